Source: an optimization exercise on an open RTL-to-GDS flow (aim: small area). Production flows keep margins and buffers that such runs may drop. Function was checked by simulation only, so behaviour that the tests miss may differ from the original. Runs are listed by start time; runs that overlapped did not see each other's results, and the first one shown may already differ from the original design. Some runs may be left out. An edit can pass the tests and still lose a function that they never use. The flow treats the clock pin as an ideal source, which a real chip does not have.

<file path="config.mk">
export PLATFORM = sky130hd
export DESIGN_NAME = axi_frame_dispatch_top
export DESIGN_NICKNAME = axi_frame_dispatch_top
export VERILOG_FILES = /design/flow/design.v
export SDC_FILE = /design/flow/constraint.sdc
export NUM_CORES = 4
export LEC_CHECK = 0
export CAP_MARGIN = 20
export CORE_MARGIN = 2
export CORE_UTILIZATION = 40
export SLEW_MARGIN = 20
</file>
<file path="constraint.sdc">
create_clock -name core_clock -period 6.0 [get_ports {s_aclk}]
set_input_delay 1.2000 -clock core_clock [delete_from_list [all_inputs] [get_ports {s_aclk}]]
set_output_delay 1.2000 -clock core_clock [all_outputs]
set_load 0.01 [all_outputs]
</file>
<file path="design.v">
package axi_frame_dispatch_pkg;
   typedef enum logic [1:0] {
      IDLE   = 2'd0,
      ACTIVE = 2'd1,
      DROP   = 2'd2
   } state_t;
   localparam logic MODE_TDEST = 1'b0;
   localparam logic MODE_RR    = 1'b1;
endpackage
module pg_fifo #(
   parameter int WIDTH = 257,
   parameter int DEPTH = 4
) (
   input  logic             clk,
   input  logic             rst_n,
   input  logic             push,
   input  logic [WIDTH-1:0] wdata,
   output logic             full,
   output logic [WIDTH-1:0] rdata,
   output logic             rvalid,
   input  logic             pop
);
   localparam int AW = $clog2(DEPTH);
   typedef logic [AW-1:0] ptr_t;
   typedef logic [AW:0]   cnt_t;
   logic [WIDTH-1:0] mem [DEPTH];
   ptr_t wr_ptr, rd_ptr;
   cnt_t count;
   logic do_push, load;
   assign full    = (count + cnt_t'(rvalid)) >= cnt_t'(DEPTH);
   assign do_push = push && !full;
   assign load    = (count != '0) && (!rvalid || pop);
   always_ff @(posedge clk) begin
      if (do_push) mem[wr_ptr] <= wdata;
   end
   always_ff @(posedge clk or negedge rst_n) begin
      if (!rst_n) begin
         wr_ptr <= '0;
         rd_ptr <= '0;
         count  <= '0;
         rvalid <= 1'b0;
         rdata  <= '0;
      end else begin
         if (do_push) wr_ptr <= wr_ptr + ptr_t'(1);
         if (load) begin
            rd_ptr <= rd_ptr + ptr_t'(1);
            rdata  <= mem[rd_ptr];
            rvalid <= 1'b1;
         end else if (pop) begin
            rvalid <= 1'b0;
         end
         count <= count + cnt_t'(do_push) - cnt_t'(load);
      end
   end
endmodule
module axi_frame_dispatch #(
   parameter int IP_AMT       = 2,
   parameter int DATA_W       = 256,
   parameter int AXIS_TID_W   = 2,
   parameter int AXIS_TDEST_W = (IP_AMT > 1) ? $clog2(IP_AMT) : 1,
   parameter int FIFO_DEPTH   = 4,
   parameter int FRAME_PGNUM  = 9600,
   parameter int PGCNT_W      = $clog2(FRAME_PGNUM)
) (
   input  logic                     s_aclk,
   input  logic                     s_aresetn,
   input  logic                     mode_i,
   input  logic [AXIS_TID_W-1:0]    s_tid_i,
   input  logic [AXIS_TDEST_W-1:0]  s_tdest_i,
   input  logic [DATA_W-1:0]        s_tdata_i,
   input  logic [DATA_W/8-1:0]      s_tkeep_i,
   input  logic                     s_tlast_i,
   input  logic                     s_tvalid_i,
   output logic                     s_tready_o,
   output logic [IP_AMT*DATA_W-1:0] pg_data_o,
   output logic [IP_AMT-1:0]        pg_last_o,
   output logic [IP_AMT-1:0]        pg_valid_o,
   input  logic [IP_AMT-1:0]        pg_ready_i,
   output logic [IP_AMT-1:0]        frame_done_o,
   output logic [IP_AMT-1:0]        frame_err_o,
   output logic                     drop_o
);
   typedef logic [AXIS_TDEST_W-1:0] dest_t;
   typedef logic [AXIS_TDEST_W:0]   dest_ext_t;
   typedef logic [PGCNT_W-1:0]      pgcnt_t;
   localparam pgcnt_t LAST_IDX = pgcnt_t'(FRAME_PGNUM - 1);
   axi_frame_dispatch_pkg::state_t state, state_nxt;
   dest_t   dest_q, rr_ptr, cand_dest;
   pgcnt_t  pg_cnt, beat_idx;
   logic    illegal, sel_full, accept, legal_acc, at_limit, frame_end;
   logic [IP_AMT-1:0] full, push;
   logic [DATA_W:0]   push_word;
   logic    unused_inputs;
   assign unused_inputs = ^{s_tid_i, s_tkeep_i};
   always_comb begin
      cand_dest = dest_q;
      illegal   = 1'b0;
      beat_idx  = pg_cnt;
      if (state == axi_frame_dispatch_pkg::IDLE) begin
         cand_dest = (mode_i == axi_frame_dispatch_pkg::MODE_RR) ? rr_ptr : s_tdest_i;
         illegal   = (mode_i == axi_frame_dispatch_pkg::MODE_TDEST) && ({1'b0, s_tdest_i} >= dest_ext_t'(IP_AMT));
         beat_idx  = '0;
      end
   end
   always_comb begin
      sel_full = 1'b0;
      for (int k = 0; k < IP_AMT; k++) begin
         if (cand_dest == dest_t'(k)) sel_full = full[k];
      end
   end
   always_ff @(posedge s_aclk or negedge s_aresetn) begin
      if (!s_aresetn) state <= axi_frame_dispatch_pkg::IDLE;
      else            state <= state_nxt;
   end
   always_comb begin
      state_nxt = state;
      if (accept) begin
         unique case (state)
            axi_frame_dispatch_pkg::IDLE, axi_frame_dispatch_pkg::ACTIVE: begin
               if (s_tlast_i)                state_nxt = axi_frame_dispatch_pkg::IDLE;
               else if (illegal || at_limit) state_nxt = axi_frame_dispatch_pkg::DROP;
               else                          state_nxt = axi_frame_dispatch_pkg::ACTIVE;
            end
            axi_frame_dispatch_pkg::DROP:    if (s_tlast_i) state_nxt = axi_frame_dispatch_pkg::IDLE;
            default: state_nxt = axi_frame_dispatch_pkg::IDLE;
         endcase
      end
   end
   always_comb begin
      s_tready_o = 1'b0;
      unique case (state)
         axi_frame_dispatch_pkg::IDLE:    s_tready_o = illegal || !sel_full;
         axi_frame_dispatch_pkg::ACTIVE:  s_tready_o = !sel_full;
         axi_frame_dispatch_pkg::DROP:    s_tready_o = 1'b1;
         default: s_tready_o = 1'b0;
      endcase
      s_tready_o = s_tready_o && s_aresetn;
   end
   assign accept    = s_tvalid_i && s_tready_o;
   assign legal_acc = accept && (state != axi_frame_dispatch_pkg::DROP) && !illegal;
   assign at_limit  = (beat_idx == LAST_IDX);
   assign frame_end = legal_acc && (s_tlast_i || at_limit);
   assign push_word = {s_tlast_i || at_limit, s_tdata_i};
   always_comb begin
      push = '0;
      for (int k = 0; k < IP_AMT; k++) begin
         push[k] = legal_acc && (cand_dest == dest_t'(k));
      end
   end
   always_ff @(posedge s_aclk or negedge s_aresetn) begin
      if (!s_aresetn) begin
         dest_q       <= '0;
         rr_ptr       <= '0;
         pg_cnt       <= '0;
         frame_done_o <= '0;
         frame_err_o  <= '0;
         drop_o       <= 1'b0;
      end else begin
         frame_done_o <= '0;
         frame_err_o  <= '0;
         drop_o       <= accept && illegal;
         if (legal_acc) begin
            dest_q <= cand_dest;
            pg_cnt <= frame_end ? '0 : beat_idx + pgcnt_t'(1);
         end
         if (frame_end) begin
            rr_ptr <= (rr_ptr == dest_t'(IP_AMT - 1)) ? '0 : rr_ptr + dest_t'(1);
            if (s_tlast_i && at_limit) frame_done_o <= push;
            else                       frame_err_o  <= push;
         end
      end
   end
   for (genvar k = 0; k < IP_AMT; k++) begin : g_ch
      logic [DATA_W:0] rd_word;
      pg_fifo #(
         .WIDTH (DATA_W + 1),
         .DEPTH (FIFO_DEPTH)
      ) u_fifo (
         .clk    (s_aclk),
         .rst_n  (s_aresetn),
         .push   (push[k]),
         .wdata  (push_word),
         .full   (full[k]),
         .rdata  (rd_word),
         .rvalid (pg_valid_o[k]),
         .pop    (pg_ready_i[k] && pg_valid_o[k])
      );
      assign pg_data_o[(k+1)*DATA_W-1 -: DATA_W] = rd_word[DATA_W-1:0];
      assign pg_last_o[k] = rd_word[DATA_W];
   end
endmodule
module axi_frame_dispatch_top (
   input  logic           s_aclk,
   input  logic           s_aresetn,
   input  logic           mode_i,
   input  logic [1:0]     s_tid_i,
   input  logic [1:0]     s_tdest_i,
   input  logic [255:0]   s_tdata_i,
   input  logic [31:0]    s_tkeep_i,
   input  logic           s_tlast_i,
   input  logic           s_tvalid_i,
   output logic           s_tready_o,
   output logic [767:0]   pg_data_o,
   output logic [2:0]     pg_last_o,
   output logic [2:0]     pg_valid_o,
   input  logic [2:0]     pg_ready_i,
   output logic [2:0]     frame_done_o,
   output logic [2:0]     frame_err_o,
   output logic           drop_o
);
   axi_frame_dispatch #(
      .IP_AMT       (3),
      .DATA_W       (256),
      .AXIS_TID_W   (2),
      .AXIS_TDEST_W (2),
      .FIFO_DEPTH   (4),
      .FRAME_PGNUM  (9600)
   ) u_dispatch (
      .s_aclk       (s_aclk),
      .s_aresetn    (s_aresetn),
      .mode_i       (mode_i),
      .s_tid_i      (s_tid_i),
      .s_tdest_i    (s_tdest_i),
      .s_tdata_i    (s_tdata_i),
      .s_tkeep_i    (s_tkeep_i),
      .s_tlast_i    (s_tlast_i),
      .s_tvalid_i   (s_tvalid_i),
      .s_tready_o   (s_tready_o),
      .pg_data_o    (pg_data_o),
      .pg_last_o    (pg_last_o),
      .pg_valid_o   (pg_valid_o),
      .pg_ready_i   (pg_ready_i),
      .frame_done_o (frame_done_o),
      .frame_err_o  (frame_err_o),
      .drop_o       (drop_o)
   );
endmodule
</file>
<file path="run.sh">
#!/bin/bash
# synth_recipe.tcl (not shown) runs the flow's synth.tcl, then flattens the netlist and writes it again
# the make line also repeats each setting of config.mk as NAME=value (left out here)
make -C /OpenROAD-flow-scripts/flow DESIGN_CONFIG=/design/flow/config.mk WORK_HOME=/design/flow/orfs CLKGATE_MAP_FILE= SYNTH_SCRIPT=/design/flow/synth_recipe.tcl finish
</file>
==> run notes, run 1 <==
* Initial Util at between 40% and 50%
* CTS root buf: clkbuf_16
* First-pass DRT Iterations at 5
* Share of post-route cells with drive strength above 1 at between 30% and 40%
* CP peak stage delay at about 0.6 ns
* Largest area contributor in the netlist: edfxtp_1
* Global-route wire length before repair at a little over 500 mm
* Grt ovf at 0
* Vias at around 66,000
* Fin. max-slew vios at 0
* Fin nets at ~7,600
* Setup CP Type: in -> out
* Core Region at 353,000 µm²
* Tightest Hold Check Type: in -> async
* Die height at 600 µm
* Largest cells by area after synthesis: edfxtp_1 65%, dfrtp_1 14%, mux4_2 12%, mux2_2 6.2%, buf_2 0.50%
* CTS Buffer Depth at 4
* GRT Util Overall at about a fifth
* Layout fillers at between 20,000 and 30,000
* DRC viols at 0
* Post-CTS Resized at 0
* Worst setup SP type: primary input
* Most instantiated cells after synthesis: 3,084 x edfxtp_1, 822 x dfrtp_1, 776 x mux2_2, 771 x mux4_2, 141 x buf_2
* Synth Flop Type: edfxtp_1
* Avg WL per Cell at 29.5 µm
* Sequential share of the synthesized area at 79.7%
* Ys async rst share at a little over a fifth
* Worst-Skew Late Latency at 0.96 ns
* Status: complete, no violations
* Area Overhead vs Synth at 21.8%
* Setup bufs post-CTS at 0
* Final Cycle Share at around nine tenths
* Final ANT Viol Nets at 0
* CTS Hold Buffers Added at 0
* Cts bufs inserted at roughly 400
* Post-Place Worst Slack at 0.690 ns
* RSZ-0062 raised after global routing: false
* Synthesized area per cell at approximately 24 µm²
* Fmax at between 150 and 200 MHz
* Row Count at roughly 220
* CTS sink cnt at just under 4,000
* Post-synth EDFFs at 3,084
* FF+latch count, synth at between 3,000 and 4,000
* CP arrival at 4.25 ns
* Critical Path Slowest Stage Cell: clkdlybuf4s50_1
* Vias in the first global route at 68,600
* Setup crit end kind: primary output
* Share of the synthesized area in the top cell type at 65.2%
* Final Hold Fails at 0
* Measured slew at the worst slew-check pin at about 1.3 ns
* Die X at approximately 600 µm
* CTS tree: done
* Number of max-cap violations at 0
* Cell variety after synth at 56
* Slack of the critical path at between 0.5 and 0.6 ns
* CP dominant cell by count: clkdlybuf4s50_1
* Crit-path cells: clkdlybuf4s50_1 -> mux2_2 -> mux2i_4 -> mux2i_1 -> nor2_1 -> o32ai_1 -> and2_1 -> clkdlybuf4s50_1
* YS warnings at 2
* Largest fanout on the critical path at 8
* Post-Route WL at between 300 and 400 mm
* Final setup viols at 0
* Clock skew at between 0.05 and 0.06 ns
* Syn Inst Count at 5,946
* Dpl hpwl at about 220 mm
* H-tree depth at 5
* Synthesized Nets at ~6,300
* Min cycle time layout at 5.45 ns
* Critical path required time at approximately 4.8 ns
* Worst slew margin at around 15%
* GP Congestion at around 0.78
* Via density at 5.34
* Count of input and output buffers at ~1,000
* Most common cell in the netlist: edfxtp_1
* CTS clk-pin slew, worst paths at roughly 0.060 ns
* Number of antenna violations at the first check in global routing at 22
* Post-synthesis cell area at between 100,000 and 150,000 µm²
* Largest net degree at the start of global routing at between 100 and 150
* Top-level I/O count at 1,082
* Die area at roughly 360,000 µm²
* Drt initial violations at 5,480
-- cells by family after synthesis --
logic type                 share of synthesized area (%)
AOI/OAI and AO/OA                                  0.270
buffers and inverters                              0.946
DFF                                                 79.7
muxes                                               18.4
adders and majority gates                          0.210
and+or+nand+nor                                    0.378
xor gates and xnor gates                           0.129
-- path summary, 6_finish.rpt --
path	from	slack [ns]	end	depth (start not counted)
hold reg to reg	u_dispatch.pg_cnt[13]$_DFFE_PN0N_	0.49	u_dispatch.pg_cnt[13]$_DFFE_PN0N_	1
min in group core_clock	u_dispatch.pg_cnt[13]$_DFFE_PN0N_	0.49	u_dispatch.pg_cnt[13]$_DFFE_PN0N_	1
hold / removal	s_aresetn	0.15	u_dispatch.g_ch[2].u_fifo.wr_ptr[1]$_DFFE_PN0P_	1
setup reg to reg	u_dispatch.state[1]$_DFFE_PN0P_	2.25	u_dispatch.g_ch[2].u_fifo.mem[0][56]$_DFFE_PP_	7
setup / recovery	mode_i	0.55	s_tready_o	8
max in group asynchronous	s_aresetn	3.20	u_dispatch.g_ch[1].u_fifo.rdata[2]$_DFFE_PN0P_	4
-- sequential cells by signal (all words and copies together), names as in the netlist, 3 cells and up --
name                           flops
u_dispatch.g_ch.u_fifo.count       9
u_dispatch.g_ch.u_fifo.rdata     771
u_dispatch.pg_cnt                 14
u_dispatch.frame_done_o            3
u_dispatch.g_ch.u_fifo.rvalid      3
u_dispatch.g_ch.u_fifo.wr_ptr      6
u_dispatch.g_ch.u_fifo.mem      3084
u_dispatch.frame_err_o             3
u_dispatch.g_ch.u_fifo.rd_ptr      6
-- layout make-up --
cell class,instances,area [µm²],area share (%)
flip-flops and latches,3906,113000,65.4
clock buffers,564,11300,6.51
clock inverters,189,2100,1.22
multi-input cells,1740,27600,16.0
diodes,16,40.0,0.0231
well taps,4730,5920,3.42
repair buffers,1218,12700,7.37
inverters,29,109,0.0629
-- routing by layer --
layer / vias to the layer above / global-route usage [%] / wire (µm)
met5: - / 0 / 27
met4: 4 / 5.35 / 9850
met3: 441 / 3.86 / 23100
met2: 2130 / 32.9 / 180000
met1: 36400 / 27.2 / 152000
li1: 27200 / - / -
-- through the flow --
| stage | std cells | setup TNS [ns] | hold WS, ns | utilization (%) | area (µm²) |
|---|---|---|---|---|---|
| finish | 12400 | 0 | 0.152 | 49.0 | 173000 |
| CTS | 12400 | 0 | 0.0644 | 49.0 | 173000 |
| floorplan | 5946 | -4039.66 | 0.440 | - | 142000 |
| global placement | 11600 | 0 | 0.468 | 45.2 | 160000 |
| global route | 12400 | 0 | 0.103 | 49.0 | 173000 |
| detailed placement | 11600 | 0 | 0.478 | 45.2 | 160000 |
-- placed cells by master, fill, tap and decap left out, drive strengths merged, types with 11 or more instances in the layout --
| master | netlist | layout |
|---|---|---|
| clkdlybuf4s50 | 0 | 1046 |
| nor2 | 16 | 16 |
| clkbuf | 120 | 564 |
| dfrtp | 822 | 822 |
| o21ai | 15 | 15 |
| xnor2 | 16 | 16 |
| ha | 19 | 19 |
| inv | 29 | 40 |
| nand3 | 11 | 11 |
| buf | 151 | 172 |
| nand2 | 20 | 20 |
| mux4 | 771 | 771 |
| edfxtp | 3084 | 3084 |
| diode | 0 | 16 |
| clkinv | 0 | 139 |
| and2 | 17 | 17 |
| mux2 | 776 | 776 |
| bufinv | 0 | 31 |
-- worst max-delay path, delay by kind of cell --
kind | cells | cell delay, ns
AND/OR/NAND/NOR | 2 | 0.43
buffers and inverters | 2 | 1.19
multiplexers | 3 | 1.11
AO/OA/AOI/OAI | 1 | 0.31
Power of run 1 is not shown: the default activity estimate is doubtful for this run.
==> run 2: changes to the inputs <==
--- a/design.v
+++ b/design.v
@@ -10,4 +10,3 @@
 module pg_fifo #(
-   parameter int WIDTH = 257,
-   parameter int DEPTH = 4
+   parameter int WIDTH = 257
 ) (
@@ -22,14 +21,19 @@
 );
-   localparam int AW = $clog2(DEPTH);
-   typedef logic [AW-1:0] ptr_t;
-   typedef logic [AW:0]   cnt_t;
-   logic [WIDTH-1:0] mem [DEPTH];
-   ptr_t wr_ptr, rd_ptr;
-   cnt_t count;
-   logic do_push, load;
-   assign full    = (count + cnt_t'(rvalid)) >= cnt_t'(DEPTH);
-   assign do_push = push && !full;
-   assign load    = (count != '0) && (!rvalid || pop);
+   logic [WIDTH-1:0] mem0, mem1, mem2;
+   logic [2:0] wr_sel, rd_sel;
+   logic [1:0] count;    
+   logic load;
+   logic [2:0] we, rs;
+   assign full = (count == 2'd3) && rvalid;
+   assign load = (count != 2'd0) && (!rvalid || pop);
+   assign we   = wr_sel & {3{push}};
+   assign rs   = rd_sel & {3{load}};
    always_ff @(posedge clk) begin
-      if (do_push) mem[wr_ptr] <= wdata;
+      if (we[0]) mem0 <= wdata;
+      if (we[1]) mem1 <= wdata;
+      if (we[2]) mem2 <= wdata;
+   end
+   always_ff @(posedge clk) begin
+      rdata <= (mem0 & {WIDTH{rs[0]}}) | (mem1 & {WIDTH{rs[1]}}) |
+               (mem2 & {WIDTH{rs[2]}}) | (rdata & {WIDTH{!load}});
    end
@@ -37,12 +41,10 @@
       if (!rst_n) begin
-         wr_ptr <= '0;
-         rd_ptr <= '0;
+         wr_sel <= 3'b001;
+         rd_sel <= 3'b001;
          count  <= '0;
          rvalid <= 1'b0;
-         rdata  <= '0;
       end else begin
-         if (do_push) wr_ptr <= wr_ptr + ptr_t'(1);
+         if (push) wr_sel <= {wr_sel[1:0], wr_sel[2]};
          if (load) begin
-            rd_ptr <= rd_ptr + ptr_t'(1);
-            rdata  <= mem[rd_ptr];
+            rd_sel <= {rd_sel[1:0], rd_sel[2]};
             rvalid <= 1'b1;
@@ -51,3 +53,3 @@
          end
-         count <= count + cnt_t'(do_push) - cnt_t'(load);
+         count <= count + 2'(push) - 2'(load);
       end
@@ -175,4 +177,3 @@
       pg_fifo #(
-         .WIDTH (DATA_W + 1),
-         .DEPTH (FIFO_DEPTH)
+         .WIDTH (DATA_W + 1)
       ) u_fifo (
==> run 2 against run 1 <==
Via count is 7.3% lower. Sequential share of layout area is 1.1 points higher. Global-route usage is 2.1 points higher. Register-to-register slack better by 0.24 ns. Routed wire length is 18% lower. Synthesized cell count is 2.9% higher. Worst setup slack better by 0.60 ns. Sequential cell count is 768 lower. Final cell count is 12% lower. Count of clock-buffer cells in the layout is 102 lower. Highest routed layer unchanged.
==> run notes, run 2 <==
* Status: complete, no violations
* Largest net degree at the start of global routing at roughly 180
* Measured slew at the worst slew-check pin at roughly 1.3 ns
* Synthesized Nets at approximately 6,400
* Final ANT Viol Nets at 0
* Met3 Use GR at 6.39%
* Start point of the critical path: mode_i
* Crit-path leading delay family: buffers and inverters
* Drt initial violations at 8,956
* Worst setup endpoint: s_tready_o
* Min cycle time layout at between 4 and 5 ns
* Final Hold Fails at 0
* Number of antenna violations at the first check in global routing at 31
* Die area at 264,000 µm²
* Critical path required time at between 4 and 5 ns
* H-tree depth at 5
* Die height at 513 µm
* Sum Neg Setup Slack at 0 ns
* Synth Flop Type: edfxtp_1
* Grt ovf at 0
* Count of input and output buffers at between 1,000 and 1,500
* Largest fanout on the critical path at 6
* Adder-cell share of the synthesized area at 0.0844%
* Worst r2r dst: u_dispatch.g_ch[2].u_fifo.mem1[40]$_DFFE_PP_
* Cts bufs inserted at between 300 and 400
* Final Cycle Share at between 80% and 90%
* Top Usage Layer GRT: met2
* Via density at roughly 5.6
* Top-level I/O count at around 1,100
* Worst-Skew Late Latency at ~0.96 ns
* Instance count on the critical path at 8
* Sequential share of the synthesized area at between 80 and 90%
* Setup bufs post-CTS at 0
* Most common cell after layout, fill and taps aside: edfxtp_1
* DRC viols at 0
* Die X at 513 µm
* Number of max-cap violations at 0
* CP arrival at between 3 and 4 ns
* GP Congestion at roughly 0.82
* Worst R2R Path Depth at 7
* FF+latch count, synth at between 3,000 and 4,000
* Avg WL per Cell at 27.4 µm
* Core Region at between 200,000 and 300,000 µm²
* Largest family of logic cells by synthesized area: compound AO/OA/AOI/OAI gates
* First-pass DRT Iterations at 9
* GR Util met1 at 29.5%
* Share of the synthesized area in the top cell type at 66.9%
* Simple-Gate Fraction of Synth Area at 3.38%
* Post-synth EDFFs at between 2,000 and 2,500
* Dpl hpwl at about 180 mm
* Share of post-route cells with drive strength above 1 at 9.03%
* Setup CP Type: in -> out
* Worst reg2reg path startpoint: u_dispatch.state[0]$_DFFE_PN0P_
* CTS Hold Buffers Added at 0
* Global-route wire length before repair at 426 mm
* M2 GR Usage at about a third
* CTS clk-pin slew, worst paths at 0.06 ns
* Post-CTS Resized at 0
* CTS tree: done
* YS warnings at 2
* Largest cells by area after synthesis: edfxtp_1 67%, dfxtp_1 15%, a222oi_1 7.4%, o21ai_0 3.7%, nand2_1 3.0%
* Fin nets at around 7,500
* WP buf/inv at 2
* Vias at just over 60,000
* Cell variety after synth at 59
* Largest area contributor in the netlist: edfxtp_1
* Worst setup SP type: primary input
* Tightest Hold Check Type: in -> async
* Critical Path Slowest Stage Cell: clkdlybuf4s50_1
* Initial Util at roughly 40%
* Layout fillers at between 20,000 and 25,000
* CTS Buffer Depth at 4
* Final setup viols at 0
* Clock skew at approximately 0.087 ns
* Commonest non-fill, non-tap cells in the layout: 2,313 x edfxtp_1, 1,046 x clkdlybuf4s50_1, 821 x nand2_1
* RSZ-0062 raised after global routing: false
* Area Overhead vs Synth at 24.9%
* Vias in the first global route at just under 60,000
* Setup crit end kind: primary output
* Ys async rst share at roughly 1.7%
* Reg2Reg Setup Slack at about 2.5 ns
* Mux contribution to synthesized area at less than 1%
* Syn Inst Count at about 6,000
* Row Count at between 150 and 200
* Worst slew margin at between 10% and 20%
* GRT Util Overall at a little over a fifth
* Crit-path cells: clkdlybuf4s50_1 -> mux2_4 -> a211o_1 -> a21o_1 -> and2_1 -> a21o_1 -> and2_1 -> clkdlybuf4s50_1
* Fin. max-slew vios at 0
* CTS root buf: clkbuf_16
* Most common cell in the netlist: edfxtp_1
* Fmax at about 210 MHz
* CP peak stage delay at ~0.53 ns
* Post-Route WL at between 200 and 300 mm
* Post-synthesis xor/xnor area fraction at less than 1%
* Synthesized area per cell at roughly 17 µm²
* CTS sink cnt at roughly 3,100
* Post-synthesis compound-gate area fraction at between 10% and 20%
* Post-synthesis cell area at 104,000 µm²
* Most instantiated cells after synthesis: 2,313 x edfxtp_1, 821 x nand2_1, 773 x o21ai_0, 771 x a222oi_1, 771 x dfxtp_1
## run 2: cell types whose count changed in the layout (fill, tap and decap cells not counted), moves of 69 or more
cell / change
a222oi_1: +771
dfxtp_1: +771
nand2_1: +801
mux2_2: -776
dfrtp_1: -774
o21ai_0: +762
mux4_2: -771
clkbuf_16: -69
edfxtp_1: -771
## run 2: cells by family after synthesis
logic type                 count (synthesis)
AOI/OAI and AO/OA                       1602
buffers and inverters                    463
xor gates and xnor gates                   8
adders and majority gates                  7
DFF                                     3138
muxes                                      5
and+or+nand+nor                          894
## run 2: routing by layer
layer | vias to the layer above | part of all wire, %
li1 | 26900 | -
met1 | 31200 | 40
met2 | 2848 | 47
met3 | 378 | 10
met4 | 36 | 2.4
met5 | - | 0.078
## run 2: worst min-delay path by stage
stage | slack (ns) | from | cells after the start | end
floorplan | 0.44 | u_dispatch.g_ch[2].u_fifo.wr_sel[1]$_DFFE_PN0N_ | 1 | u_dispatch.g_ch[2].u_fifo.wr_sel[1]$_DFFE_PN0N_
global placement | 0.43 | u_dispatch.g_ch[2].u_fifo.rdata[182]$_DFF_P_ | 2 | u_dispatch.g_ch[2].u_fifo.rdata[182]$_DFF_P_
detailed placement | 0.44 | u_dispatch.g_ch[0].u_fifo.rdata[63]$_DFF_P_ | 2 | u_dispatch.g_ch[0].u_fifo.rdata[63]$_DFF_P_
CTS | 0.36 | s_aresetn | 2 | u_dispatch.state[1]$_DFFE_PN0P_
global route | 0.44 | s_aresetn | 2 | u_dispatch.g_ch[1].u_fifo.count[0]$_DFF_PN0_
finish | 0.44 | s_aresetn | 2 | u_dispatch.state[1]$_DFFE_PN0P_
## run 2: final cells by class
type                            count  area [µm²]  area share (%)
Clock buffer                      462        9250            7.14
Sequential cell                  3138       86300            66.6
Timing Repair Buffer             1213       12500            9.63
Inverter                           17        68.8          0.0531
Tap cell                         3402        4260            3.28
Antenna cell                       18        45.0          0.0348
Multi-Input combinational cell   2516       15800            12.2
Clock inverter                    129        1420            1.10
## run 2: worst register-to-register path: cells and delay by family, from the launching register on
family / cells / cell delay (ns)
simple gates: 3 / 1.58
flops: 1 / 0.54
compound gates: 1 / 0.27
buf+inv: 3 / 0.77
## run 2: metrics by stage
| step | cells | setup slack, ns | util (%) | area (µm²) | hold WS [ns] |
|---|---|---|---|---|---|
| after detailed placement | 10300 | 1.17 | 45.9 | 119000 | 0.441 |
| after floorplan | 6117 | 0.176 | - | 104000 | 0.441 |
| final | 10900 | 1.16 | 50.1 | 130000 | 0.444 |
| after global routing | 10900 | 1.08 | 50.1 | 130000 | 0.440 |
| after CTS | 10900 | 1.16 | 50.1 | 130000 | 0.362 |
| after global placement | 10300 | 1.15 | 45.9 | 119000 | 0.434 |
Power of run 2 is not shown: the default activity estimate is doubtful for this run.
==> run 3: changes to the inputs <==
==> flow/run.sh (new file) <==
#!/bin/bash
set -euo pipefail
cd "$(dirname "$0")/.."
export BUFFER_PORTS_ARGS="-buffer_cell sky130_fd_sc_hd__buf_1"
export CTS_ARGS="-sink_clustering_enable -repair_clock_nets -dont_use_dummy_load"
bash standard.sh > standard.log 2>&1
==> standard.sh (new file) <==
#!/bin/bash
# synth_recipe.tcl (not shown) runs the flow's synth.tcl, then flattens the netlist and writes it again
# the make line also repeats each setting of config.mk as NAME=value (left out here)
make -C /OpenROAD-flow-scripts/flow DESIGN_CONFIG=/design/flow/config.mk WORK_HOME=/design/flow/orfs CLKGATE_MAP_FILE= SYNTH_SCRIPT=/design/flow/synth_recipe.tcl "${@:-finish}"
removed: run.sh
==> run 3 against run 2 <==
Fmax increased by 14%. Core utilization fell by 3.5 points. Worst setup slack gained 0.59 ns. Final cell count down 2.6%. Synthesized cell count unchanged. Sequential cell count unchanged. Critical path type is now reg -> out. Critical endpoint unchanged. Largest cell class unchanged. Highest routed layer unchanged.
==> run notes, run 3 <==
* Status: complete, no violations
* Most common cell after layout, fill and taps aside: edfxtp_1
* Fmax at between 200 and 250 MHz
* Vias in the first global route at about 60,000
* First-pass DRT Iterations at 10
* Row Count at 187
* Grt ovf at 0
* Post-Route WL at 296 mm
* CTS Buffer Depth at 4
* YS warnings at 2
* Share of post-route cells with drive strength above 1 at ~7.1%
* CTS clk-pin slew, worst paths at 0.06 ns
* Synth Flop Type: edfxtp_1
* Util after Layout at 46.6%
* CTS Hold Buffers Added at 0
* Final Non-Filler Cells at around 11,000
* Final setup viols at 0
* Setup crit end kind: primary output
* FF+latch count, synth at 3,138
* Measured slew at the worst slew-check pin at roughly 1.3 ns
* Initial Util at between 40% and 50%
* Adder-cell share of the synthesized area at less than 1%
* Syn Inst Count at between 6,000 and 7,000
* Largest area contributor in the netlist: edfxtp_1
* Post-synthesis xor/xnor area fraction at less than 1%
* Start point of the critical path: u_dispatch.state[0]$_DFFE_PN0P_
* Vias at 61,000
* CTS root buf: clkbuf_16
* Drt initial violations at ~9,600
* Worst-Skew Late Latency at 0.98 ns
* Die X at 513 µm
* Final Hold Fails at 0
* Share of the synthesized area in the top cell type at 66.9%
* Mux contribution to synthesized area at less than 1%
* H-tree depth at 5
* Most common cell in the netlist: edfxtp_1
* Placed cell count at roughly 10,000
* Largest family of logic cells by synthesized area: compound AO/OA/AOI/OAI gates
* Cts bufs inserted at ~330
* Post-CTS Resized at 0
* Most instantiated cells after synthesis: 2,313 x edfxtp_1, 821 x nand2_1, 773 x o21ai_0, 771 x a222oi_1, 771 x dfxtp_1
* Count of input and output buffers at about 1,000
* Number of antenna violations at the first check in global routing at 32
* Final ANT Viol Nets at 0
* Area Overhead vs Synth at 16.1%
* GP Congestion at slightly above 0.8
* Core Region at ~260,000 µm²
* Fin nets at about 7,500
* Commonest non-fill, non-tap cells in the layout: 2,313 x edfxtp_1, 1,046 x buf_1, 821 x nand2_1
* Number of max-cap violations at 0
* Ys async rst share at 1.72%
* Cell variety after synth at between 50 and 60
* GRT Util Overall at 21.7%
* Largest cells by area after synthesis: edfxtp_1 67%, dfxtp_1 15%, a222oi_1 7.4%, o21ai_0 3.7%, nand2_1 3.0%
* Post-synth EDFFs at 2,313
* Largest fanout on the critical path at 13
* Setup CP Type: reg -> out
* Critical path required time at around 4.8 ns
* Area of the multi-input gates at 15,800 µm²
* CTS sink cnt at ~3,100
* Simple-Gate Fraction of Synth Area at between 3 and 4%
* RSZ-0062 raised after global routing: false
* Via density at 5.74
* CP arrival at 3.05 ns
* DRC viols at 0
* Clock skew at 0.112 ns
* Worst slew margin at between 15 and 20%
* CTS tree: done
* Layout fillers at ~22,000
* Tightest Hold Check Type: in -> async
* Top-level I/O count at ~1,100
* Register Area at 86,300 µm²
* Synthesized area per cell at between 15 and 20 µm²
* Die height at between 500 and 600 µm
* Die area at about 260,000 µm²
* Setup bufs post-CTS at 0
* Global-route wire length before repair at between 400 and 500 mm
* Final Cycle Share at a little under three quarters
* Synthesized Nets at around 6,400
* Min cycle time layout at roughly 4.3 ns
* Worst reg2reg path startpoint: u_dispatch.state[0]$_DFFE_PN0P_
* Avg WL per Cell at approximately 28 µm
* Post-synthesis compound-gate area fraction at 11.6%
* Worst setup SP type: flip-flop
* Largest net degree at the start of global routing at roughly 200
* Dpl hpwl at 179 mm
* Post-synthesis cell area at about 100,000 µm²
* Sequential share of the synthesized area at ~83%
* Fin. max-slew vios at 0
* Sum Neg Setup Slack at 0 ns
run 3: routing by layer:
| metal | share of wire [%] | routed length, µm | vias to the layer above | track usage [%] |
|---|---|---|---|---|
| met5 | 0.062 | 185 | - | 0 |
| met3 | 11 | 33400 | 417 | 6.75 |
| li1 | - | - | 26600 | - |
| met4 | 2.5 | 7510 | 28 | 5.70 |
| met1 | 39 | 116000 | 30900 | 28.8 |
| met2 | 47 | 139000 | 3050 | 34.6 |
run 3: cells by family after synthesis:
kind of cell / Yosys count
compound gates: 1602
xor+xnor: 8
fa+ha+maj: 7
buf+inv: 463
flops: 3138
mux: 5
simple gates: 894
run 3: final timing paths:
| check | to | slack (ns) | depth (start not counted) |
|---|---|---|---|
| setup / recovery | s_tready_o | 1.75 | 7 |
| hold / removal | u_dispatch.g_ch[1].u_fifo.rvalid$_DFFE_PN0P_ | 0.45 | 2 |
| setup reg to reg | u_dispatch.g_ch[1].u_fifo.mem1[5]$_DFFE_PP_ | 2.27 | 5 |
| hold reg to reg | u_dispatch.g_ch[2].u_fifo.rdata[152]$_DFF_P_ | 0.45 | 2 |
| max in group asynchronous | u_dispatch.g_ch[2].u_fifo.rd_sel[1]$_DFFE_PN0P_ | 4.92 | 2 |
| min in group core_clock | u_dispatch.g_ch[2].u_fifo.rdata[152]$_DFF_P_ | 0.45 | 2 |
run 3: cell type report:
type / instances / area share [%]
Tap cell: 3402 / 3.53
Sequential cell: 3138 / 71.6
Clock buffer: 331 / 6.87
Multi-Input combinational cell: 2516 / 13.1
Timing Repair Buffer: 1191 / 4.78
Antenna cell: 22 / 0.0457
Inverter: 17 / 0.0571
run 3: metrics by stage:
step | cell area (µm²) | setup WS [ns] | hold slack (ns)
2_1_floorplan | 104000 | 0.176 | 0.441
3_3_place_gp | 112000 | 1.72 | 0.434
3_5_place_dp | 112000 | 1.70 | 0.440
4_1_cts | 120000 | 1.69 | 0.409
5_1_grt | 120000 | 1.53 | 0.463
6_report | 121000 | 1.75 | 0.445
run 3: worst max-delay path, stage by stage (launching register included):
cell     delay, ns
dfrtp_1       0.54
or2_1         0.45
o21ai_2       0.28
a21o_1        0.17
and2_1        0.27
a21o_1        0.15
and2_1        0.11
buf_1         0.15
Power of run 3 is not shown: the default activity estimate is doubtful for this run.
==> run 4: changes to the inputs <==
==> flow/run.sh (replaced) <==
#!/bin/bash
set -euo pipefail
cd "$(dirname "$0")/.."
export BUFFER_PORTS_ARGS="-buffer_cell sky130_fd_sc_hd__buf_1"
export CTS_ARGS="-sink_clustering_enable -repair_clock_nets -dont_use_dummy_load -buf_list sky130_fd_sc_hd__clkbuf_16 -sink_clustering_size 30 -sink_clustering_max_diameter 60"
bash standard.sh > standard.log 2>&1
--- a/config.mk
+++ b/config.mk
@@ -9,3 +9,3 @@
 export CORE_MARGIN = 2
-export CORE_UTILIZATION = 40
+export CORE_UTILIZATION = 50
 export SLEW_MARGIN = 20
==> run 4 against run 3 <==
Largest cell class unchanged. Critical path type is now in -> out. Critical endpoint unchanged. Worst setup slack got worse by 0.059 ns. Critical path depth increased by 1. Global-route usage increased by 4.6 points. Hold slack improved by 0.0018 ns. Still clean on timing, DRC and antenna.
==> run notes, run 4 <==
* First-pass DRT Iterations at 10
* Post-CTS Resized at 0
* Share of post-route cells with drive strength above 1 at approximately 4.4%
* Commonest non-fill, non-tap cells in the layout: 2,313 x edfxtp_1, 1,046 x buf_1, 821 x nand2_1
* Worst hold start: u_dispatch.g_ch[0].u_fifo.rdata[235]$_DFF_P_
* Final Non-Filler Cells at between 9,000 and 10,000
* Post-synth EDFFs at around 2,300
* Vias at about 60,000
* Met2 WL post-DR at ~130 mm
* RSZ-0062 raised after global routing: false
* CP arrival at 3.11 ns
* CTS Buffer Depth at 3
* Critical path required time at 4.80 ns
* Die X at 460 µm
* Global-route wire length before repair at roughly 400 mm
* Cell variety after synth at 59
* Setup crit end kind: primary output
* Worst-Skew Late Latency at 0.88 ns
* Fin nets at around 7,300
* Setup bufs post-CTS at 0
* Measured slew at the worst slew-check pin at 1.29 ns
* Number of max-cap violations at 0
* Slack of the critical path at approximately 1.7 ns
* Post-Place Worst Slack at 1.54 ns
* Number of antenna violations at the first check in global routing at 44
* Drt initial violations at between 8,000 and 9,000
* GRT Util Overall at between 20% and 30%
* CTS Hold Buffers Added at 0
* Most instantiated cells after synthesis: 2,313 x edfxtp_1, 821 x nand2_1, 773 x o21ai_0, 771 x a222oi_1, 771 x dfxtp_1
* Post-route cell area at approximately 120,000 µm²
* Count of input and output buffers at 1,047
* Top-level I/O count at 1,082
* GP Congestion at ~0.81
* YS warnings at 2
* Reg2Reg Setup Slack at ~2.4 ns
* Synthesized Nets at around 6,400
* Final Hold Fails at 0
* Fmax at ~230 MHz
* Final setup viols at 0
* Avg WL per Cell at a little under 30 µm
* Worst R2R Path Depth at 5
* Largest net degree at the start of global routing at approximately 220
* Ys async rst share at around 1.7%
* Layout fillers at around 16,000
* FF+latch count, synth at around 3,100
* Die height at ~460 µm
* Synth Flop Type: edfxtp_1
* Dpl hpwl at 169 mm
* CTS sink cnt at roughly 3,100
* Area Overhead vs Synth at 11.0%
* Cts bufs inserted at 172
* Sequential share of the synthesized area at between 80% and 90%
* Largest area contributor in the netlist: edfxtp_1
* Min cycle time layout at between 4 and 5 ns
* DRC viols at 0
* Placed cell areas at between 100,000 and 150,000 µm²
* Worst r2r dst: u_dispatch.g_ch[1].u_fifo.mem1[92]$_DFFE_PP_
* Final ANT Viol Nets at 0
* H-tree depth at 4
* Worst reg2reg path startpoint: u_dispatch.state[0]$_DFFE_PN0P_
* Fin. max-slew vios at 0
* Wl on met1 at about 110 mm
* Most common cell after layout, fill and taps aside: edfxtp_1
* CTS tree: done
* Placed cell count at around 9,500
* Syn Inst Count at slightly above 6,000
* Grt ovf at 0
* Status: complete, no violations
* Clock skew at roughly 0.13 ns
* Die area at 211,000 µm²
* Hold Crit Depth at 2
* Largest cells by area after synthesis: edfxtp_1 67%, dfxtp_1 15%, a222oi_1 7.4%, o21ai_0 3.7%, nand2_1 3.0%
* Min-Delay Endpoint: u_dispatch.g_ch[0].u_fifo.rdata[235]$_DFF_P_
* Synthesized area per cell at 17.0 µm²
* Worst setup SP type: primary input
* Via density at just over 6
* Row Count at about 170
* Top routing layer in use: met5
* Core Region at approximately 210,000 µm²
* Met3 routed wirelength at ~32 mm
* Worst slew margin at 14.2%
* Post-Route WL at 286 mm
* Tightest Hold Check Type: reg -> reg
* Share of the synthesized area in the top cell type at about two thirds
* Vias in the first global route at 56,400
* Final Cycle Share at 71.9%
* CTS root buf: clkbuf_16
* Most common cell in the netlist: edfxtp_1
* Initial Util at 50.2%
* Sum Neg Setup Slack at 0 ns
* Largest fanout on the critical path at 6
* Post-synthesis cell area at between 100,000 and 150,000 µm²
* CTS clk-pin slew, worst paths at 0.06 ns
* Setup CP Type: in -> out
-- run 4: final cells by class --
class	count	area, µm²	area share, %
Clock buffer	172	4300	3.74
Tap cell	2704	3380	2.94
Antenna cell	18	45.0	0.0391
Sequential cell	3138	86300	74.9
Inverter	17	68.8	0.0597
Multi-Input combinational cell	2516	15800	13.7
Timing Repair Buffer	1144	5350	4.64
-- run 4: routing by layer --
metal / up-vias / GRT usage (%)
li1: 26200 / -
met5: - / 0
met4: 40 / 8.84
met1: 30400 / 34.5
met2: 2654 / 41.4
met3: 408 / 8.41
-- run 4: how the worst max path moves through the flow --
stage | depth (start not counted) | end | start
global route | 7 | s_tready_o | u_dispatch.state[0]$_DFFE_PN0P_
detailed placement | 6 | u_dispatch.g_ch[1].u_fifo.mem1[89]$_DFFE_PP_ | mode_i
CTS | 8 | s_tready_o | mode_i
finish | 8 | s_tready_o | mode_i
floorplan | 7 | u_dispatch.g_ch[2].u_fifo.mem1[0]$_DFFE_PP_ | mode_i
global placement | 6 | u_dispatch.g_ch[1].u_fifo.mem1[5]$_DFFE_PP_ | mode_i
-- run 4: kinds of logic after synthesis --
family                     Yosys count  share of synthesized area [%]
DFF                               3138                           83.1
xor gates and xnor gates             8                         0.0675
AOI/OAI and AO/OA                 1602                           11.6
adders and majority gates            7                         0.0844
muxes                                5                         0.0542
and+or+nand+nor                    894                           3.38
buffers and inverters              463                           1.74
-- run 4: metrics by stage --
step	util (%)	hold WS, ns
2_1_floorplan	-	0.441
3_3_place_gp	53.7	0.432
3_5_place_dp	53.7	0.440
4_1_cts	55.7	0.455
5_1_grt	55.8	0.478
6_report	55.8	0.447
-- run 4: critical path, stage by stage --
cell and delay [ns]:
buf_1 0.29, mux2_4 0.37, a211o_1 0.29, a21o_1 0.19, and2_1 0.22, a21o_1 0.19
and2_1 0.20, buf_1 0.15
Power of run 4 is not shown: the default activity estimate is doubtful for this run.
==> run 5: changes to the inputs <==
--- a/config.mk
+++ b/config.mk
@@ -9,3 +9,3 @@
 export CORE_MARGIN = 2
-export CORE_UTILIZATION = 50
+export CORE_UTILIZATION = 65
 export SLEW_MARGIN = 20
==> run 5 against run 4 <==
Non-clock buffer count down 8. Hold slack better by 0.0077 ns. Clock skew down 0.049 ns. Sequential cell count unchanged. Register-to-register slack about the same. Sequential share of layout area up 0.97 points. Still clean on timing, DRC and antenna. Worst setup slack worse by 0.065 ns. Critical endpoint unchanged. Core utilization up 16 points. First-iteration DRC count up 5.5%.
==> run notes, run 5 <==
* Final setup viols at 0
* YS warnings at 2
* Worst-Skew Late Latency at 0.80 ns
* Fmax at roughly 230 MHz
* Final Non-Filler Cells at 9,059
* Status: complete, no violations
* Post-CTS Resized at 0
* Syn Inst Count at approximately 6,100
* Most common cell after layout, fill and taps aside: edfxtp_1
* DRC viols at 0
* Top Usage Layer GRT: met2
* Setup bufs post-CTS at 0
* Hold Crit Depth at 2
* Worst slew margin at 21.4%
* Row Count at 146
* Vias at 60,200
* Most common cell in the netlist: edfxtp_1
* Reg2Reg Setup Slack at 2.42 ns
* Critical path required time at between 4 and 5 ns
* Ys async rst share at around 1.7%
* Dpl hpwl at 168 mm
* Grt ovf at 0
* Fin nets at ~7,300
* Tightest Hold Check Type: reg -> reg
* Largest fanout on the critical path at 6
* Setup CP Type: in -> out
* Share of the synthesized area in the top cell type at 66.9%
* Setup crit end kind: primary output
* Global-route wire length before repair at about 390 mm
* Vias in the first global route at roughly 56,000
* Post-synthesis cell area at between 100,000 and 150,000 µm²
* Avg WL per Cell at 30.2 µm
* GP Congestion at 0.820
* Post-route cell area at ~110,000 µm²
* RSZ-0062 raised after global routing: false
* Share of post-route cells with drive strength above 1 at roughly 4.0%
* Sequential share of the synthesized area at 83.1%
* Drt initial violations at slightly above 9,000
* M2 GR Usage at about half
* Largest cells by area after synthesis: edfxtp_1 67%, dfxtp_1 15%, a222oi_1 7.4%, o21ai_0 3.7%, nand2_1 3.0%
* CTS tree: done
* CTS Buffer Depth at 3
* Placed cell count at between 8,000 and 9,000
* Min cycle time layout at approximately 4.4 ns
* Initial Util at approximately 65%
* Final Cycle Share at approximately 73%
* GRT Util Overall at 32.9%
* Commonest non-fill, non-tap cells in the layout: 2,313 x edfxtp_1, 1,046 x buf_1, 821 x nand2_1
* CTS Hold Buffers Added at 0
* Synthesized Nets at between 6,000 and 7,000
* First-pass DRT Iterations at 10
* Synthesized area per cell at 17.0 µm²
* Number of max-cap violations at 0
* Final ANT Viol Nets at 0
* Count of input and output buffers at ~1,000
* Number of antenna violations at the first check in global routing at approximately 50
* CTS clk-pin slew, worst paths at around 0.070 ns
* Die X at approximately 400 µm
* Layout fillers at approximately 10,000
* Worst R2R Path Depth at 5
* Measured slew at the worst slew-check pin at between 1 and 1.5 ns
* Synth Flop Type: edfxtp_1
* GR Util met1 at a little over two fifths
* Worst setup SP type: primary input
* Fin Hold WS at between 0.4 and 0.5 ns
* Placed cell areas at 110,000 µm²
* Largest net degree at the start of global routing at approximately 220
* Via density at approximately 6.6
* FF+latch count, synth at roughly 3,100
* CTS root buf: clkbuf_16
* Fin. max-slew vios at 0
* Post-Route WL at ~270 mm
* Cts bufs inserted at 150
* Top-level I/O count at 1,082
* Sum Neg Setup Slack at 0 ns
* Clock skew at 0.0784 ns
* Core Region at about 160,000 µm²
* CTS sink cnt at 3,138
* Area Overhead vs Synth at 9.59%
* Most instantiated cells after synthesis: 2,313 x edfxtp_1, 821 x nand2_1, 773 x o21ai_0, 771 x a222oi_1, 771 x dfxtp_1
* Die height at roughly 400 µm
* Cell variety after synth at 59
* Final Hold Fails at 0
* Die area at approximately 160,000 µm²
* CP arrival at between 3 and 4 ns
* H-tree depth at 4
* Largest area contributor in the netlist: edfxtp_1
* Met3 Use GR at around a tenth
* Post-synth EDFFs at about 2,300
run 5: cell types whose count changed in the layout (fill, tap and decap cells not counted), sizes merged:
cell	change
clkbuf	-22
diode	+12
buf	-8
run 5: cell families after synthesis:
group,share of synthesized area [%]
multiplexers,0.0542
XOR/XNOR,0.0675
adder cells (fa/ha/maj),0.0844
flip-flops,83.1
AND/OR/NAND/NOR,3.38
buffers and inverters,1.74
AO/OA/AOI/OAI,11.6
run 5: per-stage QoR:
step | util (%) | worst slack [ns]
after floorplan | - | 0.176
after global placement | 69.3 | 1.56
after detailed placement | 69.3 | 1.54
after CTS | 71.7 | 1.62
after global routing | 71.7 | 1.60
final | 71.7 | 1.62
run 5: final timing paths:
| check | start | end |
|---|---|---|
| min in group asynchronous | s_aresetn | u_dispatch.g_ch[1].u_fifo.wr_sel[1]$_DFFE_PN0N_ |
| hold / removal | u_dispatch.g_ch[0].u_fifo.rdata[216]$_DFF_P_ | u_dispatch.g_ch[0].u_fifo.rdata[216]$_DFF_P_ |
| max in group asynchronous | s_aresetn | u_dispatch.g_ch[2].u_fifo.rd_sel[1]$_DFFE_PN0P_ |
| hold reg to reg | u_dispatch.g_ch[0].u_fifo.rdata[216]$_DFF_P_ | u_dispatch.g_ch[0].u_fifo.rdata[216]$_DFF_P_ |
| setup / recovery | mode_i | s_tready_o |
| setup reg to reg | u_dispatch.state[0]$_DFFE_PN0P_ | u_dispatch.g_ch[1].u_fifo.mem1[133]$_DFFE_PP_ |
run 5: worst max-delay path, cell delays in order:
cell	delay [ns]
buf_1	0.30
mux2_4	0.36
a211o_1	0.30
a21o_1	0.19
and2_1	0.23
a21o_1	0.21
and2_1	0.22
buf_1	0.16
run 5: per-layer routing:
metal / wire length [µm] / up-vias
met2: 130000 / 2998
met4: 13500 / 46
li1: - / 26100
met5: 328 / -
met1: 99900 / 30600
met3: 30500 / 474
run 5: cell type report:
type                            count  area [µm²]  area share (%)
Antenna cell                       30        75.1          0.0660
Tap cell                         2072        2590            2.28
Multi-Input combinational cell   2516       15800            13.9
Clock buffer                      150        3750            3.30
Timing Repair Buffer             1136        5190            4.56
Sequential cell                  3138       86300            75.9
Inverter                           17        68.8          0.0605
Power of run 5 is not shown: the default activity estimate is doubtful for this run.
==> run 6: changes to the inputs <==
--- a/design.v
+++ b/design.v
@@ -9,2 +9,42 @@
 endpackage
+module pg_slot_next #(
+   parameter int WIDTH = 257
+) (
+   input  logic [WIDTH-1:0] wdata,
+   input  logic             we,
+   input  logic [WIDTH-1:0] q,
+   input  logic             keep,
+   output logic [WIDTH-1:0] d
+);
+   assign d = (wdata & {WIDTH{we}}) | (q & {WIDTH{keep}});
+endmodule
+module pg_sel3_n #(
+   parameter int WIDTH = 257
+) (
+   input  logic [WIDTH-1:0] m0,
+   input  logic [WIDTH-1:0] m1,
+   input  logic [WIDTH-1:0] m2,
+   input  logic [2:0]       sel,
+   output logic [WIDTH-1:0] y_n
+);
+   assign y_n = ~((m0 & {WIDTH{sel[0]}}) | (m1 & {WIDTH{sel[1]}}) | (m2 & {WIDTH{sel[2]}}));
+endmodule
+module pg_hold_n #(
+   parameter int WIDTH = 257
+) (
+   input  logic [WIDTH-1:0] q,
+   input  logic             hold,
+   output logic [WIDTH-1:0] h_n
+);
+   assign h_n = ~(q & {WIDTH{hold}});
+endmodule
+module pg_out_next #(
+   parameter int WIDTH = 257
+) (
+   input  logic [WIDTH-1:0] y_n,
+   input  logic [WIDTH-1:0] h_n,
+   output logic [WIDTH-1:0] d
+);
+   assign d = ~(y_n & h_n);
+endmodule
 module pg_fifo #(
@@ -22,6 +62,7 @@
    logic [WIDTH-1:0] mem0, mem1, mem2;
+   logic [WIDTH-1:0] mem0_d, mem1_d, mem2_d, rdata_d, rsel_n, rhold_n;
    logic [2:0] wr_sel, rd_sel;
    logic [1:0] count;    
-   logic load;
-   logic [2:0] we, rs;
+   logic load, hold;
+   logic [2:0] we, rs, keep;
    assign full = (count == 2'd3) && rvalid;
@@ -30,10 +71,15 @@
    assign rs   = rd_sel & {3{load}};
+   assign keep = ~(we | rs);
+   assign hold = !load && rvalid;
+   pg_slot_next #(.WIDTH(WIDTH)) u_n0 (.wdata(wdata), .we(we[0]), .q(mem0), .keep(keep[0]), .d(mem0_d));
+   pg_slot_next #(.WIDTH(WIDTH)) u_n1 (.wdata(wdata), .we(we[1]), .q(mem1), .keep(keep[1]), .d(mem1_d));
+   pg_slot_next #(.WIDTH(WIDTH)) u_n2 (.wdata(wdata), .we(we[2]), .q(mem2), .keep(keep[2]), .d(mem2_d));
+   pg_sel3_n    #(.WIDTH(WIDTH)) u_rs (.m0(mem0), .m1(mem1), .m2(mem2), .sel(rs), .y_n(rsel_n));
+   pg_hold_n    #(.WIDTH(WIDTH)) u_rh (.q(rdata), .hold(hold), .h_n(rhold_n));
+   pg_out_next  #(.WIDTH(WIDTH)) u_no (.y_n(rsel_n), .h_n(rhold_n), .d(rdata_d));
    always_ff @(posedge clk) begin
-      if (we[0]) mem0 <= wdata;
-      if (we[1]) mem1 <= wdata;
-      if (we[2]) mem2 <= wdata;
-   end
-   always_ff @(posedge clk) begin
-      rdata <= (mem0 & {WIDTH{rs[0]}}) | (mem1 & {WIDTH{rs[1]}}) |
-               (mem2 & {WIDTH{rs[2]}}) | (rdata & {WIDTH{!load}});
+      mem0  <= mem0_d;
+      mem1  <= mem1_d;
+      mem2  <= mem2_d;
+      rdata <= rdata_d;
    end
--- a/config.mk
+++ b/config.mk
@@ -11 +11,2 @@
 export SLEW_MARGIN = 20
+export SYNTH_HIERARCHICAL = 1
==> run 6 against run 5 <==
Routed wire length is 31% higher. Fmax is 4.5% higher. Count of clock-buffer cells in the layout is 5 higher. Design area is 2.6% lower. Critical endpoint is now u_dispatch.g_ch[1].u_fifo.mem0[183]$_DFF_P_. Global-route usage is 7.6 points higher. First-iteration DRC count is 49% higher. Clock skew is 0.023 ns lower. Die area is 2.9% higher. Via count is 37% higher. Worst setup slack better by 0.19 ns. Final cell count is 27% higher. Non-clock buffer count is 20 higher. Still clean.
==> run notes, run 6 <==
* Die area at about 170,000 µm²
* Worst setup SP type: flip-flop
* Crit-path cells: or2_1 -> o21ai_1 -> a41o_1 -> or2_1 -> nor2_1 -> and2_4 -> a21oi_4 -> buf_12 -> a22o_1
* CTS sink cnt at 3,138
* Number of antenna violations at the first check in global routing at 63
* DRC viols at 0
* Min cycle time layout at approximately 4.2 ns
* Dpl hpwl at between 150 and 200 mm
* Fin. max-slew vios at 0
* Setup crit end kind: flip-flop
* Largest cells by area after synthesis: dfxtp_1 58%, a22o_1 19%, a222oi_1 7.2%, buf_6 6.5%, nand2_1 5.5%
* Top-level I/O count at about 1,100
* Setup CP Type: reg -> reg
* Final Hold Fails at 0
* Crit-path leading delay family: compound AO/OA/AOI/OAI gates
* Critical path required time at around 6.8 ns
* H-tree depth at 4
* Largest net degree at the start of global routing at 177
* Sequential share of the synthesized area at 59.1%
* GRT Util Overall at approximately 41%
* Sum Neg Setup Slack at 0 ns
* Post-synthesis cell area at ~110,000 µm²
* Grt ovf at 0
* Status: complete, no violations
* Final ANT Viol Nets at 0
* Critical Path Slowest Stage Cell: buf_12
* Fin Hold WS at 0.445 ns
* Die X at roughly 410 µm
* Fmax at around 240 MHz
* Final setup viols at 0
* Syn Inst Count at about 8,900
* Most common cell after layout, fill and taps aside: dfxtp_1
* Synthesized area per cell at 12.0 µm²
* Worst slew margin at 18.6%
* CTS tree: done
* RSZ-0062 raised after global routing: false
* Vias at 82,400
* CP arrival at about 5.0 ns
* Row Count at about 150
* Post-synth EDFFs at 0
* Measured slew at the worst slew-check pin at ~1.2 ns
* Tightest Hold Check Type: reg -> reg
* Most common cell in the netlist: dfxtp_1
* Via density at about 7.2
* Post-CTS Resized at 0
* Core Region at 163,000 µm²
* Largest area contributor in the netlist: dfxtp_1
* CTS clk-pin slew, worst paths at about 0.11 ns
* Global-route wire length before repair at approximately 520 mm
* Post-Route WL at ~360 mm
* CTS Hold Buffers Added at 0
* Share of post-route cells with drive strength above 1 at around 3.5%
* Area Overhead vs Synth at 3.76%
* Fin nets at slightly below 10,000
* Initial Util at about 66%
* Setup bufs post-CTS at 0
* Cts bufs inserted at between 150 and 200
* FF+latch count, synth at roughly 3,100
* WP buf/inv at 1
* Cell variety after synth at 59
* Final Cycle Share at 69.8%
* CP peak stage delay at 0.80 ns
* CTS root buf: clkbuf_16
* Share of the synthesized area in the top cell type at approximately 58%
* Most instantiated cells after synthesis: 3,084 x dfxtp_1, 2,314 x a22o_1, 1,559 x nand2_1, 771 x a222oi_1, 620 x buf_6
* GP Congestion at between 0.8 and 0.9
* CP dominant cell by count: or2_1
* Synth Flop Type: dfxtp_1
* First-pass DRT Iterations at 13
* Commonest non-fill, non-tap cells in the layout: 3,084 x dfxtp_1, 2,314 x a22o_1, 1,559 x nand2_1
* Count of input and output buffers at 1,047
* Synthesized Nets at between 9,000 and 10,000
* Clock skew at about 0.055 ns
* YS warnings at 8
* Worst-Skew Late Latency at between 0.8 and 0.9 ns
* Drt initial violations at 13,800
* Avg WL per Cell at approximately 31 µm
* CTS Buffer Depth at 3
* Die height at a little over 400 µm
* Vias in the first global route at slightly below 80,000
* Ys async rst share at under 10%
* Number of max-cap violations at 0
* Largest fanout on the critical path at 151
* Util after Layout at 68.0%
run 6: stage by stage:
stage | std cells | instance area, µm² | setup slack, ns
detailed placement | 11300 | 107000 | 1.17
CTS | 11500 | 111000 | 1.93
global placement | 11300 | 107000 | 1.21
floorplan | 8866 | 107000 | 2.14
finish | 11500 | 111000 | 1.81
global route | 11500 | 111000 | 1.75
run 6: worst register-to-register path, delay by kind of cell (launching register included):
kind	cells	cell delay, ns
AO/OA/AOI/OAI	4	1.79
buffers and inverters	1	0.80
flip-flops	1	0.52
AND/OR/NAND/NOR	4	1.03
run 6: area by class of cell:
| type | count | area [µm²] |
|---|---|---|
| multi-input cells | 4840 | 35400 |
| inverters | 6 | 22.5 |
| well taps | 2175 | 2720 |
| fillers | 12400 | 52100 |
| flip-flops and latches | 3138 | 63100 |
| diodes | 53 | 133 |
| repair buffers | 1156 | 5540 |
| clock buffers | 155 | 3880 |
run 6: cells by family after synthesis:
| kind of cell | after synthesis | share of synthesized area, % |
|---|---|---|
| mux | 24 | 0.252 |
| simple gates | 1652 | 6.02 |
| flops | 3138 | 59.1 |
| buf+inv | 888 | 7.90 |
| fa+ha+maj | 4 | 0.0469 |
| compound gates | 3156 | 26.7 |
| xor+xnor | 4 | 0.0328 |
run 6: worst paths after layout:
kind	cells past startpoint	end	slack (ns)	from
setup / recovery	9	u_dispatch.g_ch[1].u_fifo.mem0[183]$_DFF_P_	1.81	u_dispatch.state[1]$_DFFE_PN0P_
hold / removal	2	u_dispatch.g_ch[1].u_fifo.rdata[228]$_DFF_P_	0.45	u_dispatch.g_ch[1].u_fifo.mem2[228]$_DFF_P_
setup reg to reg	9	u_dispatch.g_ch[1].u_fifo.mem0[183]$_DFF_P_	1.81	u_dispatch.state[1]$_DFFE_PN0P_
hold reg to reg	2	u_dispatch.g_ch[1].u_fifo.rdata[228]$_DFF_P_	0.45	u_dispatch.g_ch[1].u_fifo.mem2[228]$_DFF_P_
max in group asynchronous	2	u_dispatch.g_ch[2].u_fifo.wr_sel[2]$_DFFE_PN0P_	4.94	s_aresetn
min in group asynchronous	2	u_dispatch.drop_o$_DFF_PN0_	0.52	s_aresetn
run 6: layer usage:
metal	wire length, µm	global-route usage [%]
met5	207	0
met4	22200	24.5
met3	42800	11.7
met2	155000	59.7
met1	139000	52.8
Power of run 6 is not shown: the default activity estimate is doubtful for this run.
==> run 7: changes to the inputs <==
--- a/config.mk
+++ b/config.mk
@@ -7,6 +7,6 @@
 export LEC_CHECK = 0
-export CAP_MARGIN = 20
+export CAP_MARGIN = 5
 export CORE_MARGIN = 2
 export CORE_UTILIZATION = 65
-export SLEW_MARGIN = 20
+export SLEW_MARGIN = 5
 export SYNTH_HIERARCHICAL = 1
==> run 7 against run 6 <==
Still clean. Count of clock-buffer cells in the layout unchanged. Hold slack got worse by 0.0035 ns. Worst setup slack improved by 0.012 ns. Largest cell class unchanged.
==> run notes, run 7 <==
* Commonest non-fill, non-tap cells in the layout: 3,084 x dfxtp_1, 2,314 x a22o_1, 1,559 x nand2_1
* CTS clk-pin slew, worst paths at ~0.11 ns
* Util after Layout at between 60% and 70%
* Die height at between 400 and 500 µm
* Critical path required time at a little under 7 ns
* Post-Route WL at between 300 and 400 mm
* Global-route wire length before repair at between 500 and 600 mm
* Die area at between 150,000 and 200,000 µm²
* Slack of the critical path at between 1.5 and 2 ns
* CTS Buffer Depth at 3
* Most instantiated cells after synthesis: 3,084 x dfxtp_1, 2,314 x a22o_1, 1,559 x nand2_1, 771 x a222oi_1, 620 x buf_6
* Synth Flop Type: dfxtp_1
* Largest cells by area after synthesis: dfxtp_1 58%, a22o_1 19%, a222oi_1 7.2%, buf_6 6.5%, nand2_1 5.5%
* Largest net degree at the start of global routing at around 180
* Min cycle time layout at 4.18 ns
* Number of max-cap violations at 0
* Worst-Skew Late Latency at 0.86 ns
* Final Cycle Share at 69.6%
* Grt ovf at 0
* Number of antenna violations at the first check in global routing at 63
* Final Hold Fails at 0
* Most common cell in the netlist: dfxtp_1
* CTS tree: done
* Largest fanout on the critical path at around 150
* Sequential share of the synthesized area at 59.1%
* Via density at between 7 and 8
* DRC viols at 0
* Area Overhead vs Synth at 3.74%
* CTS root buf: clkbuf_16
* Count of input and output buffers at between 1,000 and 1,500
* Ys async rst share at 1.72%
* Tightest Hold Check Type: reg -> reg
* Post-CTS Resized at 0
* CTS sink cnt at 3,138
* Post-synthesis cell area at about 110,000 µm²
* Syn Inst Count at approximately 9,000
* Setup CP Type: reg -> reg
* Fin. max-slew vios at 0
* Cts bufs inserted at between 150 and 200
* Cell variety after synth at 59
* Fin nets at approximately 9,600
* Row Count at 148
* Final ANT Viol Nets at 0
* Drt initial violations at 13,900
* Share of post-route cells with drive strength above 1 at about 3.5%
* Synthesized area per cell at 12.0 µm²
* CP arrival at about 5.0 ns
* Measured slew at the worst slew-check pin at 1.33 ns
* YS warnings at 8
* GRT Util Overall at 40.5%
* CTS Hold Buffers Added at 0
* Vias at between 80,000 and 90,000
* Initial Util at roughly 66%
* Dpl hpwl at around 200 mm
* Worst slew margin at approximately 11%
* Status: complete, no violations
* Top-level I/O count at about 1,100
* Setup crit end kind: flip-flop
* Setup bufs post-CTS at 0
* Die X at 409 µm
* Share of the synthesized area in the top cell type at about 58%
* Final setup viols at 0
* Post-Place Worst Slack at roughly 1.2 ns
* Vias in the first global route at between 70,000 and 80,000
* FF+latch count, synth at about 3,100
* Clock skew at between 0.05 and 0.06 ns
* GP Congestion at ~0.87
* Synthesized Nets at ~9,200
* First-pass DRT Iterations at 10
* Sum Neg Setup Slack at 0 ns
* H-tree depth at 4
* Avg WL per Cell at ~31 µm
* Most common cell after layout, fill and taps aside: dfxtp_1
* RSZ-0062 raised after global routing: false
* Fmax at between 200 and 250 MHz
* Core Region at around 160,000 µm²
* Post-synth EDFFs at 0
* Worst setup SP type: flip-flop
* Largest area contributor in the netlist: dfxtp_1
## run 7: kinds of logic after synthesis
family,Yosys count,share of synthesized area [%]
compound gates,3156,26.7
flops,3138,59.1
simple gates,1652,6.02
buf+inv,888,7.90
mux,24,0.252
xor+xnor,4,0.0328
fa+ha+maj,4,0.0469
## run 7: worst paths after layout
kind / startpoint / to / slack [ns] / cells past startpoint
max: u_dispatch.state[1]$_DFFE_PN0P_ / u_dispatch.g_ch[1].u_fifo.mem0[210]$_DFF_P_ / 1.82 / 9
min: u_dispatch.g_ch[1].u_fifo.mem2[228]$_DFF_P_ / u_dispatch.g_ch[1].u_fifo.rdata[228]$_DFF_P_ / 0.44 / 2
max reg2reg: u_dispatch.state[1]$_DFFE_PN0P_ / u_dispatch.g_ch[1].u_fifo.mem0[210]$_DFF_P_ / 1.82 / 9
min reg2reg: u_dispatch.g_ch[1].u_fifo.mem2[228]$_DFF_P_ / u_dispatch.g_ch[1].u_fifo.rdata[228]$_DFF_P_ / 0.44 / 2
max in group asynchronous: s_aresetn / u_dispatch.g_ch[2].u_fifo.wr_sel[1]$_DFFE_PN0P_ / 4.93 / 2
min in group asynchronous: s_aresetn / u_dispatch.frame_done_o[2]$_DFF_PN0_ / 0.51 / 2
## run 7: cell type report
class,count,area [µm²]
well taps,2175,2720
clock buffers,155,3880
flip-flops and latches,3138,63100
fillers,12400,52200
inverters,6,22.5
diodes,51,128
multi-input cells,4840,35400
repair buffers,1154,5520
## run 7: through the flow
stage	area [µm²]	std cells	hold WS (ns)
CTS	111000	11500	0.443
finish	111000	11500	0.442
global placement	107000	11300	0.427
global route	111000	11500	0.462
floorplan	107000	8866	0.439
detailed placement	107000	11300	0.430
## run 7: routing by layer
| layer | GRT usage (%) | up-vias | part of all wire [%] |
|---|---|---|---|
| met5 | 0 | - | 0.054 |
| met4 | 24.5 | 30 | 6.2 |
| met3 | 11.7 | 839 | 12 |
| met2 | 59.7 | 5501 | 43 |
| met1 | 52.8 | 41300 | 39 |
| li1 | - | 34800 | - |
## run 7: critical path, cell delays in order, from the launching register on
cell	delay, ns
dfrtp_1	0.52
or2_1	0.40
o21ai_1	0.41
a41o_1	0.25
or2_1	0.19
nor2_1	0.19
and2_4	0.23
a21oi_4	0.72
buf_12	0.81
a22o_1	0.26
Power of run 7 is not shown: the default activity estimate is doubtful for this run.
==> run 8: changes to the inputs <==
--- a/config.mk
+++ b/config.mk
@@ -9,3 +9,3 @@
 export CORE_MARGIN = 2
-export CORE_UTILIZATION = 65
+export CORE_UTILIZATION = 80
 export SLEW_MARGIN = 5
==> run 8 against run 7 <==
Still clean on timing, DRC and antenna. Critical path depth is the same. Hold slack lost 0.0040 ns. Die area shrank 19%. Global-route usage grew 9.0 points. Fmax shrank 4.4%. Routed wire length shrank 0.66%. Core utilization grew 15 points. Critical endpoint is now u_dispatch.g_ch[2].u_fifo.mem1[159]$_DFF_P_. Highest routed layer unchanged.
==> run notes, run 8 <==
* Status: complete, no violations
* Global-route wire length before repair at approximately 520 mm
* Fin. max-slew vios at 0
* Die X at between 300 and 400 µm
* Min cycle time layout at between 4 and 5 ns
* Cell variety after synth at between 50 and 60
* CTS sink cnt at around 3,100
* Row Count at around 130
* Setup crit end kind: flip-flop
* Worst r2r dst: u_dispatch.g_ch[2].u_fifo.mem1[159]$_DFF_P_
* CTS tree: done
* FF+latch count, synth at ~3,100
* Die height at ~370 µm
* Worst slew margin at under 10%
* Area of the multi-input gates at between 30,000 and 40,000 µm²
* Dpl hpwl at slightly above 200 mm
* Post-synth EDFFs at 0
* RSZ-0062 raised after global routing: false
* Fmax at approximately 230 MHz
* Fin nets at a little under 10,000
* CTS Buffer Depth at 3
* WP buf/inv at 2
* Setup bufs post-CTS at 0
* Initial Util at approximately four fifths
* Drt initial violations at 19,200
* Critical path required time at 6.74 ns
* Die area at 136,000 µm²
* Reg2Reg Setup Slack at between 1.5 and 2 ns
* Worst hold start: u_dispatch.g_ch[2].u_fifo.mem2[101]$_DFF_P_
* CTS clk-pin slew, worst paths at about 0.11 ns
* Crit-path leading delay family: simple AND/OR/NAND/NOR gates
* Sequential share of the synthesized area at ~59%
* Core Region at around 130,000 µm²
* Via density at 7.74
* Final setup viols at 0
* Largest cells by area after synthesis: dfxtp_1 58%, a22o_1 19%, a222oi_1 7.2%, buf_6 6.5%, nand2_1 5.5%
* Final Cycle Share at between 70% and 80%
* Most instantiated cells after synthesis: 3,084 x dfxtp_1, 2,314 x a22o_1, 1,559 x nand2_1, 771 x a222oi_1, 620 x buf_6
* CP arrival at 5.11 ns
* YS warnings at 8
* Number of max-cap violations at 0
* Grt ovf at 0
* Measured slew at the worst slew-check pin at ~1.4 ns
* Largest net degree at the start of global routing at about 170
* H-tree depth at 4
* Setup CP Type: reg -> reg
* Layout fillers at about 7,700
* Share of post-route cells with drive strength above 1 at between 3 and 4%
* Hold Crit Depth at 2
* Top-level I/O count at between 1,000 and 1,500
* Util after Layout at 83.2%
* Count of input and output buffers at 1,047
* Worst-Skew Late Latency at approximately 0.84 ns
* Worst R2R Path Depth at 9
* DRC viols at 0
* Ys async rst share at ~1.7%
* Avg WL per Cell at approximately 32 µm
* Cts bufs inserted at between 100 and 150
* Synthesized area per cell at around 12 µm²
* Share of the synthesized area in the top cell type at roughly 58%
* Worst setup SP type: flip-flop
* Most common cell after layout, fill and taps aside: dfxtp_1
* Post-Route WL at about 360 mm
* Number of antenna violations at the first check in global routing at slightly above 70
* Crit-path cells: or2_1 -> o21ai_1 -> a41o_1 -> or2_1 -> nor2_1 -> and2_4 -> buf_12 -> buf_12 -> a22o_1
* Most common cell in the netlist: dfxtp_1
* Critical Path Slowest Stage Cell: nor2_1
* Sum Neg Setup Slack at 0 ns
* Register Area at approximately 63,000 µm²
* Worst reg2reg path startpoint: u_dispatch.state[1]$_DFFE_PN0P_
* Post-synthesis cell area at between 100,000 and 150,000 µm²
* CTS Hold Buffers Added at 0
* GP Congestion at just under 0.9
* Min-Delay Endpoint: u_dispatch.g_ch[2].u_fifo.rdata[101]$_DFF_P_
* Final Hold Fails at 0
* Largest area contributor in the netlist: dfxtp_1
* GRT Util Overall at roughly 50%
* Vias in the first global route at slightly above 80,000
* Vias at around 86,000
* CP peak stage delay at 0.65 ns
* Post-CTS Resized at 0
* Synthesized Nets at around 9,000
* Area Overhead vs Synth at 3.52%
* Tightest Hold Check Type: reg -> reg
* Commonest non-fill, non-tap cells in the layout: 3,084 x dfxtp_1, 2,314 x a22o_1, 1,559 x nand2_1
* Synth Flop Type: dfxtp_1
* Largest fanout on the critical path at between 90 and 100
* First-pass DRT Iterations at 13
* CTS root buf: clkbuf_16
* Clock skew at ~0.058 ns
* Final ANT Viol Nets at 0
* Syn Inst Count at 8,866
[run 8: layer usage]
layer  global-route usage, %  routed length, µm  up-vias  share of wire [%]
met5                       0                233        -              0.065
met4                    36.2              28200       36                7.9
met3                    17.5              55800     1450                 16
met2                    70.7             150000     8143                 42
met1                    62.2             123000    41800                 34
li1                        -                  -    34800                  -
[run 8: worst max path at each step]
stage	cells after the start	endpoint	slack, ns	startpoint
finish	9	u_dispatch.g_ch[2].u_fifo.mem1[159]$_DFF_P_	1.63	u_dispatch.state[1]$_DFFE_PN0P_
global route	10	u_dispatch.g_ch[2].u_fifo.mem1[178]$_DFF_P_	1.63	u_dispatch.state[1]$_DFFE_PN0P_
CTS	10	u_dispatch.g_ch[2].u_fifo.mem1[178]$_DFF_P_	1.90	u_dispatch.state[1]$_DFFE_PN0P_
detailed placement	11	u_dispatch.g_ch[2].u_fifo.mem1[178]$_DFF_P_	1.19	mode_i
global placement	11	u_dispatch.g_ch[2].u_fifo.mem1[194]$_DFF_P_	1.29	mode_i
floorplan	14	u_dispatch.g_ch[0].u_fifo.mem0[216]$_DFF_P_	2.14	mode_i
[run 8: layout make-up]
cell class | instances | share of cell area, %
Timing Repair Buffer | 1182 | 5.40
Multi-Input combinational cell | 4840 | 32.0
Tap cell | 1768 | 2.00
Inverter | 6 | 0.0204
Sequential cell | 3138 | 57.1
Clock buffer | 147 | 3.33
Antenna cell | 60 | 0.136
[run 8: worst min-delay path: stages, from the launching register on]
cell and delay (ns):
dfxtp_1 0.33, a222oi_1 0.07, nand2_1 0.07
[run 8: cells by family (layout without fill, tap and decap cells)]
family	Yosys count	count (layout)	synth area share [%]
compound gates	3156	3156	26.7
xor+xnor	4	4	0.0328
fa+ha+maj	4	4	0.0469
buf+inv	888	1335	7.90
flops	3138	3138	59.1
mux	24	24	0.252
other cells	0	60	0
simple gates	1652	1652	6.02
[run 8: through the flow]
step / setup slack, ns / instance area (µm²) / instances / hold WS (ns)
5_1_grt: 1.63 / 111000 / 11100 / 0.458
2_1_floorplan: 2.14 / 107000 / 8866 / 0.439
3_3_place_gp: 1.29 / 107000 / 10900 / 0.427
3_5_place_dp: 1.19 / 107000 / 10900 / 0.430
4_1_cts: 1.90 / 110000 / 11100 / 0.433
6_report: 1.63 / 111000 / 11100 / 0.438
Power of run 8 is not shown: the default activity estimate is doubtful for this run.
==> run 9: changes to the inputs <==
==> flow/run.sh (replaced) <==
#!/bin/bash
set -euo pipefail
cd "$(dirname "$0")/.."
export BUFFER_PORTS_ARGS="-buffer_cell sky130_fd_sc_hd__buf_1"
export CTS_ARGS="-sink_clustering_enable -repair_clock_nets -dont_use_dummy_load -buf_list sky130_fd_sc_hd__clkbuf_16 -sink_clustering_size 30 -sink_clustering_max_diameter 100"
bash standard.sh > standard.log 2>&1
--- a/config.mk
+++ b/config.mk
@@ -7,6 +7,6 @@
 export LEC_CHECK = 0
-export CAP_MARGIN = 5
+export CAP_MARGIN = 20
 export CORE_MARGIN = 2
-export CORE_UTILIZATION = 80
-export SLEW_MARGIN = 5
+export CORE_UTILIZATION = 65
+export SLEW_MARGIN = 20
 export SYNTH_HIERARCHICAL = 1
==> run 9 against run 8 <==
Still clean on timing, DRC and antenna. First-iteration DRC count shrank 27%. Count of clock-buffer cells in the layout down 33. Register-to-register slack improved by 0.12 ns. Critical path depth is the same. Design area down 0.70%. Hold slack better by 0.011 ns. Routed wire length rose by 0.47%. Global-route usage shrank 9.2 points. Via count shrank 4.6%. Sequential cell count stayed put. Clock skew fell by 0.0016 ns. Highest routed layer unchanged.
==> run notes, run 9 <==
* Clock skew at between 0.05 and 0.06 ns
* Crit-path leading delay family: compound AO/OA/AOI/OAI gates
* Post-synthesis cell area at roughly 110,000 µm²
* Final setup viols at 0
* Row Count at approximately 150
* GR Util met1 at a little over half
* Setup crit end kind: flip-flop
* Post-CTS Resized at 0
* Final Cycle Share at a little under three quarters
* H-tree depth at 3
* Dpl hpwl at roughly 200 mm
* Worst setup SP type: flip-flop
* M2 GR Usage at between 50% and 60%
* GRT Util Overall at between 40% and 50%
* Critical Path Slowest Stage Cell: buf_12
* Synthesized area per cell at about 12 µm²
* Die X at slightly above 400 µm
* YS warnings at 8
* Worst R2R Path Depth at 9
* Critical path required time at 6.72 ns
* Share of the synthesized area in the top cell type at between 50% and 60%
* Synthesized Nets at 9,170
* Top-level I/O count at roughly 1,100
* Met3 Use GR at around a tenth
* Final ANT Viol Nets at 0
* Initial Util at roughly 66%
* Fmax at approximately 240 MHz
* Instance count on the critical path at 9
* Largest area contributor in the netlist: dfxtp_1
* Die area at ~170,000 µm²
* Reg2Reg Setup Slack at 1.75 ns
* Measured slew at the worst slew-check pin at between 1 and 1.5 ns
* Fin nets at roughly 9,600
* Worst setup endpoint: u_dispatch.g_ch[1].u_fifo.mem0[124]$_DFF_P_
* Largest net degree at the start of global routing at roughly 180
* Commonest non-fill, non-tap cells in the layout: 3,084 x dfxtp_1, 2,314 x a22o_1, 1,559 x nand2_1
* CP peak stage delay at roughly 0.8 ns
* Synth Flop Type: dfxtp_1
* Drt initial violations at between 10,000 and 15,000
* Count of input and output buffers at about 1,000
* Vias in the first global route at between 70,000 and 80,000
* Most instantiated cells after synthesis: 3,084 x dfxtp_1, 2,314 x a22o_1, 1,559 x nand2_1, 771 x a222oi_1, 620 x buf_6
* Cts bufs inserted at 114
* Final Hold Fails at 0
* Post-Route WL at about 360 mm
* Avg WL per Cell at approximately 31 µm
* FF+latch count, synth at ~3,100
* CTS Hold Buffers Added at 0
* CTS clk-pin slew, worst paths at roughly 0.12 ns
* Share of post-route cells with drive strength above 1 at under 10%
* Setup CP Type: reg -> reg
* CTS tree: done
* CP dominant cell by count: or2_1
* RSZ-0062 raised after global routing: false
* Crit-path cells: or2_1 -> o21ai_1 -> a41o_1 -> or2_1 -> nor2_1 -> and2_4 -> a21oi_4 -> buf_12 -> a22o_1
* Cell variety after synth at between 50 and 60
* Global-route wire length before repair at ~520 mm
* WP buf/inv at 1
* CTS root buf: clkbuf_16
* Status: complete, no violations
* Post-synth EDFFs at 0
* Area Overhead vs Synth at 2.80%
* Most common cell in the netlist: dfxtp_1
* Grt ovf at 0
* Sum Neg Setup Slack at 0 ns
* Via density at a little over 7
* Die height at 409 µm
* Worst slew margin at between 15 and 20%
* CP arrival at just under 5 ns
* GP Congestion at 0.872
* Number of max-cap violations at 0
* Largest fanout on the critical path at between 150 and 200
* Tightest Hold Check Type: reg -> reg
* Vias at roughly 82,000
* DRC viols at 0
* Core Region at between 150,000 and 200,000 µm²
* Largest cells by area after synthesis: dfxtp_1 58%, a22o_1 19%, a222oi_1 7.2%, buf_6 6.5%, nand2_1 5.5%
* Number of antenna violations at the first check in global routing at 63
* CTS sink cnt at around 3,100
* Worst r2r dst: u_dispatch.g_ch[1].u_fifo.mem0[124]$_DFF_P_
* Most common cell after layout, fill and taps aside: dfxtp_1
* Ys async rst share at ~1.7%
* Start point of the critical path: u_dispatch.state[1]$_DFFE_PN0P_
* Worst reg2reg path startpoint: u_dispatch.state[1]$_DFFE_PN0P_
* Fin. max-slew vios at 0
* Setup bufs post-CTS at 0
* Min cycle time layout at between 4 and 5 ns
* Top Usage Layer GRT: met2
* Syn Inst Count at 8,866
* First-pass DRT Iterations at 10
* CTS Buffer Depth at 3
* Sequential share of the synthesized area at around 59%
* Worst-Skew Late Latency at about 0.83 ns
[run 9: area by class of cell]
| type | instances | area, µm² |
|---|---|---|
| Clock buffer | 114 | 2850 |
| Fill cell | 12500 | 53200 |
| Antenna cell | 52 | 130 |
| Timing Repair Buffer | 1156 | 5540 |
| Inverter | 6 | 22.5 |
| Tap cell | 2175 | 2720 |
| Sequential cell | 3138 | 63100 |
| Multi-Input combinational cell | 4840 | 35400 |
[run 9: logic make-up (layout without fill, tap and decap cells)]
| family | count (synthesis) | count (layout) | share of synthesized area (%) |
|---|---|---|---|
| muxes | 24 | 24 | 0.252 |
| xor gates and xnor gates | 4 | 4 | 0.0328 |
| adders and majority gates | 4 | 4 | 0.0469 |
| AOI/OAI and AO/OA | 3156 | 3156 | 26.7 |
| buffers and inverters | 888 | 1276 | 7.90 |
| other | 0 | 52 | 0 |
| and+or+nand+nor | 1652 | 1652 | 6.02 |
| DFF | 3138 | 3138 | 59.1 |
[run 9: worst min-delay path, stage by stage (launching register included)]
cell,delay [ns]
dfxtp_1,0.31
nand2_1,0.06
nand2_1,0.04
[run 9: per-layer routing]
metal	part of all wire (%)	wire [µm]	vias up
met5	0.045	161	-
met4	6.1	22100	26
met3	12	41900	800
met2	43	156000	5383
met1	39	139000	41400
li1	-	-	34700
[run 9: through the flow]
stage / utilization (%) / instances / area, µm² / hold WS [ns] / setup slack, ns
floorplan: - / 8866 / 107000 / 0.439 / 2.14
global placement: 65.5 / 11300 / 107000 / 0.427 / 1.21
detailed placement: 65.5 / 11300 / 107000 / 0.430 / 1.17
CTS: 67.3 / 11400 / 110000 / 0.452 / 1.88
global route: 67.4 / 11500 / 110000 / 0.468 / 1.67
finish: 67.4 / 11500 / 110000 / 0.449 / 1.75
[run 9: worst min-delay path by stage]
stage / startpoint / end / slack (ns) / cells after the start
floorplan: u_dispatch.g_ch[0].u_fifo.mem1[0]$_DFF_P_ / u_dispatch.g_ch[0].u_fifo.mem1[0]$_DFF_P_ / 0.44 / 1
global placement: u_dispatch.g_ch[1].u_fifo.rdata[32]$_DFF_P_ / u_dispatch.g_ch[1].u_fifo.rdata[32]$_DFF_P_ / 0.43 / 2
detailed placement: u_dispatch.g_ch[0].u_fifo.rdata[230]$_DFF_P_ / u_dispatch.g_ch[0].u_fifo.rdata[230]$_DFF_P_ / 0.43 / 2
CTS: u_dispatch.g_ch[2].u_fifo.rdata[36]$_DFF_P_ / u_dispatch.g_ch[2].u_fifo.rdata[36]$_DFF_P_ / 0.45 / 2
global route: u_dispatch.g_ch[0].u_fifo.rdata[85]$_DFF_P_ / u_dispatch.g_ch[0].u_fifo.rdata[85]$_DFF_P_ / 0.47 / 2
finish: u_dispatch.g_ch[2].u_fifo.rdata[36]$_DFF_P_ / u_dispatch.g_ch[2].u_fifo.rdata[36]$_DFF_P_ / 0.45 / 2
Power of run 9 is not shown: the default activity estimate is doubtful for this run.

## port drivers added, routing unchanged
The flow's constraints put no driver on any port. The routed layouts listed below were extracted and timed again, unchanged, in two steps.
Step 1 (the two cells are an assumption about what drives the block):
set clk [get_ports {s_aclk}]
set_driving_cell -lib_cell sky130_fd_sc_hd__clkbuf_16 $clk
set_driving_cell -lib_cell sky130_fd_sc_hd__buf_2 [delete_from_list [all_inputs] $clk]
Step 2, shift: input delay + t, output delay - t, t = (earliest + latest rising clock arrival at the registers) / 2. This alone moves slack from input paths to output paths.
Three values: ideal, step 1, step 2; two values: the first two.
run | shift t [ns] | setup slack, ns | clock arrival spread, ns | worst slew at a driven data input, ns
run 1 | 1.027 | 0.551 / 0.492 / 0.492 | 0.068 / 0.068 | 0.22
run 2 | 1.012 | 1.155 / 1.122 / 1.122 | 0.094 / 0.093 | 0.19
run 3 | 1.021 | 1.748 / 1.655 / 1.601 | 0.113 / 0.112 | 0.18
run 4 | 0.903 | 1.688 / 1.665 / 1.505 | 0.134 / 0.134 | 0.23
run 5 | 0.848 | 1.624 / 1.601 / 1.595 | 0.094 / 0.093 | 0.19
run 6 | 0.934 | 1.810 / 1.786 / 0.997 | 0.057 / 0.058 | 0.25
run 7 | 0.927 | 1.822 / 1.786 / 1.018 | 0.059 / 0.059 | 0.24
run 8 | 0.903 | 1.630 / 1.630 / 0.873 | 0.059 / 0.059 | 0.27
run 9 | 0.881 | 1.746 / 1.746 / 0.946 | 0.082 / 0.083 | 0.23
After both steps setup and hold are still met in every run listed. For run 6, which loses most, drivers alone change the setup slack by -0.024 ns; drivers and shift together by -0.813 ns.
